From an optimization exercise on the open Yosys and OpenROAD flow, aimed at small area and a short achievable clock period; shortcuts taken in it are not production practice. At most, simulation tests tie the RTL to the original design; equivalence was not proved. Order is by start time. A run may have started before the one above it ended, and the first run may already hold edits. Some runs may be left out. An edit can pass the tests and still lose a function that they never use. Only the layout flow was run in runs 5, 8 and 10; the RTL was not checked for function there. Power is estimated from default activity; no workload was simulated.

### flow/design.v
`timescale 1ns/100ps
`default_nettype none
package mem_hier_pkg;
  typedef logic [6-1:0] addr_t;   
  typedef logic [16-1:0] word_t;   
  typedef logic [6-$clog2(2)-1:0] l1_tag_t;
  typedef logic [$clog2(2)-1:0]         l1_way_t;   
  typedef logic [$clog2(8)-1:0] l2_slot_t;   
  typedef logic [$clog2(8)-1:0] l2_age_t;    
endpackage
`default_nettype wire
`default_nettype none
`timescale 1ns/100ps
module memory_fetch_stage (
  input  logic                clock,
  input  logic                reset,
  input  logic                i_read,       
  input  logic                i_write,      
  input  mem_hier_pkg::addr_t i_addr,
  input  mem_hier_pkg::word_t i_wdata,
  input  logic                i_wb_valid,   
  input  mem_hier_pkg::addr_t i_wb_addr,
  input  mem_hier_pkg::word_t i_wb_data,
  output logic                o_valid,      
  output logic                o_write,
  output mem_hier_pkg::addr_t o_addr,
  output mem_hier_pkg::word_t o_wdata,
  output mem_hier_pkg::word_t o_mem_word    
);
  mem_hier_pkg::word_t mem_q [0:64-1];   
  logic  req;                  
  logic  wb_fwd;               
  assign req    = i_read | i_write;
  assign wb_fwd = i_wb_valid && (i_wb_addr == i_addr);
  always_ff @(posedge clock or posedge reset)
  begin
    if (reset)
    begin
      for (int i = 0; i < 64; i++)
        mem_q[i] <= '0;   
    end
    else if (i_wb_valid)
    begin
      mem_q[i_wb_addr] <= i_wb_data;
    end
  end
  always_ff @(posedge clock or posedge reset)
  begin
    if (reset)
    begin
      o_valid <= 1'b0;
      o_write <= 1'b0;
    end
    else
    begin
      o_valid <= req;
      o_write <= i_write;
    end
  end
  always_ff @(posedge clock)
  begin
    if (req)
    begin
      o_addr  <= i_addr;
      o_wdata <= i_wdata;
      o_mem_word <= wb_fwd ? i_wb_data : mem_q[i_addr];
    end
  end
endmodule
`default_nettype wire
`default_nettype none
`timescale 1ns/100ps
module l1_cache (
  input  logic                clock,
  input  logic                reset,
  input  logic                i_valid,       
  input  logic                i_write,
  input  mem_hier_pkg::addr_t i_addr,
  input  mem_hier_pkg::word_t i_wdata,
  input  mem_hier_pkg::word_t i_fill_word,   
  output logic                o_hit,
  output mem_hier_pkg::word_t o_word         
);
  mem_hier_pkg::word_t   data_q  [0:2-1][0:2-1];
  mem_hier_pkg::l1_tag_t tag_q   [0:2-1][0:2-1];
  logic    valid_q [0:2-1][0:2-1];
  mem_hier_pkg::l1_way_t lru_q   [0:2-1];               
  logic                set_sel;              
  mem_hier_pkg::l1_tag_t             tag_in;
  logic [2-1:0] way_hit;
  mem_hier_pkg::l1_way_t             hit_way;
  mem_hier_pkg::l1_way_t             victim_way;
  mem_hier_pkg::l1_way_t             use_way;              
  assign set_sel = i_addr[0];
  assign tag_in  = i_addr[6-1:1];
  always_comb
  begin
    for (int w = 0; w < 2; w++)
      way_hit[w] = valid_q[set_sel][w] && (tag_q[set_sel][w] == tag_in);
  end
  assign o_hit   = |way_hit;
  assign hit_way = mem_hier_pkg::l1_way_t'(way_hit[1]);    
  assign o_word  = data_q[set_sel][hit_way];
  always_comb
  begin
    if (!valid_q[set_sel][0])
      victim_way = 1'b0;
    else if (!valid_q[set_sel][1])
      victim_way = 1'b1;
    else
      victim_way = lru_q[set_sel];
  end
  assign use_way = o_hit ? hit_way : victim_way;
  always_ff @(posedge clock or posedge reset)
  begin
    if (reset)
    begin
      for (int s = 0; s < 2; s++)
      begin
        lru_q[s] <= '0;
        for (int w = 0; w < 2; w++)
          valid_q[s][w] <= 1'b0;
      end
    end
    else if (i_valid)
    begin
      valid_q[set_sel][use_way] <= 1'b1;
      lru_q[set_sel]            <= ~use_way;   
    end
  end
  always_ff @(posedge clock)
  begin
    if (i_valid)
    begin
      if (!o_hit)
      begin
        data_q[set_sel][use_way] <= i_fill_word;   
        tag_q[set_sel][use_way]  <= tag_in;
      end
      else if (i_write)
      begin
        data_q[set_sel][use_way] <= i_wdata;       
      end
    end
  end
endmodule
`default_nettype wire
`default_nettype none
`timescale 1ns/100ps
module l2_cache (
  input  logic                clock,
  input  logic                reset,
  input  logic                i_valid,       
  input  logic                i_write,
  input  mem_hier_pkg::addr_t i_addr,
  input  mem_hier_pkg::word_t i_wdata,
  input  mem_hier_pkg::word_t i_fill_word,   
  input  logic                i_l1_hit,      
  output logic                o_hit,
  output mem_hier_pkg::word_t o_word,
  output logic                o_wb_valid,    
  output mem_hier_pkg::addr_t o_wb_addr,
  output mem_hier_pkg::word_t o_wb_data
);
  mem_hier_pkg::word_t   data_q  [0:8-1];
  mem_hier_pkg::addr_t   tag_q   [0:8-1];    
  logic    valid_q [0:8-1];
  logic    dirty_q [0:8-1];
  mem_hier_pkg::l2_age_t age_q   [0:8-1];
  logic     act;           
  mem_hier_pkg::l2_slot_t hit_slot;
  mem_hier_pkg::l2_slot_t victim_slot;
  mem_hier_pkg::l2_slot_t use_slot;
  mem_hier_pkg::l2_age_t  old_age;       
  logic     free_found;
  assign act = i_valid && (i_write || !i_l1_hit);
  always_comb
  begin
    o_hit    = 1'b0;
    hit_slot = '0;
    for (int i = 0; i < 8; i++)
    begin
      if (valid_q[i] && (tag_q[i] == i_addr))
      begin
        o_hit    = 1'b1;
        hit_slot = mem_hier_pkg::l2_slot_t'(i);
      end
    end
  end
  always_comb
  begin
    free_found  = 1'b0;
    victim_slot = '0;
    for (int i = 0; i < 8; i++)
    begin
      if (!valid_q[i] && !free_found)
      begin
        victim_slot = mem_hier_pkg::l2_slot_t'(i);
        free_found  = 1'b1;
      end
    end
    if (!free_found)
    begin
      for (int i = 0; i < 8; i++)
        if (age_q[i] == mem_hier_pkg::l2_age_t'(8-1))
          victim_slot = mem_hier_pkg::l2_slot_t'(i);
    end
  end
  assign use_slot = o_hit ? hit_slot : victim_slot;
  assign old_age  = o_hit ? age_q[hit_slot] : mem_hier_pkg::l2_age_t'(8-1);   
  assign o_word   = data_q[hit_slot];
  assign o_wb_valid = act && !o_hit && valid_q[victim_slot] && dirty_q[victim_slot];
  assign o_wb_addr  = tag_q[victim_slot];
  assign o_wb_data  = data_q[victim_slot];
  always_ff @(posedge clock or posedge reset)
  begin
    if (reset)
    begin
      for (int i = 0; i < 8; i++)
      begin
        valid_q[i] <= 1'b0;
        dirty_q[i] <= 1'b0;
        age_q[i]   <= '0;
      end
    end
    else if (act)
    begin
      for (int i = 0; i < 8; i++)
      begin
        if (mem_hier_pkg::l2_slot_t'(i) == use_slot)
          age_q[i] <= '0;                  
        else if (valid_q[i] && (age_q[i] < old_age))
          age_q[i] <= age_q[i] + 1'b1;     
      end
      valid_q[use_slot] <= 1'b1;
      if (!o_hit)
        dirty_q[use_slot] <= i_write;      
      else if (i_write)
        dirty_q[use_slot] <= 1'b1;
    end
  end
  always_ff @(posedge clock)
  begin
    if (act)
    begin
      if (!o_hit)
      begin
        tag_q[use_slot]  <= i_addr;
        data_q[use_slot] <= i_fill_word;
      end
      else if (i_write)
      begin
        data_q[use_slot] <= i_wdata;
      end
    end
  end
endmodule
`default_nettype wire
`default_nettype none
`timescale 1ns/100ps
module response_stage (
  input  logic                clock,
  input  logic                reset,
  input  logic                i_valid,
  input  logic                i_write,
  input  mem_hier_pkg::word_t i_wdata,
  input  mem_hier_pkg::word_t i_mem_word,    
  input  logic                i_l1_hit,
  input  mem_hier_pkg::word_t i_l1_word,
  input  logic                i_l2_hit,
  input  mem_hier_pkg::word_t i_l2_word,
  output mem_hier_pkg::word_t o_fill_word,   
  output logic                o_valid,
  output mem_hier_pkg::word_t o_rdata,
  output logic                o_hit_l1,
  output logic                o_hit_l2
);
  mem_hier_pkg::word_t resp_word;
  assign o_fill_word = i_write ? i_wdata : (i_l2_hit ? i_l2_word : i_mem_word);
  assign resp_word = (i_l1_hit && !i_write) ? i_l1_word : o_fill_word;
  always_ff @(posedge clock or posedge reset)
  begin
    if (reset)
    begin
      o_valid  <= 1'b0;
      o_hit_l1 <= 1'b0;
      o_hit_l2 <= 1'b0;
    end
    else
    begin
      o_valid  <= i_valid;                          
      o_hit_l1 <= i_valid && i_l1_hit;
      o_hit_l2 <= i_valid && !i_l1_hit && i_l2_hit;   
    end
  end
  always_ff @(posedge clock)
  begin
    if (i_valid)
      o_rdata <= resp_word;
  end
endmodule
`default_nettype wire
`default_nettype none
`timescale 1ns/100ps
module mem_hier_top (
  input  logic                clock,
  input  logic                reset,
  input  logic                i_read,
  input  logic                i_write,
  input  mem_hier_pkg::addr_t i_addr,
  input  mem_hier_pkg::word_t i_wdata,
  output logic                o_valid,    
  output mem_hier_pkg::word_t o_rdata,
  output logic                o_hit_l1,
  output logic                o_hit_l2
);
  logic  s1_valid;
  logic  s1_write;
  mem_hier_pkg::addr_t s1_addr;
  mem_hier_pkg::word_t s1_wdata;
  mem_hier_pkg::word_t s1_mem_word;
  logic  l1_hit;
  mem_hier_pkg::word_t l1_word;
  logic  l2_hit;
  mem_hier_pkg::word_t l2_word;
  mem_hier_pkg::word_t fill_word;
  logic  wb_valid;
  mem_hier_pkg::addr_t wb_addr;
  mem_hier_pkg::word_t wb_data;
  memory_fetch_stage u_fetch (
    .clock(clock), .reset(reset),
    .i_read(i_read), .i_write(i_write), .i_addr(i_addr), .i_wdata(i_wdata),
    .i_wb_valid(wb_valid), .i_wb_addr(wb_addr), .i_wb_data(wb_data),
    .o_valid(s1_valid), .o_write(s1_write), .o_addr(s1_addr),
    .o_wdata(s1_wdata), .o_mem_word(s1_mem_word)
  );
  l1_cache u_l1 (
    .clock(clock), .reset(reset),
    .i_valid(s1_valid), .i_write(s1_write), .i_addr(s1_addr), .i_wdata(s1_wdata),
    .i_fill_word(fill_word),
    .o_hit(l1_hit), .o_word(l1_word)
  );
  l2_cache u_l2 (
    .clock(clock), .reset(reset),
    .i_valid(s1_valid), .i_write(s1_write), .i_addr(s1_addr), .i_wdata(s1_wdata),
    .i_fill_word(fill_word), .i_l1_hit(l1_hit),
    .o_hit(l2_hit), .o_word(l2_word),
    .o_wb_valid(wb_valid), .o_wb_addr(wb_addr), .o_wb_data(wb_data)
  );
  response_stage u_resp (
    .clock(clock), .reset(reset),
    .i_valid(s1_valid), .i_write(s1_write), .i_wdata(s1_wdata), .i_mem_word(s1_mem_word),
    .i_l1_hit(l1_hit), .i_l1_word(l1_word), .i_l2_hit(l2_hit), .i_l2_word(l2_word),
    .o_fill_word(fill_word),
    .o_valid(o_valid), .o_rdata(o_rdata), .o_hit_l1(o_hit_l1), .o_hit_l2(o_hit_l2)
  );
endmodule
`default_nettype wire
### flow/config.mk
export PLATFORM = sky130hd
export DESIGN_NAME = mem_hier_top
export DESIGN_NICKNAME = mem_hier_top
export VERILOG_FILES = /design/flow/design.v
export SDC_FILE = /design/flow/constraint.sdc
export NUM_CORES = 4
export LEC_CHECK = 0
export CAP_MARGIN = 20
export CORE_MARGIN = 2
export CORE_UTILIZATION = 40
export SLEW_MARGIN = 20
### flow/constraint.sdc
create_clock -name core_clock -period 5.5 [get_ports {clock}]
set_input_delay 1.1000 -clock core_clock [delete_from_list [all_inputs] [get_ports {clock}]]
set_output_delay 1.1000 -clock core_clock [all_outputs]
set_load 0.01 [all_outputs]
### flow/run.sh
#!/bin/bash
# synth_recipe.tcl (not shown) runs the flow's synth.tcl, then flattens the netlist and writes it again
# the make line also repeats each setting of config.mk as NAME=value (left out here)
make -C /OpenROAD-flow-scripts/flow DESIGN_CONFIG=/design/flow/config.mk WORK_HOME=/design/flow/orfs CLKGATE_MAP_FILE= SYNTH_SCRIPT=/design/flow/synth_recipe.tcl finish
==> results.toml, run 1 <==
[yosys]
syn_area_per_cell_sq_um = 13.4
synth_seq_cells = 1390
async_flop_share = 0.773
postSynthNetCount = 4730
yosys-top-cells-area = "dfrtp_1 (43%), mux2_2 (17%), edfxtp_1 (15%), mux2i_1 (2.3%), a22oi_1 (2.2%)"
ys_seq_area_frac = 0.581
syn_area_sq_um = 62600
synth_top_area_cell = "dfrtp_1"
synth_flop_cell = "dfrtp_1"
syn_inst = 4672
synth_top_area_frac = 0.430
yosys-top-cells-count = "dfrtp_1 (1075), mux2_2 (952), edfxtp_1 (314)"
yosysUniqueCellTypes = 84
ys_warn_count = 10
synth.most_common_cell = "dfrtp_1"
synth_edf_count = 314

[floorplanning]
chipWidth_um = 399
core_area_sq_um = 156000
fp-row-count = 145
die_height_um = 399
boundaryPins = 45
dieArea_sq_um = 160000
start_util = 0.401

[route]
wire_per_inst_um = 36.2
drc = 0
drt-pass1-iter-count = 6
vias = 45600
ant_nets = 0
drt-initial-drc-count = 6257
routed_wl_um = 256000
via_per_inst = 6.46

[min_path]
holdCritPathClass = "reg -> reg"

[setup_path]
endpoint_kind = "flip-flop"
cp.required_ps = 6180
crit_type = "reg -> reg"
cp_data_arrival_time_ps = 5750
worstPathMaxFanout = 17
start_kind = "flip-flop"

[cts]
cts_root_buf = "clkbuf_16"
cts_setup_buffers = 0
clkLatencyLatePin_ps = 820
cts_resized = 0
clock-sinks = 1390
cts_tree = "built"
numCtsBuffers = 151
cts_buffer_depth = 3
ctsHoldBuffers = 0
cts_max_level = 4
path_clk_slew_ps = 60

[flow_run]
cap_violations = 0

[sta]
setup_slack_ps = 424
finalCritPeriodShare = 0.923
min_period_ps = 5080
setup_tns_ps = 0
slew_headroom = 0.139
finClkSkew_ps = 56.5
setup_viol = 0
rsz0062_at_grt = "no"
hold_slack_ps = 469
hold_viol_final = 0
fmax_ghz = 0.197
worst_pin_slew_ps = 1290
slew_violations = 0

[global_route]
grt_max_degree = 143
overflow = 0
grt_pass1_wl_um = 353000
antenna_found_initial = 20
grt_use_total = 0.318
grt_pass1_vias = 43600

[placement]
gp_congestion = 1.01
dpl_worst_slack_ps = 41.7
hpwlAfterDp_um = 169000
portBuffers = 44

[final_layout]
drive_above_1_share = 0.341
nFillCells = 13600
layout.nets = 4936
area_delta_synth_final_pct = 16.7

[run_status]
status = "finished clean"
registers in the layout (all words and copies together), names as in the netlist, 20 cells and up, named ones only:
register,flops
u_l2.age_q,24
u_l1.data_q,64
u_fetch.mem_q,1024
u_l1.tag_q,20
u_l2.tag_q,48
u_l2.data_q,128
through the flow:
step | cell area (sq um) | util | instances
after floorplan | 62600 | - | 4672
after global placement | 67900 | 0.436 | 6781
after detailed placement | 67900 | 0.436 | 6781
after CTS | 73000 | 0.468 | 7059
after global routing | 73000 | 0.469 | 7061
final | 73000 | 0.469 | 7064
layout by cell type, fill, tap and decap left out, drive strengths merged, types with 27 or more instances in the layout:
master,Yosys,final
dfrtp,1075,1075
mux2,1050,1050
buf,132,364
edfxtp,314,314
nand2,273,273
clkbuf,223,219
nor2,213,213
a22oi,187,187
a22o,153,153
a221oi,150,150
mux2i,145,145
nand3,141,141
nand4,87,87
a21oi,58,58
o21ai,50,50
clkdlybuf4s50,0,44
nor3,44,44
clkinv,0,43
a211oi,41,41
xnor2,35,35
a21o,33,33
ha,32,32
xor2,27,27
final cells by class:
type | count | area (sq um) | area share
antenna | 3 | 7.51 | 0.000103
sequential | 1390 | 36400 | 0.498
multi-input combinational | 2906 | 25100 | 0.343
inverter | 21 | 82.6 | 0.00113
clock buffer | 219 | 4400 | 0.0603
clock inverter | 59 | 654 | 0.00896
tap | 2058 | 2570 | 0.0353
timing repair buffer | 408 | 3880 | 0.0532
routing by layer:
layer  global-route usage  routed length, um  up-vias
met5                    0                108        -
met4                0.152              14500       16
met3               0.0948              29100      643
met2                0.463             109000     2858
met1                0.433             103000    24100
li1                     -                  -    18000
worst paths after layout:
check | from | to | slack (ps) | cells after the start
min reg2reg | u_l1.valid_q[1]$_DFFE_PP0P_ | u_l1.valid_q[1]$_DFFE_PP0P_ | 470 | 2
min | u_l1.valid_q[1]$_DFFE_PP0P_ | u_l1.valid_q[1]$_DFFE_PP0P_ | 470 | 2
max in group asynchronous | reset | u_fetch.o_write$_DFF_PP0_ | 3220 | 3
min in group asynchronous | reset | u_fetch.mem_q[52][15]$_DFFE_PP0P_ | 890 | 2
max reg2reg | u_fetch.o_addr[2]$_DFFE_PN_ | u_fetch.mem_q[45][1]$_DFFE_PP0P_ | 420 | 11
max | u_fetch.o_addr[2]$_DFFE_PN_ | u_fetch.mem_q[45][1]$_DFFE_PP0P_ | 420 | 11
kinds of logic after synthesis:
logic type | after synthesis | synth area share
AOI/OAI and AO/OA | 762 | 0.0944
xor gates and xnor gates | 62 | 0.00868
adders and majority gates | 32 | 0.00640
buffers and inverters | 376 | 0.0261
DFF | 1390 | 0.581
muxes | 1211 | 0.218
and+or+nand+nor | 839 | 0.0652
critical path, cell delays in order (launching register included):
cell	delay [ps]
edfxtp_1	880
xor2_1	260
nor4_1	80
nand4_1	290
nor4b_2	690
and2_0	390
o211a_2	360
nand2b_1	130
nor2b_1	690
nand2_1	540
buf_12	320
mux2_2	280
Power of run 1 is not shown: the default activity estimate is doubtful for this run.
==> run 2, diff against run 1 <==
==> flow/design.v (replaced) <==
`timescale 1ns/100ps
`default_nettype none
package mem_hier_pkg;
  typedef logic [6-1:0] addr_t;   
  typedef logic [16-1:0] word_t;   
  typedef logic [6-$clog2(2)-1:0] l1_tag_t;
  typedef logic [$clog2(2)-1:0]         l1_way_t;   
  typedef logic [$clog2(8)-1:0] l2_slot_t;   
  typedef logic [$clog2(8)-1:0] l2_age_t;    
endpackage
`default_nettype wire
`default_nettype none
`timescale 1ns/100ps
module mem_hier_top (
  input  logic        clock,
  input  logic        reset,
  input  logic        i_read,
  input  logic        i_write,
  input  logic [5:0]  i_addr,
  input  logic [15:0] i_wdata,
  output logic        o_valid,
  output logic [15:0] o_rdata,
  output logic        o_hit_l1,
  output logic        o_hit_l2
);
  logic        s1_valid;
  logic        s1_write;
  logic [5:0]  s1_addr;
  logic [15:0] s1_wdata;
  always_ff @(posedge clock or posedge reset)
  begin
    if (reset)
      s1_valid <= 1'b0;
    else
      s1_valid <= i_read | i_write;
  end
  always_ff @(posedge clock)
  begin
    s1_write <= i_write;
    s1_addr  <= i_addr;
    s1_wdata <= i_wdata;
  end
  logic [4:0] l1_tag_m [0:1];    
  logic [4:0] l1_tag_l [0:1];    
  logic [1:0] l1_v_m;
  logic [1:0] l1_v_l;
  logic       set_sel;
  logic [4:0] tag_in;
  logic       l1_hit_m;
  logic       l1_hit_l;
  logic       l1_hit;
  assign set_sel  = s1_addr[0];
  assign tag_in   = s1_addr[5:1];
  assign l1_hit_m = l1_v_m[set_sel] && (l1_tag_m[set_sel] == tag_in);
  assign l1_hit_l = l1_v_l[set_sel] && (l1_tag_l[set_sel] == tag_in);
  assign l1_hit   = l1_hit_m | l1_hit_l;
  genvar s;
  generate
    for (s = 0; s < 2; s++) begin : g_l1
      logic push;
      assign push = s1_valid && (set_sel == s) && !l1_hit_m;
      always_ff @(posedge clock or posedge reset)
      begin
        if (reset)
        begin
          l1_v_m[s] <= 1'b0;
          l1_v_l[s] <= 1'b0;
        end
        else if (push)
        begin
          l1_v_m[s] <= 1'b1;
          l1_v_l[s] <= l1_v_m[s];
        end
      end
      always_ff @(posedge clock)
      begin
        if (push)
        begin
          l1_tag_m[s] <= tag_in;
          l1_tag_l[s] <= l1_tag_m[s];
        end
      end
    end
  endgenerate
  logic [5:0] l2_tag [0:7];
  logic [7:0] l2_v;
  logic [7:0] l2_hit_v;
  logic [7:0] l2_shift;
  logic       l2_hit;
  logic       l2_act;
  assign l2_act = s1_valid && (s1_write || !l1_hit);
  always_comb
  begin
    for (int i = 0; i < 8; i++)
      l2_hit_v[i] = l2_v[i] && (l2_tag[i] == s1_addr);
  end
  assign l2_hit = |l2_hit_v;
  always_comb
  begin
    l2_shift[0] = l2_act;
    for (int i = 1; i < 8; i++)
      l2_shift[i] = l2_shift[i-1] && !l2_hit_v[i-1];
  end
  always_ff @(posedge clock or posedge reset)
  begin
    if (reset)
      l2_v <= '0;
    else
    begin
      if (l2_shift[0])
        l2_v[0] <= 1'b1;
      for (int i = 1; i < 8; i++)
        if (l2_shift[i])
          l2_v[i] <= l2_v[i-1];
    end
  end
  always_ff @(posedge clock)
  begin
    if (l2_shift[0])
      l2_tag[0] <= s1_addr;
    for (int i = 1; i < 8; i++)
      if (l2_shift[i])
        l2_tag[i] <= l2_tag[i-1];
  end
  logic [15:0] mem_q [0:63];
  logic [63:0] written_q;         
  logic [63:0] sel;               
  logic        wr_en;
  logic [15:0] rd_word;
  assign wr_en = s1_valid && s1_write;
  always_comb
  begin
    for (int j = 0; j < 64; j++)
      sel[j] = (s1_addr == 6'(j));
  end
  genvar j;
  generate
    for (j = 0; j < 64; j++) begin : g_word
      always_ff @(posedge clock)
      begin
        if (wr_en && sel[j])
          mem_q[j] <= s1_wdata;
      end
      always_ff @(posedge clock or posedge reset)
      begin
        if (reset)
          written_q[j] <= 1'b0;
        else if (wr_en && sel[j])
          written_q[j] <= 1'b1;
      end
    end
  endgenerate
  always_comb
  begin
    rd_word = '0;
    for (int k = 0; k < 64; k++)
      rd_word = rd_word | ({16{sel[k] & written_q[k]}} & mem_q[k]);
  end
  always_ff @(posedge clock or posedge reset)
  begin
    if (reset)
    begin
      o_valid  <= 1'b0;
      o_hit_l1 <= 1'b0;
      o_hit_l2 <= 1'b0;
    end
    else
    begin
      o_valid  <= s1_valid;
      o_hit_l1 <= s1_valid && l1_hit;
      o_hit_l2 <= s1_valid && !l1_hit && l2_hit;
    end
  end
  always_ff @(posedge clock)
  begin
    o_rdata <= s1_write ? s1_wdata : rd_word;
  end
endmodule
`default_nettype wire
==> run 2 against run 1 <==
Against the previous run:
- critical path type unchanged
- cell area decreased by 29%
- non-clock buffer count decreased by 200
- still clean on timing, DRC and antenna
- clock skew decreased by 18 ps
- highest routed layer unchanged
- first-iteration DRC count increased by 0.59%
- critical endpoint is now o_rdata[6]$_DFF_P_
==> results.toml, run 2 <==
[cts]
clock-sinks = 1211
cts_setup_buffers = 0
clkLatencyLatePin_ps = 740
cts_resized = 0
cts_tree = "built"
cts_max_level = 3
cts_buffer_depth = 3
path_clk_slew_ps = 60
ctsHoldBuffers = 0
numCtsBuffers = 116
cts_root_buf = "clkbuf_16"

[floorplanning]
boundaryPins = 45
core_area_sq_um = 111000
dieArea_sq_um = 115000
die_height_um = 339
start_util = 0.404
chipWidth_um = 339
fp-row-count = 122

[sta]
finClkSkew_ps = 38.4
finalCritPeriodShare = 0.882
rsz0062_at_grt = "no"
hold_slack_ps = 453
worst_pin_slew_ps = 1300
hold_viol_final = 0
min_period_ps = 4850
setup_tns_ps = 0
fmax_ghz = 0.206
slew_headroom = 0.134
setup_viol = 0
slew_violations = 0

[placement]
hpwlAfterDp_um = 113000
dp.cells = 4148
gp_congestion = 1.01
portBuffers = 44
place_area_sq_um = 48000

[setup_path]
worstPathMaxFanout = 44
crit_chain = "and4bb_1 -> and3_2 -> a2111oi_0 -> nand3_1 -> or4_1 -> o32a_1"
crit_type = "reg -> reg"
critical-path-top-delay-family = "simple AND/OR/NAND/NOR gates"
endpoint_kind = "flip-flop"
start_kind = "flip-flop"
crit_buf_inv = 0
cp_data_arrival_time_ps = 5450
crit_path_max_incr_delay_ps = 1060
slowest_stage = "a2111oi_0"
cp.required_ps = 6100

[global_route]
grt_pass1_vias = 27700
antenna_found_initial = 12
grt_use_total = 0.316
grt_pass1_wl_um = 246000
grt_max_degree = 66
overflow = 0

[yosys]
synth_top_area_frac = 0.731
syn_area_sq_um = 44900
yosys-top-cells-count = "edfxtp_1 (1092), a22oi_1 (332), clkbuf_1 (116)"
async_flop_share = 0.0661
yosysUniqueCellTypes = 69
synth_flop_cell = "edfxtp_1"
synth_top_area_cell = "edfxtp_1"
syn_area_per_cell_sq_um = 17.1
syn_inst = 2617
postSynthNetCount = 2643
ys_seq_area_frac = 0.793
yosys-top-cells-area = "edfxtp_1 (73%), a22oi_1 (5.6%), dfrtp_1 (4.5%), dfxtp_1 (1.7%), and3_1 (1.3%)"
synth.most_common_cell = "edfxtp_1"
synth_edf_count = 1092
ys_warn_count = 5
synth_seq_cells = 1211

[route]
drt-initial-drc-count = 6294
drc = 0
wire_per_inst_um = 42.4
drt-pass1-iter-count = 8
ant_nets = 0
via_per_inst = 6.77
vias = 29600
routed_wl_um = 185000

[final_layout]
reg_top3 = "mem_q (1024), written_q (64), l2_tag (48)"
layout_common_cells = "edfxtp_1 (1092), a22oi_1 (332), buf_4 (160)"
layout.nets = 2805
layout_commonest_cell = "edfxtp_1"
multi_input_area_sq_um = 8730
regArea_sq_um = 35600
fin_cells = 4372
drive_above_1_share = 0.188
area_delta_synth_final_pct = 15.6
largest_reg_flops = 1024
nFillCells = 9392
stdcell_area_sq_um = 51900
regMostFlops = "mem_q"

[power]
vdd_drop_max_uv = 317
power_density_nw_per_um2 = 376
leakage_nw = 17.2

[min_path]
holdCritPathClass = "reg -> reg"

[flow_run]
cap_violations = 0

[run_status]
status = "finished clean"
==> run 2: worst paths after layout <==
kind / from / to / slack [ps] / cells after the start
hold reg to reg: l1_tag_m[0][3]$_DFFE_PP_ / l1_tag_l[0][3]$_DFFE_PP_ / 450 / 0
setup / recovery: s1_addr[3]$_DFF_P_ / o_rdata[6]$_DFF_P_ / 650 / 6
hold / removal: l1_tag_m[0][3]$_DFFE_PP_ / l1_tag_l[0][3]$_DFFE_PP_ / 450 / 0
setup reg to reg: s1_addr[3]$_DFF_P_ / o_rdata[6]$_DFF_P_ / 650 / 6
min in group asynchronous: reset / written_q[58]$_DFFE_PP0P_ / 860 / 2
max in group asynchronous: reset / written_q[63]$_DFFE_PP0P_ / 3580 / 3
==> run 2: routing by layer <==
metal	global-route usage	vias to the layer above	part of all wire
met2	0.452	3066	0.42
met4	0.187	13	0.074
met5	0	-	0.0014
met1	0.412	14900	0.34
li1	-	11000	-
met3	0.116	614	0.17
==> run 2: cell type report <==
class,count,area share
inverters,18,0.00135
repair buffers,208,0.0327
clock buffers,156,0.0622
multi-input cells,1224,0.168
well taps,1488,0.0359
clock inverters,62,0.0129
diodes,5,0.000241
flip-flops and latches,1211,0.686
==> run 2: power by group <==
group / internal [mW] / leakage, nW / total [mW] / switching, mW
clock: 4.64 / 1.91 / 8.23 / 3.60
sequential: 10.3 / 11.2 / 10.5 / 0.208
combinational: 0.243 / 4.14 / 0.776 / 0.533
==> run 2: metrics by stage <==
stage / util / setup WS, ps / power [mW]
after floorplan: - / 2350 / 11.0
after global placement: 0.431 / 742 / 11.4
after detailed placement: 0.432 / 971 / 11.4
after CTS: 0.467 / 939 / 19.5
after global routing: 0.467 / 897 / 19.9
final: 0.467 / 650 / 19.5
==> run 2: kinds of logic (layout without fill, tap and decap cells) <==
group / after synthesis / in the layout / synth area share
AOI/OAI and AO/OA: 520 / 520 / 0.0901
muxes: 18 / 18 / 0.00427
buffers and inverters: 182 / 444 / 0.0182
DFF: 1211 / 1211 / 0.793
and+or+nand+nor: 628 / 628 / 0.0833
xor gates and xnor gates: 58 / 58 / 0.0113
other: 0 / 5 / 0
==> run 3, diff against run 2 <==
--- a/flow/config.mk
+++ b/flow/config.mk
@@ -9,3 +9,4 @@
 export CORE_MARGIN = 2
 export CORE_UTILIZATION = 40
+export SETUP_SLACK_MARGIN = 2.5
 export SLEW_MARGIN = 20
==> run 3 against run 2 <==
Against the previous run:
- register-to-register slack gained 1700 ps
- maximum frequency grew 53%
- cell area grew 1.7%
- critical path depth grew 2
- critical path type unchanged
==> results.toml, run 3 <==
[global_route]
antenna_found_initial = 8
grt_max_degree = 67
overflow = 0
grt_pass1_vias = 28100
grt_pass1_wl_um = 247000
grt_use_total = 0.317

[cts]
numCtsBuffers = 117
cts_tree = "built"
clkLatencyLatePin_ps = 750
cts_root_buf = "clkbuf_16"
cts_buffer_depth = 3
clock-sinks = 1211
ctsHoldBuffers = 0
cts_max_level = 3
path_clk_slew_ps = 70

[min_path]
hold_start = "l1_tag_m[1][4]$_DFFE_PP_"
holdCritPathClass = "reg -> reg"
hold_path_depth = 0
min_to = "l1_tag_l[1][4]$_DFFE_PP_"

[sta]
worst_pin_slew_ps = 1160
hold_viol_final = 0
setup_viol = 0
min_period_ps = 3170
fmax_ghz = 0.316
finalCritPeriodShare = 0.576
slew_headroom = 0.220
slew_violations = 0
setup_tns_ps = 0
finClkSkew_ps = 42.4
rsz0062_at_grt = "yes"

[yosys]
yosys-top-cells-area = "edfxtp_1 (73%), a22oi_1 (5.6%), dfrtp_1 (4.5%), dfxtp_1 (1.7%), and3_1 (1.3%)"
synthMuxAreaShare = 0.00427
syn_area_sq_um = 44900
synth_compound_area_frac = 0.0900
synth_edf_count = 1092
async_flop_share = 0.0661
syn_inst = 2617
synth_top_area_cell = "edfxtp_1"
synth.most_common_cell = "edfxtp_1"
synth_comb_area_leader = "compound AO/OA/AOI/OAI gates"
synth-simple-area-share = 0.0833
yosys-top-cells-count = "edfxtp_1 (1092), a22oi_1 (332), clkbuf_1 (116)"
ys_warn_count = 5
yosysUniqueCellTypes = 69
synth_seq_cells = 1211
synth_fa_ha_area_frac = 0
syn_area_per_cell_sq_um = 17.1
ys_seq_area_frac = 0.793
synth_top_area_frac = 0.731
synth-xor-area-share = 0.0113
postSynthNetCount = 2643
synth_flop_cell = "edfxtp_1"

[power]
power_mw = 19.7
p_clk_frac = 0.426
power_density_nw_per_um2 = 373
p_switching_mw = 4.40
combPwrFrac = 0.042
p_int_mw = 15.3
power_switching_share = 0.223
leakage_nw = 17.5
vdd_drop_max_uv = 330
p_seq_frac = 0.532

[final_layout]
layout_common_cells = "edfxtp_1 (1092), a22oi_1 (320), buf_4 (154)"
nFillCells = 9293
layout_commonest_cell = "edfxtp_1"
area_delta_synth_final_pct = 17.5
regMostFlops = "mem_q"
utilization = 0.475
largest_reg_flops = 1024
drive_above_1_share = 0.226
reg_top3 = "mem_q (1024), written_q (64), l2_tag (48)"
layout.nets = 2822

[route]
drt-pass1-iter-count = 8
wire_per_inst_um = 42.2
via_per_inst = 6.86
drt-initial-drc-count = 6755
routed_wl_um = 186000
vias = 30100
drc = 0
ant_nets = 0

[floorplanning]
core_area_sq_um = 111000
dieArea_sq_um = 115000
start_util = 0.404
die_height_um = 339
chipWidth_um = 339
boundaryPins = 45
fp-row-count = 122

[setup_path]
endpoint_kind = "flip-flop"
crit_type = "reg -> reg"
start_kind = "flip-flop"
cp.required_ps = 6090
worstPathMaxFanout = 17
ff2ff_path_depth = 8
r2r-start = "s1_addr[0]$_DFF_P_"
rrSetupSlack_ps = 2330
reg2reg_to = "o_rdata[10]$_DFF_P_"
cp_data_arrival_time_ps = 3760

[placement]
hpwlAfterDp_um = 112000
gp_congestion = 1.01
portBuffers = 44

[run_status]
status = "finished clean"

[flow_run]
cap_violations = 0
==> run 3: cell counts after synthesis <==
Identical to the previous run, type by type.
==> run 3: final cells by class <==
type | count | area, sq um | area share
diodes | 10 | 25.0 | 0.000474
well taps | 1488 | 1860 | 0.0353
clock inverters | 74 | 822 | 0.0156
clock buffers | 146 | 3160 | 0.0599
inverters | 18 | 71.3 | 0.00135
multi-input cells | 1224 | 9240 | 0.175
repair buffers | 224 | 1940 | 0.0369
flip-flops and latches | 1211 | 35600 | 0.675
==> run 3: power groups by stage <==
stage	sequential (mW)	combinational, mW	clock (mW)
after floorplan	10.6	0.358	0
after global placement	10.7	0.731	0
after detailed placement	10.7	0.750	0
after CTS	10.5	0.784	8.40
after global routing	10.5	0.849	8.77
final	10.5	0.824	8.39
==> run 3: cells by family after synthesis <==
logic type      count (synthesis)
flops                        1211
mux                            18
simple gates                  628
xor+xnor                       58
compound gates                520
buf+inv                       182
==> run 3: worst max-delay path by stage <==
stage | startpoint | end | slack [ps] | cells after the start
after global placement | s1_addr[3]$_DFF_P_ | o_rdata[1]$_DFF_P_ | 410 | 7
after floorplan | s1_addr[4]$_DFF_P_ | mem_q[22][0]$_DFFE_PP_ | 2530 | 7
after global routing | s1_addr[3]$_DFF_P_ | o_rdata[9]$_DFF_P_ | 2400 | 9
after detailed placement | s1_addr[4]$_DFF_P_ | o_rdata[10]$_DFF_P_ | 1080 | 8
final | s1_addr[0]$_DFF_P_ | o_rdata[10]$_DFF_P_ | 2330 | 8
after CTS | s1_addr[3]$_DFF_P_ | o_rdata[6]$_DFF_P_ | 2480 | 8
==> run 3: layer usage <==
metal,vias up,global-route usage,part of all wire
li1,11000,-,-
met1,15100,0.400,0.33
met2,3206,0.445,0.41
met3,746,0.142,0.17
met4,10,0.196,0.080
met5,-,0,0.00057
==> run 3: worst max-delay path: stages (launching register included) <==
cell and delay, ps:
dfxtp_4 430, buf_4 180, and4b_4 250, and3_4 260
buf_4 230, a22oi_1 220, nand4_1 510, nor4_4 710
a32oi_1 220
==> run 3: through the flow <==
stage	cells	instance area [sq um]	setup slack (ps)	hold slack [ps]
after floorplan	2617	44900	2530	426
after global placement	4143	47900	407	430
after detailed placement	4150	48000	1080	434
after CTS	4378	52500	2480	443
after global routing	4386	52700	2400	461
final	4395	52700	2330	443
==> run 3: repair_timing <==
| item | 4_1_cts | 5_1_grt |
|---|---|---|
| setup buffers | 8 | 6 |
| gates resized for setup | 90 | 45 |
| endpoints found under the setup margin | 397 | 32 |
| pin swaps | 8 | 7 |
==> run 4, diff against run 3 <==
--- a/flow/config.mk
+++ b/flow/config.mk
@@ -9,4 +9,4 @@
 export CORE_MARGIN = 2
 export CORE_UTILIZATION = 40
-export SETUP_SLACK_MARGIN = 2.5
+export SETUP_SLACK_MARGIN = 3.2
 export SLEW_MARGIN = 20
==> run 4 against run 3 <==
Against the previous run:
- still clean on timing, DRC and antenna
- clock skew down 1.8 ps
- sequential cell count unchanged
- total power about the same
- first-iteration DRC count up 0.61%
- synthesized cell count unchanged
- count of clock-buffer cells in the layout up 22
- die area unchanged
- largest cell class unchanged
==> results.toml, run 4 <==
[yosys]
syn_area_sq_um = 44900
synth.most_common_cell = "edfxtp_1"
synth_top_area_cell = "edfxtp_1"
syn_inst = 2617
synth_top_area_frac = 0.731
yosys-top-cells-count = "edfxtp_1 (1092), a22oi_1 (332), clkbuf_1 (116)"
syn_area_per_cell_sq_um = 17.1
ys_seq_area_frac = 0.793
synth_flop_cell = "edfxtp_1"
async_flop_share = 0.0661
synth_seq_cells = 1211
postSynthNetCount = 2643
synth_edf_count = 1092
yosys-top-cells-area = "edfxtp_1 (73%), a22oi_1 (5.6%), dfrtp_1 (4.5%), dfxtp_1 (1.7%), and3_1 (1.3%)"
ys_warn_count = 5
yosysUniqueCellTypes = 69

[cts]
path_clk_slew_ps = 60
cts_tree = "built"
ctsHoldBuffers = 0
cts_root_buf = "clkbuf_16"
cts_buffer_depth = 3
clock-sinks = 1211
numCtsBuffers = 115
cts_max_level = 3
clkLatencyLatePin_ps = 760

[final_layout]
layout_common_cells = "edfxtp_1 (1092), a22oi_1 (292), buf_4 (250)"
utilization = 0.512
nFillCells = 8789
layout_commonest_cell = "edfxtp_1"
drive_above_1_share = 0.327
area_delta_synth_final_pct = 26.6
regMostFlops = "mem_q"
largest_reg_flops = 1024
layout.nets = 3033
reg_top3 = "mem_q (1024), written_q (64), l2_tag (48)"
stdcell_area_sq_um = 56800

[sta]
setup_tns_ps = 0
slew_violations = 0
finClkSkew_ps = 40.7
min_period_ps = 3020
finalCritPeriodShare = 0.549
fmax_ghz = 0.331
setup_slack_ps = 2480
hold_viol_final = 0
worst_pin_slew_ps = 1050
rsz0062_at_grt = "yes"
setup_viol = 0
slew_headroom = 0.300

[route]
drt-initial-drc-count = 6796
wire_per_inst_um = 42.8
via_per_inst = 6.90
drc = 0
vias = 31700
ant_nets = 0
drt-pass1-iter-count = 8
routed_wl_um = 197000

[setup_path]
start_kind = "flip-flop"
crit_buf_inv = 2
crit_path_max_incr_delay_ps = 530
endpoint_kind = "flip-flop"
cp_data_arrival_time_ps = 3660
cp.required_ps = 6140
critical-path-top-delay-family = "simple AND/OR/NAND/NOR gates"
crit_chain = "buf_4 -> buf_12 -> nand4b_4 -> a21oi_1 -> a221oi_1 -> nand4_1 -> or4_1 -> o32a_1"
ff2ff_path_depth = 8
slowest_stage = "or4_1"
worstPathMaxFanout = 9
crit_type = "reg -> reg"
cp.depth = 8

[min_path]
hold_path_depth = 0
holdCritPathClass = "reg -> reg"

[power]
leakage_nw = 19.2
power_mw = 19.7
power_density_nw_per_um2 = 346
vdd_drop_max_uv = 322

[floorplanning]
boundaryPins = 45
dieArea_sq_um = 115000
chipWidth_um = 339
die_height_um = 339
core_area_sq_um = 111000
fp-row-count = 122
start_util = 0.404

[global_route]
grt_pass1_wl_um = 257000
grt_max_degree = 66
overflow = 0
grt_pass1_vias = 29200
grt_use_total = 0.330
antenna_found_initial = 9

[placement]
hpwlAfterDp_um = 113000
portBuffers = 44
gp_congestion = 1.00
place_area_sq_um = 48100
dpl_worst_slack_ps = 946

[flow_run]
cap_violations = 0

[run_status]
status = "finished clean"
-- run 4: changes by cell type in the layout (fill, tap and decap cells not counted), moves of 15 or more --
cell,change
a22oi_1,-28
a22oi_2,+28
and3_2,-17
and3_4,+27
buf_12,+62
buf_4,+96
buf_6,+44
clkdlybuf4s50_1,-19
dfxtp_1,-15
nand3_1,-17
nor2_2,-37
nor2_4,+38
-- run 4: cells by family after synthesis --
logic type | Yosys count | synth area share
flip-flops | 1211 | 0.793
AND/OR/NAND/NOR | 628 | 0.0833
AO/OA/AOI/OAI | 520 | 0.0901
buffers and inverters | 182 | 0.0182
XOR/XNOR | 58 | 0.0113
multiplexers | 18 | 0.00427
-- run 4: what timing repair did --
| item | 4_1_cts | 5_1_grt |
|---|---|---|
| endpoints found under the setup margin | 1175 | 483 |
| pin swaps | 101 | 80 |
| resized for setup | 485 | 137 |
| cloned | 5 | 6 |
| setup buffers | 162 | 75 |
-- run 4: through the flow --
step	hold slack (ps)	std cells
after floorplan	426	2617
after global placement	433	4123
after detailed placement	441	4130
after CTS	451	4514
after global routing	476	4595
final	449	4599
-- run 4: layout make-up --
type                       count  area, sq um  area share
antenna                        4         10.0    0.000176
timing repair buffer         435         4810      0.0846
sequential                  1211        35700       0.628
inverter                      18         73.8     0.00130
clock inverter                49          520     0.00916
multi-input combinational   1226        10500       0.186
clock buffer                 168         3320      0.0584
tap                         1488         1860      0.0328
-- run 4: per-layer routing --
layer	routed length [um]	vias to the layer above	GRT usage
met5	57	-	0.0100
met4	17600	6	0.232
met3	34800	848	0.141
met2	80300	3530	0.458
met1	64000	15900	0.413
li1	-	11500	-
-- run 4: final timing paths --
check | end | start | slack (ps)
worst max register to register | o_rdata[8]$_DFF_P_ | s1_addr[0]$_DFF_P_ | 2480
worst max-delay path | o_rdata[8]$_DFF_P_ | s1_addr[0]$_DFF_P_ | 2480
min in group asynchronous | l2_v[2]$_DFFE_PP0P_ | reset | 810
worst min register to register | l1_tag_l[1][1]$_DFFE_PP_ | l1_tag_m[1][1]$_DFFE_PP_ | 450
worst min-delay path | l1_tag_l[1][1]$_DFFE_PP_ | l1_tag_m[1][1]$_DFFE_PP_ | 450
max in group asynchronous | written_q[1]$_DFFE_PP0P_ | reset | 3650
-- run 4: where the power goes --
part	internal, mW	switching [mW]	leakage [nW]	total [mW]
Clock	4.57	3.58	1.89	8.15
Combinational	0.377	0.643	6.09	1.02
Sequential	10.3	0.217	11.2	10.5
Total	15.2	4.44	19.2	19.7
==> run 5, diff against run 4 <==
--- a/flow/design.v
+++ b/flow/design.v
@@ -125,5 +125,8 @@
   logic [15:0] mem_q [0:63];
   logic [63:0] written_q;         
-  logic [63:0] sel;               
+  logic [7:0]  dec_hi;            
+  logic [7:0]  dec_lo;            
+  logic [63:0] wsel;              
+  logic [63:0] rsel;              
   logic        wr_en;
   logic [15:0] rd_word;
@@ -131,6 +134,14 @@
   always_comb
   begin
+    for (int h = 0; h < 8; h++)
+    begin
+      dec_hi[h] = (s1_addr[5:3] == 3'(h));
+      dec_lo[h] = (s1_addr[2:0] == 3'(h));
+    end
     for (int j = 0; j < 64; j++)
-      sel[j] = (s1_addr == 6'(j));
+    begin
+      wsel[j] = wr_en && dec_hi[j/8] && dec_lo[j%8];
+      rsel[j] = !s1_write && dec_hi[j/8] && dec_lo[j%8] && written_q[j];
+    end
   end
   genvar j;
@@ -139,5 +150,5 @@
       always_ff @(posedge clock)
       begin
-        if (wr_en && sel[j])
+        if (wsel[j])
           mem_q[j] <= s1_wdata;
       end
@@ -146,5 +157,5 @@
         if (reset)
           written_q[j] <= 1'b0;
-        else if (wr_en && sel[j])
+        else if (wsel[j])
           written_q[j] <= 1'b1;
       end
@@ -153,7 +164,7 @@
   always_comb
   begin
-    rd_word = '0;
+    rd_word = {16{s1_write}} & s1_wdata;
     for (int k = 0; k < 64; k++)
-      rd_word = rd_word | ({16{sel[k] & written_q[k]}} & mem_q[k]);
+      rd_word = rd_word | ({16{rsel[k]}} & mem_q[k]);
   end
   always_ff @(posedge clock or posedge reset)
@@ -174,5 +185,5 @@
   always_ff @(posedge clock)
   begin
-    o_rdata <= s1_write ? s1_wdata : rd_word;
+    o_rdata <= rd_word;
   end
 endmodule
--- a/flow/config.mk
+++ b/flow/config.mk
@@ -9,4 +9,4 @@
 export CORE_MARGIN = 2
 export CORE_UTILIZATION = 40
-export SETUP_SLACK_MARGIN = 3.2
+export SETUP_SLACK_MARGIN = 3.1
 export SLEW_MARGIN = 20
==> run 5 against run 4 <==
Against the previous run:
- maximum frequency shrank 8.3%
- utilization increased by 1.2 points
- highest routed layer unchanged
- largest cell class unchanged
- combinational power barely moved
- critical endpoint is now o_rdata[13]$_DFF_P_
- worst hold slack gained 8.2 ps
- critical path type unchanged
- total power grew 0.60%
- first-iteration DRC count decreased by 1.5%
==> results.toml, run 5 <==
[sta]
hold_slack_ps = 457
worst_pin_slew_ps = 1210
setup_tns_ps = 0
finClkSkew_ps = 75.8
min_period_ps = 3290
rsz0062_at_grt = "yes"
finalCritPeriodShare = 0.598
setup_viol = 0
slew_violations = 0
hold_viol_final = 0
slew_headroom = 0.193
fmax_ghz = 0.304

[setup_path]
reg2reg_to = "o_rdata[13]$_DFF_P_"
cp_data_arrival_time_ps = 3920
rrSetupSlack_ps = 2210
critPathLaunch = "s1_addr[0]$_DFF_P_"
crit_path_end = "o_rdata[13]$_DFF_P_"
worstPathMaxFanout = 10
r2r-start = "s1_addr[0]$_DFF_P_"
start_kind = "flip-flop"
endpoint_kind = "flip-flop"
crit_type = "reg -> reg"
ff2ff_path_depth = 8
cp.required_ps = 6130

[yosys]
synth.most_common_cell = "edfxtp_1"
async_flop_share = 0.0661
synth_top_area_frac = 0.734
yosysUniqueCellTypes = 64
yosys-top-cells-area = "edfxtp_1 (73%), dfrtp_1 (4.5%), a22oi_1 (3.4%), a22o_1 (2.1%), dfxtp_1 (1.7%)"
ys_warn_count = 5
syn_area_per_cell_sq_um = 17.5
ys_seq_area_frac = 0.797
synth_flop_cell = "edfxtp_1"
syn_area_sq_um = 44600
syn_inst = 2549
synth_top_area_cell = "edfxtp_1"
postSynthNetCount = 2575
synth_edf_count = 1092
synth_seq_cells = 1211
yosys-top-cells-count = "edfxtp_1 (1092), a22oi_1 (202), a22o_1 (109)"

[global_route]
grt_use_total = 0.351
grt_pass1_vias = 29700
grt_pass1_wl_um = 269000
grt_max_degree = 66
overflow = 0
antenna_found_initial = 22

[route]
drt-initial-drc-count = 6697
drt-pass1-iter-count = 19
routed_wl_um = 209000
via_per_inst = 6.90
drc = 0
vias = 32300
ant_nets = 0
wire_per_inst_um = 44.8

[power]
power_mw = 19.8
p_seq_frac = 0.530
power_density_nw_per_um2 = 341
vdd_drop_max_uv = 297
power_switching_share = 0.226
leakage_nw = 19.8
p_clk_frac = 0.419
combPwrFrac = 0.051
p_int_mw = 15.3
p_switching_mw = 4.47

[cts]
cts_buffer_depth = 3
cts_tree = "built"
clkLatencyLatePin_ps = 750
cts_max_level = 3
clock-sinks = 1211
numCtsBuffers = 117
path_clk_slew_ps = 60
cts_root_buf = "clkbuf_16"

[min_path]
holdCritPathClass = "reg -> reg"

[flow_run]
cap_violations = 0

[final_layout]
layout.nets = 3094
area_delta_synth_final_pct = 29.9
nFillCells = 8754
layout_common_cells = "edfxtp_1 (1092), buf_4 (294), a22oi_1 (173)"
drive_above_1_share = 0.354
regMostFlops = "mem_q"
reg_top3 = "mem_q (1024), written_q (64), l2_tag (48)"
fin_cells = 4674
largest_reg_flops = 1024
multi_input_area_sq_um = 10300
regArea_sq_um = 35700
layout_commonest_cell = "edfxtp_1"

[floorplanning]
start_util = 0.403
chipWidth_um = 338
fp-row-count = 122
core_area_sq_um = 111000
dieArea_sq_um = 114000
die_height_um = 338
boundaryPins = 45

[run_status]
status = "finished clean"

[placement]
hpwlAfterDp_um = 119000
dp.cells = 4081
portBuffers = 44
gp_congestion = 1.02
==> run 5: cell types whose count changed after synthesis, moves of 17 or more <==
cell	before	now
a22oi_1	332	202
a222oi_1	9	26
a221oi_1	33	80
clkbuf_1	116	98
and3_1	93	71
and4_1	39	22
a22o_1	28	109
==> run 5: power by group through the flow <==
stage               Clock (mW)  Combinational, mW  Sequential, mW
CTS                       8.27              0.893            10.5
floorplan                    0              0.338            10.6
global placement             0              0.681            10.7
global route              8.65               1.03            10.5
detailed placement           0              0.701            10.7
finish                    8.29               1.01            10.5
==> run 5: worst min path at each step <==
stage | startpoint | endpoint | slack (ps) | depth (start not counted)
after floorplan | l1_tag_m[0][0]$_DFFE_PP_ | l1_tag_l[0][0]$_DFFE_PP_ | 430 | 0
after global placement | l1_tag_m[1][4]$_DFFE_PP_ | l1_tag_l[1][4]$_DFFE_PP_ | 430 | 0
after detailed placement | l1_tag_m[1][1]$_DFFE_PP_ | l1_tag_l[1][1]$_DFFE_PP_ | 440 | 0
after CTS | l1_tag_m[0][3]$_DFFE_PP_ | l1_tag_l[0][3]$_DFFE_PP_ | 450 | 0
after global routing | l1_tag_m[0][3]$_DFFE_PP_ | l1_tag_l[0][3]$_DFFE_PP_ | 470 | 0
final | l1_tag_m[0][3]$_DFFE_PP_ | l1_tag_l[0][3]$_DFFE_PP_ | 460 | 0
==> run 5: layout make-up <==
cell class                 count  area share
clock inverter                54      0.0113
clock buffer                 169      0.0571
inverter                      11     0.00129
timing repair buffer         546       0.106
tap                         1488      0.0321
antenna                       14    0.000604
multi-input combinational   1181       0.177
sequential                  1211       0.615
==> run 5: kinds of logic after synthesis <==
family	count (synthesis)	share of synthesized area
flops	1211	0.797
compound gates	503	0.0919
simple gates	604	0.0803
xor+xnor	56	0.0110
buf+inv	158	0.0161
mux	17	0.00404
==> run 5: worst max-delay path, cell delays in order (launching register included) <==
cell	delay, ps
dfxtp_4	390
buf_8	150
nor3b_4	180
and3_4	190
buf_12	160
buf_12	170
a222oi_1	960
nand4_1	390
or4_1	550
==> run 5: metrics by stage <==
stage | setup WS (ps) | area (sq um) | utilization
finish | 2210 | 58000 | 0.524
global route | 2370 | 58000 | 0.524
CTS | 2460 | 56500 | 0.511
detailed placement | 1530 | 48100 | 0.435
global placement | 848 | 47900 | 0.433
floorplan | 2830 | 44900 | -
==> run 5: routing by layer <==
metal | vias up | share of wire | GRT usage
met5 | - | 0.0011 | 0
met4 | 20 | 0.094 | 0.256
met3 | 951 | 0.17 | 0.143
met2 | 3586 | 0.41 | 0.496
met1 | 16100 | 0.32 | 0.434
li1 | 11600 | - | -
==> run 5: timing repair <==
item / CTS / global route
resized for setup: 474 / 166
endpoints found under the setup margin: 1197 / 674
pin swaps: 131 / 75
setup buffers: 260 / 76
cloned: 14 / 6
hold buffers: 0 / 0
==> run 6, diff against run 5 <==
--- a/flow/design.v
+++ b/flow/design.v
@@ -28,10 +28,27 @@
   logic [5:0]  s1_addr;
   logic [15:0] s1_wdata;
+  logic [7:0]  s1_hi_w;           
+  logic [7:0]  s1_hi_r;           
+  logic [7:0]  s1_lo;             
+  logic        s1_hit_m;          
+  logic        s1_hit_l;          
+  logic [7:0]  s1_l2_hv;          
+  logic [7:0]  nx_hit_m_v;        
+  logic        nx_hit_m;
+  logic        nx_hit_l;
+  logic [7:0]  nx_l2_hv;
   always_ff @(posedge clock or posedge reset)
   begin
     if (reset)
+    begin
       s1_valid <= 1'b0;
+      s1_hi_w  <= '0;
+    end
     else
+    begin
       s1_valid <= i_read | i_write;
+      for (int h = 0; h < 8; h++)
+        s1_hi_w[h] <= i_write && (i_addr[5:3] == 3'(h));
+    end
   end
   always_ff @(posedge clock)
@@ -40,24 +57,26 @@
     s1_addr  <= i_addr;
     s1_wdata <= i_wdata;
-  end
+    for (int h = 0; h < 8; h++)
+    begin
+      s1_hi_r[h] <= i_read && (i_addr[5:3] == 3'(h));
+      s1_lo[h]   <= (i_addr[2:0] == 3'(h));
+    end
+    s1_hit_m <= nx_hit_m;
+    s1_hit_l <= nx_hit_l;
+    s1_l2_hv <= nx_l2_hv;
+  end
+  logic nx_same;                   
+  assign nx_same = (i_addr == s1_addr);
   logic [4:0] l1_tag_m [0:1];    
   logic [4:0] l1_tag_l [0:1];    
   logic [1:0] l1_v_m;
   logic [1:0] l1_v_l;
-  logic       set_sel;
-  logic [4:0] tag_in;
-  logic       l1_hit_m;
-  logic       l1_hit_l;
+  logic [1:0] l1_push;
   logic       l1_hit;
-  assign set_sel  = s1_addr[0];
-  assign tag_in   = s1_addr[5:1];
-  assign l1_hit_m = l1_v_m[set_sel] && (l1_tag_m[set_sel] == tag_in);
-  assign l1_hit_l = l1_v_l[set_sel] && (l1_tag_l[set_sel] == tag_in);
-  assign l1_hit   = l1_hit_m | l1_hit_l;
+  assign l1_hit = s1_hit_m | s1_hit_l;
   genvar s;
   generate
     for (s = 0; s < 2; s++) begin : g_l1
-      logic push;
-      assign push = s1_valid && (set_sel == s) && !l1_hit_m;
+      assign l1_push[s] = s1_valid && (s1_addr[0] == s) && !s1_hit_m;
       always_ff @(posedge clock or posedge reset)
       begin
@@ -67,5 +86,5 @@
           l1_v_l[s] <= 1'b0;
         end
-        else if (push)
+        else if (l1_push[s])
         begin
           l1_v_m[s] <= 1'b1;
@@ -75,7 +94,7 @@
       always_ff @(posedge clock)
       begin
-        if (push)
+        if (l1_push[s])
         begin
-          l1_tag_m[s] <= tag_in;
+          l1_tag_m[s] <= s1_addr[5:1];
           l1_tag_l[s] <= l1_tag_m[s];
         end
@@ -83,22 +102,25 @@
     end
   endgenerate
+  logic nx_eq_m;
+  logic nx_eq_l;
+  logic nx_push;
+  assign nx_eq_m  = l1_v_m[i_addr[0]] && (l1_tag_m[i_addr[0]] == i_addr[5:1]);
+  assign nx_eq_l  = l1_v_l[i_addr[0]] && (l1_tag_l[i_addr[0]] == i_addr[5:1]);
+  assign nx_push  = l1_push[i_addr[0]];
+  assign nx_hit_m = nx_push ? nx_same : nx_eq_m;
+  assign nx_hit_l = nx_push ? nx_eq_m : nx_eq_l;
   logic [5:0] l2_tag [0:7];
   logic [7:0] l2_v;
-  logic [7:0] l2_hit_v;
   logic [7:0] l2_shift;
+  logic [7:0] nx_eq;
   logic       l2_hit;
   logic       l2_act;
   assign l2_act = s1_valid && (s1_write || !l1_hit);
-  always_comb
-  begin
-    for (int i = 0; i < 8; i++)
-      l2_hit_v[i] = l2_v[i] && (l2_tag[i] == s1_addr);
-  end
-  assign l2_hit = |l2_hit_v;
+  assign l2_hit = |s1_l2_hv;
   always_comb
   begin
     l2_shift[0] = l2_act;
     for (int i = 1; i < 8; i++)
-      l2_shift[i] = l2_shift[i-1] && !l2_hit_v[i-1];
+      l2_shift[i] = l2_shift[i-1] && !s1_l2_hv[i-1];
   end
   always_ff @(posedge clock or posedge reset)
@@ -123,24 +145,24 @@
         l2_tag[i] <= l2_tag[i-1];
   end
+  always_comb
+  begin
+    for (int i = 0; i < 8; i++)
+      nx_eq[i] = l2_v[i] && (l2_tag[i] == i_addr);
+    nx_l2_hv[0] = l2_shift[0] ? nx_same : nx_eq[0];
+    for (int i = 1; i < 8; i++)
+      nx_l2_hv[i] = l2_shift[i] ? nx_eq[i-1] : nx_eq[i];
+  end
   logic [15:0] mem_q [0:63];
   logic [63:0] written_q;         
-  logic [7:0]  dec_hi;            
-  logic [7:0]  dec_lo;            
   logic [63:0] wsel;              
   logic [63:0] rsel;              
-  logic        wr_en;
+  logic [15:0] grp [0:7];         
   logic [15:0] rd_word;
-  assign wr_en = s1_valid && s1_write;
-  always_comb
-  begin
-    for (int h = 0; h < 8; h++)
-    begin
-      dec_hi[h] = (s1_addr[5:3] == 3'(h));
-      dec_lo[h] = (s1_addr[2:0] == 3'(h));
-    end
+  always_comb
+  begin
     for (int j = 0; j < 64; j++)
     begin
-      wsel[j] = wr_en && dec_hi[j/8] && dec_lo[j%8];
-      rsel[j] = !s1_write && dec_hi[j/8] && dec_lo[j%8] && written_q[j];
+      wsel[j] = s1_hi_w[j/8] && s1_lo[j%8];
+      rsel[j] = s1_hi_r[j/8] && s1_lo[j%8] && written_q[j];
     end
   end
@@ -164,7 +186,13 @@
   always_comb
   begin
+    for (int h = 0; h < 8; h++)
+    begin
+      grp[h] = '0;
+      for (int k = 0; k < 8; k++)
+        grp[h] = grp[h] | ({16{rsel[8*h+k]}} & mem_q[8*h+k]);
+    end
     rd_word = {16{s1_write}} & s1_wdata;
-    for (int k = 0; k < 64; k++)
-      rd_word = rd_word | ({16{rsel[k]}} & mem_q[k]);
+    for (int h = 0; h < 8; h++)
+      rd_word = rd_word | grp[h];
   end
   always_ff @(posedge clock or posedge reset)
--- a/flow/config.mk
+++ b/flow/config.mk
@@ -8,5 +8,7 @@
 export CAP_MARGIN = 20
 export CORE_MARGIN = 2
-export CORE_UTILIZATION = 40
-export SETUP_SLACK_MARGIN = 3.1
+export CORE_UTILIZATION = 60
+export CTS_CLUSTER_DIAMETER = 80
+export CTS_CLUSTER_SIZE = 24
+export SETUP_SLACK_MARGIN = 3.3
 export SLEW_MARGIN = 20
==> run 6 against run 5 <==
Against the previous run:
- still clean
- non-clock buffer count down 227
- worst hold slack got worse by 31 ps
- clock skew fell by 58 ps
- area after synthesis rose by 1.4%
- count of clock-buffer cells in the layout is 65 lower
- highest routed layer is now met4
==> results.toml, run 6 <==
[run_status]
status = "finished clean"

[final_layout]
drive_above_1_share = 0.255
nFillCells = 4779
layout_commonest_cell = "edfxtp_1"
layout_common_cells = "edfxtp_1 (1092), nand4_1 (253), a22oi_1 (217)"
largest_reg_flops = 1024
regMostFlops = "mem_q"
area_delta_synth_final_pct = 15.7
layout.nets = 2849
reg_top3 = "mem_q (1024), written_q (64), l2_tag (48)"

[yosys]
synth_edf_count = 1092
syn_inst = 2607
ys_seq_area_frac = 0.801
synthMuxAreaShare = 0.00597
syn_area_sq_um = 45300
synth_seq_cells = 1245
synth-simple-area-share = 0.0879
synth.most_common_cell = "edfxtp_1"
synth_top_area_frac = 0.724
synth_comb_area_leader = "simple AND/OR/NAND/NOR gates"
synth_fa_ha_area_frac = 0
yosysUniqueCellTypes = 41
async_flop_share = 0.0707
synth_compound_area_frac = 0.0773
synth_top_area_cell = "edfxtp_1"
synth-xor-area-share = 0.0120
yosys-top-cells-count = "edfxtp_1 (1092), a22oi_1 (269), nand4_1 (253)"
yosys-top-cells-area = "edfxtp_1 (72%), dfrtp_1 (4.9%), a22oi_1 (4.5%), nand4_1 (3.5%), dfxtp_1 (2.9%)"
ys_warn_count = 6
postSynthNetCount = 2633
syn_area_per_cell_sq_um = 17.4
synth_flop_cell = "edfxtp_1"

[cts]
path_clk_slew_ps = 90
cts_tree = "built"
cts_max_level = 2
numCtsBuffers = 58
clock-sinks = 1245
cts_root_buf = "clkbuf_16"
clkLatencyLatePin_ps = 680
cts_buffer_depth = 3

[sta]
finClkSkew_ps = 17.7
hold_viol_final = 0
min_period_ps = 2620
rsz0062_at_grt = "yes"
slew_violations = 0
slew_headroom = 0.173
finalCritPeriodShare = 0.477
setup_viol = 0
fmax_ghz = 0.381
setup_slack_ps = 2880
worst_pin_slew_ps = 1240
hold_slack_ps = 426
setup_tns_ps = 0

[route]
via_per_inst = 7.70
routed_wl_um = 179000
vias = 29600
wire_per_inst_um = 46.5
ant_nets = 0
drt-initial-drc-count = 6043
drt-pass1-iter-count = 9
drc = 0

[setup_path]
cpMostUsedCell = "nand4_1"
crit_chain = "buf_12 -> clkbuf_4 -> buf_4 -> nand4_1 -> nand4_1 -> nor3_2 -> nand4_1 -> or4_4"
crit_path_max_incr_delay_ps = 530
crit_type = "reg -> reg"
cp.required_ps = 6050
endpoint_kind = "flip-flop"
critical-path-top-delay-family = "simple AND/OR/NAND/NOR gates"
start_kind = "flip-flop"
worstPathMaxFanout = 6
cp_data_arrival_time_ps = 3170
slowest_stage = "or4_4"
crit_buf_inv = 3

[power]
leakage_nw = 17.5
power_switching_share = 0.221
p_switching_mw = 3.67
vdd_drop_max_uv = 298
p_clk_frac = 0.303
p_seq_frac = 0.650
combPwrFrac = 0.047
p_int_mw = 13.0
power_density_nw_per_um2 = 317

[floorplanning]
dieArea_sq_um = 77700
start_util = 0.607
boundaryPins = 45
core_area_sq_um = 74600
fp-row-count = 100
die_height_um = 279
chipWidth_um = 279

[global_route]
grt_pass1_wl_um = 235000
grt_max_degree = 66
grt_pass1_vias = 27400
antenna_found_initial = 3
overflow = 0
grt_use_total = 0.458

[placement]
portBuffers = 44
dpl_worst_slack_ps = 1870
hpwlAfterDp_um = 98500
gp_congestion = 0.936

[flow_run]
cap_violations = 0

[min_path]
holdCritPathClass = "reg -> reg"
-- run 6: cell count changes in the layout (fill, tap and decap cells not counted), moves of 42 or more --
cell,change
nand4_1,+161
nor2_4,-48
clkbuf_16,-62
buf_4,-127
and2_2,+42
a22oi_1,+44
-- run 6: final cells by class --
type | instances | area (sq um) | share of cell area
inverters | 8 | 33.8 | 0.000645
repair buffers | 319 | 3550 | 0.0677
diodes | 5 | 12.5 | 0.000239
clock inverters | 5 | 65.1 | 0.00124
multi-input cells | 1191 | 9460 | 0.181
well taps | 969 | 1210 | 0.0231
clock buffers | 104 | 1670 | 0.0318
flip-flops and latches | 1245 | 36400 | 0.695
-- run 6: logic make-up (layout without fill, tap and decap cells) --
| logic type | Yosys count | in the layout |
|---|---|---|
| simple gates | 665 | 665 |
| mux | 25 | 25 |
| other cells | 0 | 5 |
| compound gates | 439 | 439 |
| xor+xnor | 62 | 62 |
| flops | 1245 | 1245 |
| buf+inv | 171 | 436 |
-- run 6: metal layers --
metal	global-route usage	wire length (um)	share of wire
met5	0	0	0
met4	0.274	15600	0.087
met3	0.152	30500	0.17
met2	0.663	75400	0.42
met1	0.608	57500	0.32
-- run 6: path summary, 6_finish.rpt --
path,depth (start not counted),slack [ps],from,to
worst min-delay path,1,430,s1_hit_l$_DFF_P_,o_hit_l2$_DFF_PP0_
min in group asynchronous,2,870,reset,written_q[38]$_DFFE_PP0P_
worst max-delay path,8,2880,s1_lo[7]$_DFF_P_,o_rdata[11]$_DFF_P_
worst max register to register,8,2880,s1_lo[7]$_DFF_P_,o_rdata[11]$_DFF_P_
max in group asynchronous,3,3600,reset,l1_v_m[1]$_DFFE_PP0P_
worst min register to register,1,430,s1_hit_l$_DFF_P_,o_hit_l2$_DFF_PP0_
-- run 6: stage by stage --
stage | cells | util | instance area (sq um) | power [mW]
floorplan | 2607 | - | 45300 | 11.3
global placement | 3564 | 0.633 | 47200 | 11.6
detailed placement | 3564 | 0.633 | 47200 | 11.7
CTS | 3806 | 0.693 | 51600 | 16.5
global route | 3841 | 0.703 | 52400 | 16.9
finish | 3846 | 0.703 | 52400 | 16.6
-- run 6: worst reg2reg max path: stages, from the launching register on --
cell and delay, ps:
dfxtp_4 390, buf_12 150, clkbuf_4 190, buf_4 170
nand4_1 140, nand4_1 320, nor3_2 260, nand4_1 360
or4_4 530
-- run 6: power groups by stage --
stage	registers [mW]	clock network [mW]	logic, mW
detailed placement	11.0	0	0.649
floorplan	10.9	0	0.317
finish	10.8	5.03	0.780
global placement	11.0	0	0.635
CTS	10.8	5.00	0.739
global route	10.8	5.32	0.805
-- run 6: what timing repair did --
item                                    CTS  global route
endpoints found under the setup margin  220            46
setup buffers                           126            31
gates cloned                              7             2
pin swaps                                86            65
hold buffers                              0             0
resized for setup                       468            96
==> run 7, diff against run 6 <==
--- a/flow/config.mk
+++ b/flow/config.mk
@@ -11,4 +11,4 @@
 export CTS_CLUSTER_DIAMETER = 80
 export CTS_CLUSTER_SIZE = 24
-export SETUP_SLACK_MARGIN = 3.3
+export SETUP_SLACK_MARGIN = 3.1
 export SLEW_MARGIN = 20
==> run 7 against run 6 <==
Against the previous run:
- still clean
- sequential share of layout area rose by 1.1 points
- area after synthesis did not move
- routed wire length barely moved
- die area did not move
- critical path depth fell by 2
- utilization fell by 1.1 points
- clock power barely moved
- sequential power barely moved
- setup slack improved by 120 ps
- count of clock-buffer cells in the layout did not move
- combinational power rose by 4.1%
- via count rose by 0.25%
==> results.toml, run 7 <==
[power]
power_density_nw_per_um2 = 323
leakage_nw = 17.1
vdd_drop_max_uv = 306
power_mw = 16.6

[yosys]
synth_seq_cells = 1245
yosys-top-cells-count = "edfxtp_1 (1092), a22oi_1 (269), nand4_1 (253)"
synth_top_area_cell = "edfxtp_1"
postSynthNetCount = 2633
synth_top_area_frac = 0.724
syn_area_per_cell_sq_um = 17.4
ys_warn_count = 6
ys_seq_area_frac = 0.801
synth.most_common_cell = "edfxtp_1"
async_flop_share = 0.0707
yosysUniqueCellTypes = 41
synth_edf_count = 1092
syn_area_sq_um = 45300
synth_flop_cell = "edfxtp_1"
syn_inst = 2607
yosys-top-cells-area = "edfxtp_1 (72%), dfrtp_1 (4.9%), a22oi_1 (4.5%), nand4_1 (3.5%), dfxtp_1 (2.9%)"

[final_layout]
stdcell_area_sq_um = 51600
regArea_sq_um = 36400
layout.nets = 2812
utilization = 0.692
nFillCells = 4975
reg_top3 = "mem_q (1024), written_q (64), l2_tag (48)"
drive_above_1_share = 0.223
multi_input_area_sq_um = 9040
largest_reg_flops = 1024
layout_common_cells = "edfxtp_1 (1092), nand4_1 (253), a22oi_1 (238)"
layout_commonest_cell = "edfxtp_1"
regMostFlops = "mem_q"
area_delta_synth_final_pct = 13.9

[sta]
rsz0062_at_grt = "yes"
fmax_ghz = 0.400
finClkSkew_ps = 56.6
slew_violations = 0
slew_headroom = 0.170
finalCritPeriodShare = 0.455
min_period_ps = 2500
worst_pin_slew_ps = 1240
setup_viol = 0
hold_viol_final = 0
setup_slack_ps = 3000
setup_tns_ps = 0

[floorplanning]
chipWidth_um = 279
dieArea_sq_um = 77700
fp-row-count = 100
start_util = 0.607
boundaryPins = 45
core_area_sq_um = 74600
die_height_um = 279

[placement]
hpwlAfterDp_um = 98600
dpl_worst_slack_ps = 2100
gp_congestion = 0.934
place_area_sq_um = 47200
portBuffers = 44

[cts]
path_clk_slew_ps = 90
clkLatencyLatePin_ps = 710
cts_tree = "built"
clock-sinks = 1245
cts_root_buf = "clkbuf_16"
numCtsBuffers = 58
cts_max_level = 2
cts_buffer_depth = 3

[route]
routed_wl_um = 179000
ant_nets = 0
wire_per_inst_um = 46.9
drt-initial-drc-count = 6310
via_per_inst = 7.79
drt-pass1-iter-count = 7
drc = 0
vias = 29700

[setup_path]
start_kind = "flip-flop"
slowest_stage = "or4_1"
crit_path_max_incr_delay_ps = 540
crit_type = "reg -> reg"
cp.required_ps = 6050
critical-path-top-delay-family = "simple AND/OR/NAND/NOR gates"
crit_chain = "and3_4 -> buf_12 -> a22o_1 -> a221oi_2 -> nand4_1 -> or4_1"
crit_buf_inv = 1
rrSetupSlack_ps = 3000
worstPathMaxFanout = 6
cp_data_arrival_time_ps = 3060
endpoint_kind = "flip-flop"

[run_status]
status = "finished clean"

[min_path]
holdCritPathClass = "reg -> reg"

[global_route]
grt_use_total = 0.458
antenna_found_initial = 7
grt_pass1_vias = 27600
grt_max_degree = 66
grt_pass1_wl_um = 236000
overflow = 0

[flow_run]
cap_violations = 0
run 7: cell count changes in the layout (fill, tap and decap cells not counted), moves of 7 or more:
| cell | change |
|---|---|
| a221oi_1 | +7 |
| a22oi_1 | +21 |
| a22oi_2 | -21 |
| and3_1 | +8 |
| and3_4 | -9 |
| buf_12 | -9 |
| buf_2 | -7 |
| buf_4 | -11 |
| buf_6 | -22 |
| clkdlybuf4s15_1 | +7 |
| nand3_1 | +8 |
| nor4_4 | -8 |
run 7: cell families (layout without fill, tap and decap cells):
kind of cell / Yosys count / in the layout / share of synthesized area
flip-flops: 1245 / 1245 / 0.801
AND/OR/NAND/NOR: 665 / 666 / 0.0879
AO/OA/AOI/OAI: 439 / 439 / 0.0773
multiplexers: 25 / 25 / 0.00597
XOR/XNOR: 62 / 62 / 0.0120
buffers and inverters: 171 / 399 / 0.0154
other: 0 / 7 / 0
run 7: layout make-up:
type                       instances  area share
tap                              969      0.0235
timing repair buffer             281      0.0608
clock inverter                     6    0.000776
inverter                           8    0.000655
multi-input combinational       1192       0.175
clock buffer                     104      0.0327
sequential                      1245       0.706
antenna                            7    0.000340
run 7: stage by stage:
step                      cells  hold WS, ps
final                      3812          430
after global routing       3805          441
after CTS                  3770          431
after detailed placement   3567          416
after global placement     3567          431
after floorplan            2607          396
run 7: what timing repair did:
item | CTS | global route
hold buffers | 0 | 0
resized for setup | 328 | 92
gates cloned | 9 | 3
setup buffers | 84 | 32
pin swaps | 36 | 45
setup endpoints to repair | 97 | 22
run 7: per-layer routing:
layer  track usage  part of all wire  vias to the layer above
met5       0.00438           0.00030                        -
met4         0.319             0.093                        8
met3         0.164              0.17                      827
met2         0.650              0.42                     3147
met1         0.594              0.32                    14700
li1              -                 -                    11000
run 7: report_power, final:
group | switching (mW) | internal (mW) | leakage, nW | total [mW]
logic | 0.521 | 0.291 | 4.77 | 0.812
clock network | 2.93 | 2.10 | 0.828 | 5.03
registers | 0.260 | 10.5 | 11.5 | 10.8
run 7: worst paths after layout:
check	startpoint	cells past startpoint	endpoint
worst max-delay path	written_q[20]$_DFFE_PP0P_	6	o_rdata[6]$_DFF_P_
worst min-delay path	s1_hit_l$_DFF_P_	1	o_hit_l2$_DFF_PP0_
worst max register to register	written_q[20]$_DFFE_PP0P_	6	o_rdata[6]$_DFF_P_
min in group asynchronous	reset	3	written_q[13]$_DFFE_PP0P_
worst min register to register	s1_hit_l$_DFF_P_	1	o_hit_l2$_DFF_PP0_
max in group asynchronous	reset	3	written_q[23]$_DFFE_PP0P_
==> run 8, diff against run 7 <==
--- a/flow/design.v
+++ b/flow/design.v
@@ -9,4 +9,37 @@
   typedef logic [$clog2(8)-1:0] l2_age_t;    
 endpackage
+`default_nettype wire
+`default_nettype none
+`timescale 1ns/100ps
+module rd_group (
+  input  logic [7:0]   i_sel,
+  input  logic [127:0] i_words,    
+  output logic [15:0]  o_word
+);
+  logic [15:0] t [0:7];
+  genvar k;
+  generate
+    for (k = 0; k < 8; k++) begin : g_t
+      assign t[k] = {16{i_sel[k]}} & i_words[16*k +: 16];
+    end
+  endgenerate
+  assign o_word = t[0] | t[1] | t[2] | t[3] | t[4] | t[5] | t[6] | t[7];
+endmodule
+module rd_nor3 (
+  input  logic [15:0] i_a,
+  input  logic [15:0] i_b,
+  input  logic [15:0] i_c,
+  output logic [15:0] o_word_n
+);
+  assign o_word_n = ~(i_a | i_b | i_c);
+endmodule
+module rd_nand3 (
+  input  logic [15:0] i_a_n,
+  input  logic [15:0] i_b_n,
+  input  logic [15:0] i_c_n,
+  output logic [15:0] o_word
+);
+  assign o_word = ~(i_a_n & i_b_n & i_c_n);
+endmodule
 `default_nettype wire
 `default_nettype none
@@ -29,5 +62,5 @@
   logic [15:0] s1_wdata;
   logic [7:0]  s1_hi_w;           
-  logic [7:0]  s1_hi_r;           
+  logic [63:0] s1_rsel;           
   logic [7:0]  s1_lo;             
   logic        s1_hit_m;          
@@ -38,4 +71,5 @@
   logic        nx_hit_l;
   logic [7:0]  nx_l2_hv;
+  logic [63:0] nx_rsel;
   always_ff @(posedge clock or posedge reset)
   begin
@@ -59,7 +93,7 @@
     for (int h = 0; h < 8; h++)
     begin
-      s1_hi_r[h] <= i_read && (i_addr[5:3] == 3'(h));
       s1_lo[h]   <= (i_addr[2:0] == 3'(h));
     end
+    s1_rsel  <= nx_rsel;
     s1_hit_m <= nx_hit_m;
     s1_hit_l <= nx_hit_l;
@@ -156,6 +190,5 @@
   logic [63:0] written_q;         
   logic [63:0] wsel;              
-  logic [63:0] rsel;              
-  logic [15:0] grp [0:7];         
+  logic [63:0] written_d;         
   logic [15:0] rd_word;
   always_comb
@@ -164,5 +197,6 @@
     begin
       wsel[j] = s1_hi_w[j/8] && s1_lo[j%8];
-      rsel[j] = s1_hi_r[j/8] && s1_lo[j%8] && written_q[j];
+      written_d[j] = written_q[j] || wsel[j];
+      nx_rsel[j] = i_read && (i_addr == 6'(j)) && written_d[j];
     end
   end
@@ -179,21 +213,28 @@
         if (reset)
           written_q[j] <= 1'b0;
-        else if (wsel[j])
-          written_q[j] <= 1'b1;
-      end
-    end
-  endgenerate
-  always_comb
-  begin
-    for (int h = 0; h < 8; h++)
-    begin
-      grp[h] = '0;
-      for (int k = 0; k < 8; k++)
-        grp[h] = grp[h] | ({16{rsel[8*h+k]}} & mem_q[8*h+k]);
-    end
-    rd_word = {16{s1_write}} & s1_wdata;
-    for (int h = 0; h < 8; h++)
-      rd_word = rd_word | grp[h];
-  end
+        else
+          written_q[j] <= written_d[j];
+      end
+    end
+  endgenerate
+  logic [127:0] grp_words;
+  genvar h;
+  generate
+    for (h = 0; h < 8; h++) begin : g_grp
+      rd_group u_grp (
+        .i_sel   (s1_rsel[8*h +: 8]),
+        .i_words ({mem_q[8*h+7], mem_q[8*h+6], mem_q[8*h+5], mem_q[8*h+4],
+                   mem_q[8*h+3], mem_q[8*h+2], mem_q[8*h+1], mem_q[8*h]}),
+        .o_word  (grp_words[16*h +: 16])
+      );
+    end
+  endgenerate
+  logic [15:0] wr_word;
+  logic [15:0] part_n [0:2];
+  assign wr_word = {16{s1_write}} & s1_wdata;
+  rd_nor3 u_nor0 (.i_a(grp_words[15:0]),   .i_b(grp_words[31:16]),  .i_c(grp_words[47:32]),   .o_word_n(part_n[0]));
+  rd_nor3 u_nor1 (.i_a(grp_words[63:48]),  .i_b(grp_words[79:64]),  .i_c(grp_words[95:80]),   .o_word_n(part_n[1]));
+  rd_nor3 u_nor2 (.i_a(grp_words[111:96]), .i_b(grp_words[127:112]), .i_c(wr_word),          .o_word_n(part_n[2]));
+  rd_nand3 u_nand (.i_a_n(part_n[0]), .i_b_n(part_n[1]), .i_c_n(part_n[2]), .o_word(rd_word));
   always_ff @(posedge clock or posedge reset)
   begin
--- a/flow/config.mk
+++ b/flow/config.mk
@@ -13,2 +13,4 @@
 export SETUP_SLACK_MARGIN = 3.1
 export SLEW_MARGIN = 20
+export SYNTH_HIERARCHICAL = 1
+export SYNTH_MINIMUM_KEEP_SIZE = 0
==> run 8 against run 7 <==
Against the previous run:
- still clean
- area after synthesis grew 4.2%
- sequential power about the same
- register-to-register slack improved by 150 ps
- sequential share of layout area is 5.2 points higher
- cell area is 4.2% lower
- routed wire length is 34% lower
- clock skew is 35 ps lower
- total power up 0.63%
- final cell count is 4.1% lower
- first-iteration DRC count shrank 54%
==> results.toml, run 8 <==
[run_status]
status = "finished clean"

[power]
power_mw = 16.8
power_density_nw_per_um2 = 339
p_clk_frac = 0.299
p_switching_mw = 3.44
p_seq_frac = 0.662
combPwrFrac = 0.039
leakage_nw = 15.5
vdd_drop_max_uv = 331
p_int_mw = 13.3
power_switching_share = 0.205

[floorplanning]
dieArea_sq_um = 80900
die_height_um = 284
boundaryPins = 45
chipWidth_um = 284
start_util = 0.608
fp-row-count = 102
core_area_sq_um = 77600

[final_layout]
drive_above_1_share = 0.116
stdcell_area_sq_um = 49400
largest_reg_flops = 1024
layout_commonest_cell = "edfxtp_1"
regMostFlops = "mem_q"
layout.nets = 2588
area_delta_synth_final_pct = 4.77
reg_top3 = "mem_q (1024), s1_rsel (64), written_q (64)"
layout_common_cells = "edfxtp_1 (1092), a22oi_1 (488), nand4_1 (136)"

[yosys]
postSynthNetCount = 2591
synth_compound_area_frac = 0.0857
ys_seq_area_frac = 0.793
ys_warn_count = 18
synth_seq_cells = 1301
yosysUniqueCellTypes = 49
async_flop_share = 0.0676
yosys-top-cells-count = "edfxtp_1 (1092), a22oi_1 (488), nand4_1 (136)"
synthMuxAreaShare = 0.00496
synth.most_common_cell = "edfxtp_1"
yosys-top-cells-area = "edfxtp_1 (70%), a22oi_1 (7.8%), dfxtp_1 (5.1%), dfrtp_1 (4.7%), buf_6 (2.9%)"
synth_top_area_cell = "edfxtp_1"
synth_comb_area_leader = "compound AO/OA/AOI/OAI gates"
synth_fa_ha_area_frac = 0
syn_inst = 2565
synth_flop_cell = "edfxtp_1"
synth-xor-area-share = 0.0119
synth_top_area_frac = 0.695
syn_area_per_cell_sq_um = 18.4
syn_area_sq_um = 47200
synth-simple-area-share = 0.0701
synth_edf_count = 1092

[global_route]
grt_pass1_vias = 23400
overflow = 0
grt_max_degree = 74
met1_usage = 0.405
antenna_found_initial = 12
grt_pass1_wl_um = 168000
grt_util_met2 = 0.455
met3_usage = 0.0776
grt_use_total = 0.293
busiest_layer = "met2"

[sta]
finClkSkew_ps = 21.4
setup_tns_ps = 0
fmax_ghz = 0.424
hold_slack_ps = 457
slew_headroom = 0.215
rsz0062_at_grt = "no"
min_period_ps = 2360
setup_viol = 0
worst_pin_slew_ps = 1180
setup_slack_ps = 3140
slew_violations = 0
finalCritPeriodShare = 0.428
hold_viol_final = 0

[setup_path]
crit_path_max_incr_delay_ps = 370
crit_buf_inv = 1
crit_chain = "clkdlybuf4s15_2"
slowest_stage = "dfxtp_2"
cp_data_arrival_time_ps = 1260
start_kind = "flip-flop"
crit_type = "reg -> out"
worstPathMaxFanout = 1
critical-path-top-delay-family = "flip-flops"
cp.required_ps = 4400
endpoint_kind = "output pin"

[cts]
clock-sinks = 1301
path_clk_slew_ps = 100
numCtsBuffers = 60
cts_max_level = 2
cts_root_buf = "clkbuf_16"
cts_buffer_depth = 3
clkLatencyLatePin_ps = 670
cts_tree = "built"
ctsHoldBuffers = 0

[route]
drc = 0
via_per_inst = 6.54
wire_per_inst_um = 32.2
drt-pass1-iter-count = 5
vias = 23900
drt-initial-drc-count = 2923
ant_nets = 0
routed_wl_um = 118000

[placement]
portBuffers = 44
place_area_sq_um = 47600
hpwlAfterDp_um = 71700
dpl_worst_slack_ps = 2000
gp_congestion = 0.820

[min_path]
holdCritPathClass = "reg -> reg"

[flow_run]
cap_violations = 0
==> run 8: stage by stage <==
stage	cells	utilization
global route	3652	0.637
detailed placement	3537	0.614
floorplan	2565	-
CTS	3651	0.636
global placement	3537	0.614
finish	3655	0.637
==> run 8: timing repair <==
item / CTS / global route
setup endpoints to repair: 99 / 7
gates cloned: 0 / 0
resized for setup: 51 / 7
pin swaps: 1 / 0
setup buffers: 2 / 0
==> run 8: final cells by class <==
type                       instances  area, sq um
inverter                           7         30.0
timing repair buffer              85          713
clock inverter                     1         20.0
antenna                            3         7.51
tap                             1040         1300
sequential                      1301        37400
fill                            5571        28200
multi-input combinational       1107         8200
clock buffer                     111         1720
==> run 8: final timing paths <==
check	from	end	slack, ps	depth (start not counted)
min in group asynchronous	reset	s1_valid$_DFF_PP0_	760	2
worst min register to register	written_q[47]$_DFF_PP0_	written_q[47]$_DFF_PP0_	460	1
worst max-delay path	o_rdata[14]$_DFF_P_	o_rdata[14]	3140	1
worst min-delay path	written_q[47]$_DFF_PP0_	written_q[47]$_DFF_PP0_	460	1
worst max register to register	s1_rsel[16]$_DFF_P_	o_rdata[11]$_DFF_P_	3150	4
max in group asynchronous	reset	written_q[34]$_DFF_PP0_	3470	3
==> run 8: cell families after synthesis <==
logic type	after synthesis
xor gates and xnor gates	64
DFF	1301
buffers and inverters	157
AOI/OAI and AO/OA	523
and+or+nand+nor	499
muxes	21
==> run 8: power groups by stage <==
stage | sequential, mW | clock (mW) | combinational (mW)
after floorplan | 11.3 | 0 | 0.353
after global placement | 11.3 | 0 | 0.649
after detailed placement | 11.3 | 0 | 0.656
after CTS | 11.1 | 5.10 | 0.651
after global routing | 11.1 | 5.45 | 0.702
final | 11.1 | 5.01 | 0.650
==> run 8: routing by layer <==
metal,wire (um),part of all wire,vias up
li1,-,-,10200
met1,46600,0.40,12400
met2,55600,0.47,1062
met3,11300,0.096,159
met4,4260,0.036,4
met5,28,0.00024,-
==> run 8: per-module statistics from Yosys, one instance, submodules excluded <==
module / flip-flops and latches / copies in the design / cell area, sq um / cells
mem_hier_top: 1301 / 1 / 40400 / 1733
rd_group: 0 / 8 / 779 / 96
rd_nor3: 0 / 3 / 160 / 16
rd_nand3: 0 / 1 / 80.1 / 16
==> run 9, diff against run 8 <==
--- a/flow/design.v
+++ b/flow/design.v
@@ -62,5 +62,5 @@
   logic [15:0] s1_wdata;
   logic [7:0]  s1_hi_w;           
-  logic [63:0] s1_rsel;           
+  logic [7:0]  s1_hi_r;           
   logic [7:0]  s1_lo;             
   logic        s1_hit_m;          
@@ -71,5 +71,4 @@
   logic        nx_hit_l;
   logic [7:0]  nx_l2_hv;
-  logic [63:0] nx_rsel;
   always_ff @(posedge clock or posedge reset)
   begin
@@ -95,5 +94,6 @@
       s1_lo[h]   <= (i_addr[2:0] == 3'(h));
     end
-    s1_rsel  <= nx_rsel;
+    for (int h = 0; h < 8; h++)
+      s1_hi_r[h] <= i_read && (i_addr[5:3] == 3'(h));
     s1_hit_m <= nx_hit_m;
     s1_hit_l <= nx_hit_l;
@@ -191,4 +191,5 @@
   logic [63:0] wsel;              
   logic [63:0] written_d;         
+  logic [63:0] rsel;              
   logic [15:0] rd_word;
   always_comb
@@ -198,5 +199,5 @@
       wsel[j] = s1_hi_w[j/8] && s1_lo[j%8];
       written_d[j] = written_q[j] || wsel[j];
-      nx_rsel[j] = i_read && (i_addr == 6'(j)) && written_d[j];
+      rsel[j] = s1_hi_r[j/8] && s1_lo[j%8] && written_q[j];
     end
   end
@@ -223,5 +224,5 @@
     for (h = 0; h < 8; h++) begin : g_grp
       rd_group u_grp (
-        .i_sel   (s1_rsel[8*h +: 8]),
+        .i_sel   (rsel[8*h +: 8]),
         .i_words ({mem_q[8*h+7], mem_q[8*h+6], mem_q[8*h+5], mem_q[8*h+4],
                    mem_q[8*h+3], mem_q[8*h+2], mem_q[8*h+1], mem_q[8*h]}),
==> run 9 against run 8 <==
Against the previous run:
- via count is 4.2% lower
- maximum frequency is 2.8% lower
- utilization is 0.32 points lower
- die area is 2.7% lower
- total power is 3.3% lower
- sequential cell count is 56 lower
- non-clock buffer count is 15 lower
- clock skew is 2.3 ps lower
- combinational power is 6.6% lower
- sequential power is 4% lower
- highest routed layer is now met4
- final cell count is 4.2% lower
- clock power is 2% lower
==> results.toml, run 9 <==
[run_status]
status = "finished clean"

[sta]
hold_viol_final = 0
slew_headroom = 0.231
finClkSkew_ps = 19.1
rsz0062_at_grt = "yes"
worst_pin_slew_ps = 1150
setup_tns_ps = 0
finalCritPeriodShare = 0.441
setup_slack_ps = 3080
hold_slack_ps = 461
min_period_ps = 2420
slew_violations = 0
setup_viol = 0
fmax_ghz = 0.413

[setup_path]
crit_path_end = "o_rdata[3]$_DFF_P_"
cp.depth = 5
crit_chain = "and3_1 -> a22oi_1 -> nand4_1 -> nor3_4 -> nand3_1"
worstPathMaxFanout = 16
crit_type = "reg -> reg"
crit_buf_inv = 0
start_kind = "flip-flop"
ff2ff_path_depth = 5
rrSetupSlack_ps = 3080
cp.required_ps = 6080
critPathLaunch = "s1_lo[0]$_DFF_P_"
cp_data_arrival_time_ps = 3010
endpoint_kind = "flip-flop"
slowest_stage = "and3_1"
crit_path_max_incr_delay_ps = 840
reg2reg_to = "o_rdata[3]$_DFF_P_"
r2r-start = "s1_lo[0]$_DFF_P_"
critical-path-top-delay-family = "simple AND/OR/NAND/NOR gates"

[floorplanning]
fp-row-count = 101
die_height_um = 281
boundaryPins = 45
start_util = 0.605
dieArea_sq_um = 78700
chipWidth_um = 281
core_area_sq_um = 75800

[yosys]
ys_warn_count = 18
yosys-top-cells-count = "edfxtp_1 (1092), a22oi_1 (488), nand4_1 (137)"
ys_seq_area_frac = 0.791
yosysUniqueCellTypes = 41
syn_area_sq_um = 45900
synth_flop_cell = "edfxtp_1"
synth.most_common_cell = "edfxtp_1"
synth_edf_count = 1092
syn_area_per_cell_sq_um = 18.4
async_flop_share = 0.0707
synth_top_area_frac = 0.715
synth_top_area_cell = "edfxtp_1"
postSynthNetCount = 2519
syn_inst = 2493
synth_seq_cells = 1245
yosys-top-cells-area = "edfxtp_1 (71%), a22oi_1 (8.0%), dfrtp_1 (4.8%), buf_6 (2.9%), dfxtp_1 (2.8%)"

[power]
vdd_drop_max_uv = 244
power_density_nw_per_um2 = 337
power_switching_share = 0.205
leakage_nw = 15.3
p_int_mw = 12.9
p_seq_frac = 0.660
p_clk_frac = 0.302
p_switching_mw = 3.31
power_mw = 16.2
combPwrFrac = 0.038

[final_layout]
drive_above_1_share = 0.125
regMostFlops = "mem_q"
stdcell_area_sq_um = 48100
largest_reg_flops = 1024
layout.nets = 2498
fin_cells = 3502
layout_common_cells = "edfxtp_1 (1092), a22oi_1 (486), nand4_1 (137)"
area_delta_synth_final_pct = 4.75
layout_commonest_cell = "edfxtp_1"
utilization = 0.634
reg_top3 = "mem_q (1024), written_q (64), l2_tag (48)"

[route]
vias = 22900
routed_wl_um = 108000
drt-initial-drc-count = 2652
drt-pass1-iter-count = 6
drc = 0
via_per_inst = 6.53
wire_per_inst_um = 30.8
ant_nets = 0

[cts]
cts_buffer_depth = 3
cts_setup_buffers = 0
cts_tree = "built"
cts_root_buf = "clkbuf_16"
numCtsBuffers = 58
cts_max_level = 2
clock-sinks = 1245
clkLatencyLatePin_ps = 650
path_clk_slew_ps = 90

[placement]
place_area_sq_um = 46200
dpl_worst_slack_ps = 2050
portBuffers = 44
gp_congestion = 0.794
dp.cells = 3390
hpwlAfterDp_um = 62900

[global_route]
antenna_found_initial = 2
overflow = 0
grt_max_degree = 66
grt_use_total = 0.278
grt_pass1_wl_um = 156000
grt_pass1_vias = 22400

[min_path]
holdCritPathClass = "reg -> reg"

[flow_run]
cap_violations = 0
## run 9: changes by cell type in the layout (fill, tap and decap cells not counted), moves of 7 or more
cell,change
and2_1,+11
and2_2,-10
and3_1,+33
and3_2,+31
buf_4,-15
dfxtp_1,-59
dlygate4sd2_1,+7
mux2_2,+10
nand2_1,-12
nor3b_1,-64
## run 9: layout make-up
cell class              count  area (sq um)
diodes                      2          5.00
inverters                   8          33.8
well taps                 978          1220
repair buffers             70           611
fillers                  5337         27800
flip-flops and latches   1245         36300
multi-input cells        1089          8120
clock buffers             107          1710
clock inverters             3          30.0
## run 9: cells by family after synthesis
| logic type | count (synthesis) | share of synthesized area |
|---|---|---|
| flops | 1245 | 0.791 |
| compound gates | 520 | 0.0877 |
| simple gates | 478 | 0.0678 |
| buf+inv | 159 | 0.0348 |
| xor+xnor | 63 | 0.0120 |
| mux | 28 | 0.00657 |
## run 9: worst min-delay path by stage
| stage | end | slack [ps] | cells after the start | start |
|---|---|---|---|---|
| after floorplan | o_hit_l2$_DFF_PP0_ | 420 | 1 | s1_hit_l$_DFF_P_ |
| after global placement | written_q[46]$_DFF_PP0_ | 440 | 1 | written_q[46]$_DFF_PP0_ |
| after detailed placement | l1_tag_l[1][0]$_DFFE_PP_ | 440 | 0 | l1_tag_m[1][0]$_DFFE_PP_ |
| after CTS | l1_tag_l[1][0]$_DFFE_PP_ | 460 | 0 | l1_tag_m[1][0]$_DFFE_PP_ |
| after global routing | l1_tag_l[0][0]$_DFFE_PP_ | 470 | 0 | l1_tag_m[0][0]$_DFFE_PP_ |
| final | l1_tag_l[0][0]$_DFFE_PP_ | 460 | 0 | l1_tag_m[0][0]$_DFFE_PP_ |
## run 9: what timing repair did
| action | 4_1_cts | 5_1_grt |
|---|---|---|
| hold buffers | 0 | 0 |
| pin swaps | 0 | 1 |
| resized for setup | 61 | 34 |
| setup endpoints to repair | 111 | 35 |
## run 9: per-layer routing
metal	GRT usage	share of wire	vias up
li1	-	-	9993
met1	0.405	0.42	12000
met2	0.439	0.48	776
met3	0.0489	0.074	121
met4	0.0736	0.026	0
met5	0	0	-
## run 9: worst register-to-register path, cell delays in order, from the launching register on
cell and delay [ps]:
dfxtp_2 720, and3_1 850, a22oi_1 220, nand4_1 310
nor3_4 120, nand3_1 140
## run 9: modules after synthesis (local to each module, per instance)
module | area, sq um | cells
rd_group | 779 | 96
rd_nand3 | 80.1 | 16
mem_hier_top | 39100 | 1661
rd_nor3 | 160 | 16
## run 9: power groups by stage
stage / Clock [mW] / Combinational [mW] / Sequential, mW
final: 4.90 / 0.607 / 10.7
after global placement: 0 / 0.601 / 10.9
after CTS: 4.99 / 0.615 / 10.7
after floorplan: 0 / 0.309 / 10.9
after detailed placement: 0 / 0.621 / 10.9
after global routing: 5.29 / 0.658 / 10.7
==> run 10, diff against run 9 <==
--- a/flow/design.v
+++ b/flow/design.v
@@ -62,5 +62,5 @@
   logic [15:0] s1_wdata;
   logic [7:0]  s1_hi_w;           
-  logic [7:0]  s1_hi_r;           
+  logic [63:0] s1_rsel;           
   logic [7:0]  s1_lo;             
   logic        s1_hit_m;          
@@ -71,4 +71,5 @@
   logic        nx_hit_l;
   logic [7:0]  nx_l2_hv;
+  logic [63:0] nx_rsel;
   always_ff @(posedge clock or posedge reset)
   begin
@@ -94,6 +95,5 @@
       s1_lo[h]   <= (i_addr[2:0] == 3'(h));
     end
-    for (int h = 0; h < 8; h++)
-      s1_hi_r[h] <= i_read && (i_addr[5:3] == 3'(h));
+    s1_rsel  <= nx_rsel;
     s1_hit_m <= nx_hit_m;
     s1_hit_l <= nx_hit_l;
@@ -191,5 +191,4 @@
   logic [63:0] wsel;              
   logic [63:0] written_d;         
-  logic [63:0] rsel;              
   logic [15:0] rd_word;
   always_comb
@@ -199,5 +198,5 @@
       wsel[j] = s1_hi_w[j/8] && s1_lo[j%8];
       written_d[j] = written_q[j] || wsel[j];
-      rsel[j] = s1_hi_r[j/8] && s1_lo[j%8] && written_q[j];
+      nx_rsel[j] = i_read && (i_addr == 6'(j)) && written_d[j];
     end
   end
@@ -224,5 +223,5 @@
     for (h = 0; h < 8; h++) begin : g_grp
       rd_group u_grp (
-        .i_sel   (rsel[8*h +: 8]),
+        .i_sel   (s1_rsel[8*h +: 8]),
         .i_words ({mem_q[8*h+7], mem_q[8*h+6], mem_q[8*h+5], mem_q[8*h+4],
                    mem_q[8*h+3], mem_q[8*h+2], mem_q[8*h+1], mem_q[8*h]}),
--- a/flow/config.mk
+++ b/flow/config.mk
@@ -11,5 +11,5 @@
 export CTS_CLUSTER_DIAMETER = 80
 export CTS_CLUSTER_SIZE = 24
-export SETUP_SLACK_MARGIN = 3.1
+export SETUP_SLACK_MARGIN = 3.3
 export SLEW_MARGIN = 20
 export SYNTH_HIERARCHICAL = 1
==> run 10 against run 9 <==
Against the previous run:
- register-to-register slack better by 220 ps
- total power grew 3.6%
- via count grew 4.3%
- still clean on timing, DRC and antenna
- synthesized cell count up 2.9%
- sequential power rose by 4%
- clock power grew 2%
- count of clock-buffer cells in the layout grew 4
- critical path depth shrank 4
- clock skew up 2.2 ps
- routed wire length rose by 9.1%
- die area up 2.8%
==> results.toml, run 10 <==
[placement]
gp_congestion = 0.820
hpwlAfterDp_um = 71700
portBuffers = 44

[min_path]
holdCritPathClass = "reg -> reg"

[setup_path]
rrSetupSlack_ps = 3300
critical-path-top-delay-family = "flip-flops"
cp_data_arrival_time_ps = 1180
crit_chain = "buf_2"
crit_type = "reg -> out"
slowest_stage = "dfrtp_1"
start_kind = "flip-flop"
worstPathMaxFanout = 1
crit_buf_inv = 1
cp.required_ps = 4400
crit_path_max_incr_delay_ps = 380
endpoint_kind = "output pin"

[global_route]
overflow = 0
antenna_found_initial = 11
grt_pass1_vias = 23400
grt_max_degree = 74
grt_use_total = 0.293
grt_pass1_wl_um = 168000

[cts]
clock-sinks = 1301
path_clk_slew_ps = 90
numCtsBuffers = 60
ctsHoldBuffers = 0
cts_root_buf = "clkbuf_16"
cts_tree = "built"
cts_max_level = 2
cts_buffer_depth = 3
clkLatencyLatePin_ps = 670

[sta]
setup_viol = 0
slew_violations = 0
finalCritPeriodShare = 0.415
slew_headroom = 0.248
hold_viol_final = 0
rsz0062_at_grt = "yes"
worst_pin_slew_ps = 1130
fmax_ghz = 0.439
finClkSkew_ps = 21.3
hold_slack_ps = 458
setup_tns_ps = 0
min_period_ps = 2280

[route]
drt-pass1-iter-count = 5
routed_wl_um = 118000
wire_per_inst_um = 32.2
ant_nets = 0
drc = 0
via_per_inst = 6.53
vias = 23900
drt-initial-drc-count = 2920

[yosys]
synth_flop_cell = "edfxtp_1"
syn_area_sq_um = 47200
synth_top_area_frac = 0.695
synth_top_area_cell = "edfxtp_1"
synth_seq_cells = 1301
postSynthNetCount = 2591
ys_warn_count = 18
ys_seq_area_frac = 0.793
async_flop_share = 0.0676
synth_edf_count = 1092
yosys-top-cells-count = "edfxtp_1 (1092), a22oi_1 (488), nand4_1 (136)"
synth.most_common_cell = "edfxtp_1"
yosys-top-cells-area = "edfxtp_1 (70%), a22oi_1 (7.8%), dfxtp_1 (5.1%), dfrtp_1 (4.7%), buf_6 (2.9%)"
syn_area_per_cell_sq_um = 18.4
yosysUniqueCellTypes = 49
syn_inst = 2565

[floorplanning]
die_height_um = 284
start_util = 0.608
core_area_sq_um = 77600
dieArea_sq_um = 80900
boundaryPins = 45
chipWidth_um = 284
fp-row-count = 102

[power]
vdd_drop_max_uv = 329
leakage_nw = 15.6
power_density_nw_per_um2 = 338

[final_layout]
regMostFlops = "mem_q"
drive_above_1_share = 0.142
layout.nets = 2588
area_delta_synth_final_pct = 5.12
nFillCells = 5557
layout_common_cells = "edfxtp_1 (1092), a22oi_1 (488), nand4_1 (136)"
layout_commonest_cell = "edfxtp_1"
reg_top3 = "mem_q (1024), s1_rsel (64), written_q (64)"
largest_reg_flops = 1024
multi_input_area_sq_um = 8290
regArea_sq_um = 37500

[flow_run]
cap_violations = 0

[run_status]
status = "finished clean"
-- run 10: cell count changes in the layout (fill, tap and decap cells not counted), sizes merged, moves of 5 or more --
cell / delta
nor3b: +64
dlygate4sd2: -12
and3: -64
nand2: +13
clkdlybuf4s15: -7
dfxtp: +56
nand2b: +5
buf: +35
nand3: +6
-- run 10: kinds of logic after synthesis --
family / share of synthesized area
flip-flops: 0.793
AO/OA/AOI/OAI: 0.0857
AND/OR/NAND/NOR: 0.0701
buffers and inverters: 0.0343
XOR/XNOR: 0.0119
multiplexers: 0.00496
-- run 10: metrics by stage --
step / util / instance area (sq um) / setup WS [ps] / instances / power, mW
after floorplan: - / 47200 / 3330 / 2565 / 11.7
after global placement: 0.614 / 47600 / 2080 / 3537 / 12.0
after detailed placement: 0.614 / 47600 / 2000 / 3537 / 12.0
after CTS: 0.637 / 49500 / 3180 / 3651 / 16.9
after global routing: 0.639 / 49600 / 3160 / 3652 / 17.3
final: 0.639 / 49600 / 3220 / 3653 / 16.8
-- run 10: final cells by class --
type / count / area share
antenna: 1 / 0.0000505
clock buffer: 111 / 0.0348
clock inverter: 1 / 0.000404
inverter: 7 / 0.000605
multi-input combinational: 1107 / 0.167
sequential: 1301 / 0.756
tap: 1040 / 0.0262
timing repair buffer: 85 / 0.0151
-- run 10: metal layers --
layer	routed length, um	GRT usage	share of wire
met1	46800	0.405	0.40
met2	55800	0.455	0.47
met3	10700	0.0784	0.091
met4	4310	0.103	0.037
met5	39	0	0.00033
-- run 10: final timing paths --
path | startpoint | to | depth (start not counted)
worst max-delay path | o_valid$_DFF_PP0_ | o_valid | 1
worst min-delay path | written_q[47]$_DFF_PP0_ | written_q[47]$_DFF_PP0_ | 1
worst max register to register | s1_lo[6]$_DFF_P_ | s1_rsel[22]$_DFF_P_ | 3
worst min register to register | written_q[47]$_DFF_PP0_ | written_q[47]$_DFF_PP0_ | 1
max in group asynchronous | reset | written_q[54]$_DFF_PP0_ | 3
min in group asynchronous | reset | s1_valid$_DFF_PP0_ | 2
-- run 10: Yosys stat by module (local to each module, per instance) --
module	copies in the design	flops+latches
mem_hier_top	1	1301
rd_nand3	1	0
rd_group	8	0
rd_nor3	3	0
-- run 10: power breakdown --
part / total [mW] / internal, mW / leakage (nW) / switching [mW]
logic: 0.664 / 0.247 / 2.80 / 0.417
clock network: 5.01 / 2.13 / 0.827 / 2.88
registers: 11.1 / 10.9 / 12.0 / 0.156
-- run 10: what timing repair did --
| action | 4_1_cts | 5_1_grt |
|---|---|---|
| pin swaps | 2 | 5 |
| resized for setup | 131 | 54 |
| endpoints found under the setup margin | 135 | 124 |
| setup buffers | 2 | 0 |
==> run 11, diff against run 10 <==
--- a/flow/design.v
+++ b/flow/design.v
@@ -62,5 +62,5 @@
   logic [15:0] s1_wdata;
   logic [7:0]  s1_hi_w;           
-  logic [63:0] s1_rsel;           
+  logic [7:0]  s1_hi_r;           
   logic [7:0]  s1_lo;             
   logic        s1_hit_m;          
@@ -71,5 +71,4 @@
   logic        nx_hit_l;
   logic [7:0]  nx_l2_hv;
-  logic [63:0] nx_rsel;
   always_ff @(posedge clock or posedge reset)
   begin
@@ -95,5 +94,6 @@
       s1_lo[h]   <= (i_addr[2:0] == 3'(h));
     end
-    s1_rsel  <= nx_rsel;
+    for (int h = 0; h < 8; h++)
+      s1_hi_r[h] <= i_read && (i_addr[5:3] == 3'(h));
     s1_hit_m <= nx_hit_m;
     s1_hit_l <= nx_hit_l;
@@ -191,4 +191,5 @@
   logic [63:0] wsel;              
   logic [63:0] written_d;         
+  logic [63:0] rsel;              
   logic [15:0] rd_word;
   always_comb
@@ -198,5 +199,5 @@
       wsel[j] = s1_hi_w[j/8] && s1_lo[j%8];
       written_d[j] = written_q[j] || wsel[j];
-      nx_rsel[j] = i_read && (i_addr == 6'(j)) && written_d[j];
+      rsel[j] = s1_hi_r[j/8] && s1_lo[j%8] && written_q[j];
     end
   end
@@ -223,5 +224,5 @@
     for (h = 0; h < 8; h++) begin : g_grp
       rd_group u_grp (
-        .i_sel   (s1_rsel[8*h +: 8]),
+        .i_sel   (rsel[8*h +: 8]),
         .i_words ({mem_q[8*h+7], mem_q[8*h+6], mem_q[8*h+5], mem_q[8*h+4],
                    mem_q[8*h+3], mem_q[8*h+2], mem_q[8*h+1], mem_q[8*h]}),
==> run 11 against run 10 <==
Against the previous run:
- worst hold slack improved by 4.1 ps
- maximum frequency increased by 1.4%
- via count decreased by 3.0%
==> results.toml, run 11 <==
[cts]
numCtsBuffers = 58
cts_root_buf = "clkbuf_16"
ctsHoldBuffers = 0
clkLatencyLatePin_ps = 660
cts_buffer_depth = 3
cts_max_level = 2
path_clk_slew_ps = 90
cts_tree = "built"
clock-sinks = 1245

[flow_run]
cap_violations = 0

[yosys]
synth_top_area_cell = "edfxtp_1"
synth_flop_cell = "edfxtp_1"
syn_area_sq_um = 45900
synth_seq_cells = 1245
async_flop_share = 0.0707
yosys-top-cells-area = "edfxtp_1 (71%), a22oi_1 (8.0%), dfrtp_1 (4.8%), buf_6 (2.9%), dfxtp_1 (2.8%)"
yosysUniqueCellTypes = 41
syn_area_per_cell_sq_um = 18.4
ys_warn_count = 18
syn_inst = 2493
yosys-top-cells-count = "edfxtp_1 (1092), a22oi_1 (488), nand4_1 (137)"
synth.most_common_cell = "edfxtp_1"
ys_seq_area_frac = 0.791
postSynthNetCount = 2519
synth_edf_count = 1092
synth_top_area_frac = 0.715

[route]
ant_nets = 0
drc = 0
drt-initial-drc-count = 2778
wire_per_inst_um = 31.2
drt-pass1-iter-count = 5
via_per_inst = 6.61
routed_wl_um = 109000
vias = 23100

[global_route]
overflow = 0
grt_pass1_vias = 22400
grt_use_total = 0.280
grt_max_degree = 66
antenna_found_initial = 5
grt_pass1_wl_um = 158000

[power]
power_density_nw_per_um2 = 336
leakage_nw = 15.3
power_mw = 16.2
vdd_drop_max_uv = 330

[sta]
min_period_ps = 2250
slew_violations = 0
setup_viol = 0
worst_pin_slew_ps = 1160
setup_tns_ps = 0
fmax_ghz = 0.445
finalCritPeriodShare = 0.409
finClkSkew_ps = 19.5
slew_headroom = 0.229
rsz0062_at_grt = "yes"
hold_viol_final = 0

[setup_path]
crit_path_max_incr_delay_ps = 370
cp.required_ps = 4400
endpoint_kind = "output pin"
crit_chain = "buf_2"
crit_type = "reg -> out"
cp_data_arrival_time_ps = 1150
start_kind = "flip-flop"
crit_buf_inv = 1
critical-path-top-delay-family = "flip-flops"
worstPathMaxFanout = 1
slowest_stage = "dfrtp_1"

[floorplanning]
start_util = 0.605
boundaryPins = 45
dieArea_sq_um = 78700
die_height_um = 281
core_area_sq_um = 75800
fp-row-count = 101
chipWidth_um = 281

[run_status]
status = "finished clean"

[placement]
hpwlAfterDp_um = 65600
gp_congestion = 0.885
place_area_sq_um = 46200
portBuffers = 44

[final_layout]
stdcell_area_sq_um = 48400
drive_above_1_share = 0.154
layout.nets = 2499
largest_reg_flops = 1024
layout_common_cells = "edfxtp_1 (1092), a22oi_1 (478), nand4_1 (137)"
area_delta_synth_final_pct = 5.41
utilization = 0.638
regMostFlops = "mem_q"
layout_commonest_cell = "edfxtp_1"
reg_top3 = "mem_q (1024), written_q (64), l2_tag (48)"

[min_path]
holdCritPathClass = "reg -> reg"
[run 11: changes by cell type in the layout (fill, tap and decap cells not counted), sizes merged, moves of 5 or more]
cell / previous run / this run
and3: 1 / 65
nand2b: 11 / 6
dfxtp: 121 / 65
buf: 61 / 46
nand3: 22 / 16
nor3b: 67 / 3
nand2: 23 / 10
[run 11: stage by stage]
stage / hold WS, ps / setup slack, ps / instances
2_1_floorplan: 417 / 3300 / 2493
3_3_place_gp: 433 / 2150 / 3391
3_5_place_dp: 443 / 2140 / 3391
4_1_cts: 467 / 3190 / 3501
5_1_grt: 474 / 3210 / 3502
6_report: 463 / 3250 / 3502
[run 11: per-module statistics from Yosys, one instance, submodules excluded]
module	times used	cells inside	area, sq um
mem_hier_top	1	1661	39100
rd_group	8	96	779
rd_nand3	1	16	80.1
rd_nor3	3	16	160
[run 11: final cells by class]
cell class	count	area (sq um)
clock inverter	3	26.3
clock buffer	107	1730
sequential	1245	36300
antenna	1	2.50
tap	978	1220
timing repair buffer	71	613
fill	5305	27500
inverter	8	33.8
multi-input combinational	1089	8390
[run 11: cell families (layout without fill, tap and decap cells)]
logic type | after synthesis | after routing | synth area share
AO/OA/AOI/OAI | 520 | 520 | 0.0877
XOR/XNOR | 63 | 63 | 0.0120
buffers and inverters | 159 | 189 | 0.0348
flip-flops | 1245 | 1245 | 0.791
multiplexers | 28 | 28 | 0.00657
other | 0 | 1 | 0
AND/OR/NAND/NOR | 478 | 478 | 0.0678
[run 11: repair_timing]
action	in CTS	in global routing
setup endpoints to repair	591	50
setup buffers	0	0
gates cloned	0	0
resized for setup	198	56
pin swaps	5	15
[run 11: path summary, 6_finish.rpt]
kind | slack, ps | cells after the start | start | end
hold / removal | 460 | 0 | l1_tag_m[1][1]$_DFFE_PP_ | l1_tag_l[1][1]$_DFFE_PP_
min in group asynchronous | 800 | 2 | reset | o_valid$_DFF_PP0_
max in group asynchronous | 3770 | 3 | reset | written_q[35]$_DFF_PP0_
setup reg to reg | 3310 | 1 | s1_lo[0]$_DFF_P_ | mem_q[24][2]$_DFFE_PP_
hold reg to reg | 460 | 0 | l1_tag_m[1][1]$_DFFE_PP_ | l1_tag_l[1][1]$_DFFE_PP_
setup / recovery | 3250 | 1 | o_valid$_DFF_PP0_ | o_valid
[run 11: power breakdown]
group / internal (mW) / switching (mW) / total, mW
clock network: 2.15 / 2.76 / 4.91
logic: 0.221 / 0.395 / 0.616
registers: 10.5 / 0.158 / 10.7
[run 11: routing by layer]
metal | vias up | wire, um | global-route usage
li1 | 9996 | - | -
met1 | 12100 | 47100 | 0.420
met2 | 876 | 51800 | 0.440
met3 | 116 | 7630 | 0.0351
met4 | 2 | 2770 | 0.0758
met5 | - | 13 | 0
==> run 12, diff against run 11 <==
--- a/flow/config.mk
+++ b/flow/config.mk
@@ -8,7 +8,7 @@
 export CAP_MARGIN = 20
 export CORE_MARGIN = 2
-export CORE_UTILIZATION = 60
+export CORE_UTILIZATION = 70
 export CTS_CLUSTER_DIAMETER = 80
-export CTS_CLUSTER_SIZE = 24
+export CTS_CLUSTER_SIZE = 30
 export SETUP_SLACK_MARGIN = 3.3
 export SLEW_MARGIN = 20
==> run 12 against run 11 <==
Against the previous run:
- highest routed layer is now met4
- clock skew is 12 ps higher
- sequential share of layout area is 1.1 points higher
- via count is 0.54% higher
- still clean on timing, DRC and antenna
- synthesized cell count stayed put
- final cell count is 4.3% lower
- critical path type unchanged
- setup slack better by 10 ps
- largest cell class unchanged
- sequential cell count stayed put
==> results.toml, run 12 <==
[final_layout]
layout_commonest_cell = "edfxtp_1"
reg_top3 = "mem_q (1024), written_q (64), l2_tag (48)"
antenna_cells = 0
regMostFlops = "mem_q"
nFillCells = 3773
area_delta_synth_final_pct = 3.86
largest_reg_flops = 1024
stdcell_area_sq_um = 47700
drive_above_1_share = 0.142
fin_cells = 3351
layout_common_cells = "edfxtp_1 (1092), a22oi_1 (486), nand4_1 (137)"
utilization = 0.738
layout.nets = 2484

[cts]
clkLatencyLatePin_ps = 630
cts_max_level = 2
clock-sinks = 1245
cts_root_buf = "clkbuf_16"
cts_tree = "built"
ctsHoldBuffers = 0
cts_setup_buffers = 0
cts_buffer_depth = 3
path_clk_slew_ps = 110
numCtsBuffers = 48

[yosys]
syn_area_per_cell_sq_um = 18.4
synth_top_area_cell = "edfxtp_1"
yosysUniqueCellTypes = 41
synth_edf_count = 1092
ys_seq_area_frac = 0.791
synth_seq_cells = 1245
yosys-top-cells-count = "edfxtp_1 (1092), a22oi_1 (488), nand4_1 (137)"
synth_flop_cell = "edfxtp_1"
synth_top_area_frac = 0.715
ys_warn_count = 18
async_flop_share = 0.0707
postSynthNetCount = 2519
synth.most_common_cell = "edfxtp_1"
syn_inst = 2493
yosys-top-cells-area = "edfxtp_1 (71%), a22oi_1 (8.0%), dfrtp_1 (4.8%), buf_6 (2.9%), dfxtp_1 (2.8%)"
syn_area_sq_um = 45900

[setup_path]
reg2reg_to = "o_rdata[9]$_DFF_P_"
cp.required_ps = 4400
worstPathMaxFanout = 1
endpoint_kind = "output pin"
start_kind = "flip-flop"
rrSetupSlack_ps = 3310
crit_buf_inv = 1
crit_type = "reg -> out"
r2r-start = "s1_lo[1]$_DFF_P_"
ff2ff_path_depth = 6
slowest_stage = "dfrtp_1"
critical-path-top-delay-family = "flip-flops"
cp_data_arrival_time_ps = 1140
crit_chain = "buf_2"
crit_path_max_incr_delay_ps = 380

[route]
ant_nets = 0
vias = 23300
drt-initial-drc-count = 3150
drc = 0
routed_wl_um = 102000
via_per_inst = 6.94
drt-pass1-iter-count = 5
wire_per_inst_um = 30.5

[power]
vdd_drop_max_uv = 361
leakage_nw = 15.1
power_mw = 15.7
power_density_nw_per_um2 = 329

[sta]
setup_viol = 0
fmax_ghz = 0.447
hold_slack_ps = 465
finalCritPeriodShare = 0.407
rsz0062_at_grt = "yes"
slew_violations = 0
setup_slack_ps = 3260
min_period_ps = 2240
finClkSkew_ps = 31.2
worst_pin_slew_ps = 1110
slew_headroom = 0.259
hold_viol_final = 0
setup_tns_ps = 0

[floorplanning]
dieArea_sq_um = 67600
die_height_um = 260
chipWidth_um = 260
fp-row-count = 93
start_util = 0.710
boundaryPins = 45
core_area_sq_um = 64600

[placement]
place_area_sq_um = 46000
gp_congestion = 0.841
dpl_worst_slack_ps = 1960
hpwlAfterDp_um = 60200
dp.cells = 3263
portBuffers = 44

[global_route]
grt_pass1_wl_um = 149000
grt_pass1_vias = 22400
antenna_found_initial = 1
grt_use_total = 0.307
grt_max_degree = 66
overflow = 0

[run_status]
status = "finished clean"

[flow_run]
cap_violations = 0

[min_path]
min_to = "l1_tag_l[0][1]$_DFFE_PP_"
holdCritPathClass = "reg -> reg"
hold_start = "l1_tag_m[0][1]$_DFFE_PP_"
hold_path_depth = 0
[run 12: cell count changes in the layout (fill, tap and decap cells not counted), moves of 9 or more]
cell / previous run / this run
clkbuf_16: 62 / 49
nor3_4: 23 / 12
and3_1: 2 / 11
nor3_2: 25 / 36
and3_4: 31 / 20
clkbuf_1: 44 / 32
[run 12: kinds of logic (layout without fill, tap and decap cells)]
kind of cell / Yosys count / after routing / synth area share
flip-flops: 1245 / 1245 / 0.791
AO/OA/AOI/OAI: 520 / 520 / 0.0877
AND/OR/NAND/NOR: 478 / 478 / 0.0678
buffers and inverters: 159 / 162 / 0.0348
XOR/XNOR: 63 / 63 / 0.0120
multiplexers: 28 / 28 / 0.00657
[run 12: layer usage]
metal | wire length, um | global-route usage
met2 | 49400 | 0.485
met5 | 0 | 0
met4 | 3160 | 0.0936
met1 | 41500 | 0.461
met3 | 8060 | 0.0370
[run 12: per-module statistics from Yosys, one instance, submodules excluded]
| module | cell area (sq um) | times used |
|---|---|---|
| rd_nand3 | 80.1 | 1 |
| rd_group | 779 | 8 |
| rd_nor3 | 160 | 3 |
| mem_hier_top | 39100 | 1 |
[run 12: how the worst max path moves through the flow]
stage | from | endpoint | slack [ps] | depth (start not counted)
after detailed placement | i_addr[0] | s1_l2_hv[6]$_DFF_P_ | 1960 | 6
after global routing | o_valid$_DFF_PP0_ | o_valid | 3200 | 1
final | o_valid$_DFF_PP0_ | o_valid | 3260 | 1
after global placement | i_addr[0] | s1_l2_hv[6]$_DFF_P_ | 2060 | 6
after CTS | o_valid$_DFF_PP0_ | o_valid | 3230 | 1
after floorplan | i_addr[0] | s1_hit_l$_DFF_P_ | 3300 | 6
[run 12: cell type report]
| type | count | area, sq um | area share |
|---|---|---|---|
| Sequential cell | 1245 | 36300 | 0.763 |
| Multi-Input combinational cell | 1089 | 8230 | 0.173 |
| Clock buffer | 83 | 1370 | 0.0288 |
| Tap cell | 855 | 1070 | 0.0224 |
| Timing Repair Buffer | 66 | 558 | 0.0117 |
| Clock inverter | 5 | 52.6 | 0.00110 |
| Inverter | 8 | 33.8 | 0.000709 |
[run 12: timing repair]
item                       CTS  global route
gates cloned                 0             0
setup endpoints to repair  292            50
pin swaps                    5            11
gates resized for setup    175            38
[run 12: where the power goes]
group	switching [mW]	leakage [nW]	internal (mW)	total (mW)
clock network	2.63	0.681	1.74	4.37
registers	0.159	11.5	10.5	10.7
logic	0.374	2.94	0.214	0.588
total	3.16	15.1	12.5	15.7
==> run 13, diff against run 12 <==
--- a/flow/config.mk
+++ b/flow/config.mk
@@ -10,5 +10,5 @@
 export CORE_UTILIZATION = 70
 export CTS_CLUSTER_DIAMETER = 80
-export CTS_CLUSTER_SIZE = 30
+export CTS_CLUSTER_SIZE = 24
 export SETUP_SLACK_MARGIN = 3.3
 export SLEW_MARGIN = 20
==> run 13 against run 12 <==
Against the previous run:
- die area is the same
- count of clock-buffer cells in the layout up 18
- worst hold slack got worse by 10 ps
- final cell count increased by 0.42%
- synthesized cell count stayed put
- routed wire length is 0.23% higher
- register-to-register slack barely moved
- largest power group unchanged
==> results.toml, run 13 <==
[run_status]
status = "finished clean"

[final_layout]
reg_top3 = "mem_q (1024), written_q (64), l2_tag (48)"
largest_reg_flops = 1024
layout_commonest_cell = "edfxtp_1"
nFillCells = 3778
layout_common_cells = "edfxtp_1 (1092), a22oi_1 (483), nand4_1 (137)"
antenna_cells = 0
fin_cells = 3365
area_delta_synth_final_pct = 4.26
drive_above_1_share = 0.144
regMostFlops = "mem_q"
layout.nets = 2493
utilization = 0.741

[sta]
setup_viol = 0
hold_viol_final = 0
worst_pin_slew_ps = 1120
fmax_ghz = 0.444
slew_headroom = 0.254
finalCritPeriodShare = 0.409
min_period_ps = 2250
rsz0062_at_grt = "yes"
finClkSkew_ps = 22.2
slew_violations = 0
setup_slack_ps = 3250
hold_slack_ps = 455
setup_tns_ps = 0

[route]
drt-pass1-iter-count = 5
vias = 23200
via_per_inst = 6.90
top_layer_used = "met4"
ant_nets = 0
drc = 0
wl_met3_um = 8190
wire_per_inst_um = 30.4
drt-initial-drc-count = 3190
m1WireLength_um = 41500
routed_wl_um = 102000
wl_met2_um = 49100

[floorplanning]
fp-row-count = 93
die_height_um = 260
core_area_sq_um = 64600
start_util = 0.710
dieArea_sq_um = 67600
boundaryPins = 45
chipWidth_um = 260

[yosys]
syn_area_sq_um = 45900
synth-simple-area-share = 0.0678
synth_comb_area_leader = "compound AO/OA/AOI/OAI gates"
synth_flop_cell = "edfxtp_1"
synth_top_area_frac = 0.715
synth_top_area_cell = "edfxtp_1"
yosys-top-cells-area = "edfxtp_1 (71%), a22oi_1 (8.0%), dfrtp_1 (4.8%), buf_6 (2.9%), dfxtp_1 (2.8%)"
syn_inst = 2493
yosysUniqueCellTypes = 41
postSynthNetCount = 2519
async_flop_share = 0.0707
synth_edf_count = 1092
synth_fa_ha_area_frac = 0
synth-xor-area-share = 0.0120
yosys-top-cells-count = "edfxtp_1 (1092), a22oi_1 (488), nand4_1 (137)"
synth_compound_area_frac = 0.0877
synth.most_common_cell = "edfxtp_1"
ys_seq_area_frac = 0.791
syn_area_per_cell_sq_um = 18.4
ys_warn_count = 18
synth_seq_cells = 1245
synthMuxAreaShare = 0.00657

[setup_path]
crit_buf_inv = 1
start_kind = "flip-flop"
crit_path_max_incr_delay_ps = 380
crit_type = "reg -> out"
slowest_stage = "dfrtp_1"
cp.required_ps = 4400
rrSetupSlack_ps = 3320
critical-path-top-delay-family = "flip-flops"
crit_chain = "buf_2"
worstPathMaxFanout = 1
cp_data_arrival_time_ps = 1150
endpoint_kind = "output pin"

[cts]
cts_tree = "built"
cts_buffer_depth = 3
clkLatencyLatePin_ps = 650
numCtsBuffers = 57
clock-sinks = 1245
cts_root_buf = "clkbuf_16"
path_clk_slew_ps = 100
cts_max_level = 2

[placement]
dp.cells = 3263
hpwlAfterDp_um = 60200
dpl_worst_slack_ps = 1960
gp_congestion = 0.841
portBuffers = 44

[flow_run]
cap_violations = 0

[power]
vdd_drop_max_uv = 412
leakage_nw = 15.2
power_density_nw_per_um2 = 333

[global_route]
antenna_found_initial = 0
grt_use_total = 0.309
overflow = 0
grt_pass1_wl_um = 150000
grt_pass1_vias = 22500
grt_max_degree = 66

[min_path]
holdCritPathClass = "reg -> reg"
==> run 13: cell counts after synthesis <==
No cell type changed its count.
==> run 13: what timing repair did <==
item / 4_1_cts / 5_1_grt
setup buffers: 0 / 0
setup endpoints to repair: 268 / 49
resized for setup: 177 / 40
pin swaps: 7 / 10
hold buffers: 0 / 0
endpoints found under the hold margin: 0 / 0
==> run 13: layer usage <==
layer | vias up | track usage
met5 | - | 0
met4 | 0 | 0.102
met3 | 143 | 0.0358
met2 | 1079 | 0.485
met1 | 12000 | 0.464
li1 | 9976 | -
==> run 13: cell families after synthesis <==
family                 count (synthesis)
XOR/XNOR                              63
AND/OR/NAND/NOR                      478
AO/OA/AOI/OAI                        520
buffers and inverters                159
flip-flops                          1245
multiplexers                          28
==> run 13: layout make-up <==
| type | instances | area, sq um | area share |
|---|---|---|---|
| clock inverters | 1 | 3.75 | 0.0000785 |
| well taps | 855 | 1070 | 0.0224 |
| clock buffers | 101 | 1600 | 0.0334 |
| repair buffers | 66 | 549 | 0.0115 |
| multi-input cells | 1089 | 8250 | 0.172 |
| inverters | 8 | 33.8 | 0.000706 |
| flip-flops and latches | 1245 | 36300 | 0.760 |
==> run 13: where the power goes <==
group	total (mW)	internal [mW]	switching [mW]
clock network	4.65	1.97	2.68
registers	10.7	10.5	0.158
logic	0.586	0.214	0.373
total	15.9	12.7	3.21
==> run 13: stage by stage <==
stage	power (mW)	instance area, sq um
final	15.9	47800
after global routing	16.4	47800
after CTS	16.0	47700
after detailed placement	11.5	46000
after global placement	11.5	46000
after floorplan	11.2	45900
==> run 13: path summary, 6_finish.rpt <==
kind,end,startpoint,cells after the start
min in group asynchronous,l2_v[6]$_DFFE_PP0P_,reset,2
setup reg to reg,o_rdata[5]$_DFF_P_,s1_lo[4]$_DFF_P_,6
max in group asynchronous,written_q[44]$_DFF_PP0_,reset,3
setup / recovery,o_valid,o_valid$_DFF_PP0_,1
hold reg to reg,l1_tag_l[1][1]$_DFFE_PP_,l1_tag_m[1][1]$_DFFE_PP_,0
hold / removal,l1_tag_l[1][1]$_DFFE_PP_,l1_tag_m[1][1]$_DFFE_PP_,0
==> run 13: per-module statistics from Yosys (local to each module, per instance) <==
| module | times used | cells inside | flops+latches | area, sq um |
|---|---|---|---|---|
| rd_nor3 | 3 | 16 | 0 | 160 |
| rd_group | 8 | 96 | 0 | 779 |
| mem_hier_top | 1 | 1661 | 1245 | 39100 |
| rd_nand3 | 1 | 16 | 0 | 80.1 |

==> separate check: timing with driven ports <==
Ports are ideal in the flow. The routed layouts listed here were re-timed in OpenROAD.
Step 1 (the two cells are an assumption about what drives the block):
set clk [get_ports {clock}]
set_driving_cell -lib_cell sky130_fd_sc_hd__clkbuf_16 $clk
set_driving_cell -lib_cell sky130_fd_sc_hd__buf_2 [delete_from_list [all_inputs] $clk]
Step 2 also shifts input and output timing later by t, the mid clock arrival at the registers, as if the neighbouring blocks saw the same clock.
Three values: no drivers, after step 1, after step 2; two values: the first two.
run	t, ns	setup slack, ns	worst data-port slew with drivers (ns)	pins driven straight from the clock port
run 1	0.872	0.424 / 0.424 / -0.273	0.07	1
run 2	0.798	0.650 / 0.650 / 0.650	0.04	1
run 3	0.795	2.331 / 2.331 / 2.331	0.04	1
run 4	0.810	2.481 / 2.481 / 2.481	0.05	1
run 5	0.789	2.209 / 2.209 / 2.209	0.04	1
run 6	0.740	2.878 / 2.878 / 2.777	0.05	1
run 7	0.760	2.998 / 2.998 / 2.547	0.04	1
run 8	0.728	3.144 / 3.076 / 2.581	0.04	1
run 9	0.714	3.077 / 3.070 / 2.568	0.04	1
run 10	0.730	3.220 / 3.152 / 2.687	0.04	1
run 11	0.717	3.252 / 3.183 / 2.791	0.07	1
run 12	0.685	3.262 / 3.196 / 2.908	0.06	1
run 13	0.712	3.248 / 3.179 / 2.786	0.06	1
With both steps, setup timing fails in run 1, where it was met with ideal ports. The setup slack of run 1, which loses most, moves by 0.000 ns with the drivers and by -0.697 ns with both steps.
